What follows belongs to an exercise in optimizing a design on an open flow for small area; a production flow would make more cautious choices. At most, simulation tests tie the RTL to the original design; equivalence was not proved. The runs stand in the order in which they began. Some may have run side by side, so a run need not build on the results above it, and the first need not be the original design. Some runs may be left out. An edit can pass the tests and still lose a function that they never use. Only the layout flow was run in run 1; the RTL was not checked for function there. Power is estimated from default activity; no workload was simulated. The flow treats the clock pin as an ideal source, which a real chip does not have.

File: design/flow/config.mk
export PLATFORM = sky130hd
export DESIGN_NAME = imem_stream_loader
export DESIGN_NICKNAME = imem_stream_loader
export VERILOG_FILES = /design/flow/design.v
export SDC_FILE = /design/flow/constraint.sdc
export NUM_CORES = 4
export LEC_CHECK = 0
export CAP_MARGIN = 20
export CORE_MARGIN = 2
export CORE_UTILIZATION = 40
export SLEW_MARGIN = 20
export SYNTH_HIERARCHICAL = 1
export SYNTH_MINIMUM_KEEP_SIZE = 0
File: design/flow/constraint.sdc
create_clock -name core_clock -period 7.0 [get_ports {clock}]
set_input_delay 1.4000 -clock core_clock [delete_from_list [all_inputs] [get_ports {clock}]]
set_output_delay 1.4000 -clock core_clock [all_outputs]
set_load 0.01 [all_outputs]
File: design/flow/design.v
module imem_stream_loader #(
  parameter int DEPTH = 128,
  parameter int AW    = 7
) (
  input  logic          clock,
  input  logic          reset,
  input  logic [15:0]   imemaddr,
  output logic [15:0]   imemrdata,
  input  logic [7:0]    ld_data,
  input  logic          ld_valid,
  output logic          ld_ready,
  input  logic          ld_start,
  output logic          cpu_reset,
  output logic          ld_busy,
  output logic          ld_done,
  output logic          ld_error,
  output logic [AW:0]   words_loaded
);
  logic        r_busy;        
  logic        r_hdr;         
  logic        r_lo;          
  logic        r_error;
  logic [7:0]  r_hi;          
  logic [15:0] r_rem;         
  logic [AW:0] r_ptr;         
  logic        w_xfer;
  logic [15:0] w_hdr_n;
  logic        w_hdr_lo;
  logic        w_dat_lo;
  logic        w_last;
  logic        w_zero;
  logic        w_we;
  logic        w_rd_en;
  logic [15:0] w_wdata;
  assign ld_ready     = r_busy;
  assign ld_busy      = r_busy;
  assign cpu_reset    = r_busy;
  assign ld_done      = ~r_busy;
  assign ld_error     = r_error;
  assign words_loaded = r_ptr;
  assign w_xfer   = ld_valid & r_busy;
  assign w_hdr_n  = {r_hi, ld_data};
  assign w_hdr_lo = w_xfer & r_hdr & r_lo;
  assign w_dat_lo = w_xfer & ~r_hdr & r_lo;
  assign w_zero   = (w_hdr_n == 16'd0);
  assign w_last   = (r_rem == 16'd1);
  always_ff @(posedge clock) begin
    if (!reset) begin
      r_busy  <= 1'b1;
      r_hdr   <= 1'b1;
      r_lo    <= 1'b0;
      r_error <= 1'b0;
      r_ptr   <= '0;
    end else if (!r_busy) begin
      if (ld_start) begin
        r_busy  <= 1'b1;
        r_hdr   <= 1'b1;
        r_lo    <= 1'b0;
        r_error <= 1'b0;
        r_ptr   <= '0;
      end
    end else if (ld_valid) begin
      r_lo <= ~r_lo;
      if (r_lo) begin
        if (r_hdr) begin
          r_hdr <= 1'b0;
          if (w_zero) r_busy <= 1'b0;
          if (r_hi != 8'd0 || (ld_data[7] && ld_data[6:0] != 7'd0)) r_error <= 1'b1;
        end else begin
          if (!r_ptr[AW]) r_ptr <= r_ptr + 1'b1;
          if (w_last) r_busy <= 1'b0;
        end
      end
    end
  end
  always_ff @(posedge clock) begin
    if (!r_lo) r_hi <= ld_data;
  end
  always_ff @(posedge clock) begin
    if (w_hdr_lo)      r_rem <= w_hdr_n;
    else if (w_dat_lo) r_rem <= r_rem - 16'd1;
  end
  assign w_we    = reset & w_dat_lo & ~r_ptr[AW];
  assign w_wdata = {r_hi, ld_data};
  logic [15:0] r_mem [DEPTH];
  for (genvar e = 0; e < DEPTH; e++) begin : g_word
    always_ff @(posedge clock) begin
      if (w_we && r_ptr[AW-1:0] == AW'(e)) r_mem[e] <= w_wdata;
    end
  end
  localparam int NG = (DEPTH + 2) / 3;
  logic [DEPTH-1:0]  w_sel;
  logic [NG*3-1:0]   w_sel_x;
  logic [15:0]       w_grp_n [NG];
  assign w_rd_en = ~r_busy & (imemaddr[15:AW+1] == '0);
  for (genvar e = 0; e < DEPTH; e++) begin : g_sel
    assign w_sel[e] = w_rd_en & (imemaddr[AW:1] == AW'(e));
  end
  assign w_sel_x = (NG*3)'(w_sel);
  for (genvar k = 0; k < NG; k++) begin : g_grp
    for (genvar b = 0; b < 16; b++) begin : g_bit
      if (3*k + 2 < DEPTH) begin : g_3
        imem_aoi222 u_aoi (
          .a1(w_sel_x[3*k]),   .a2(r_mem[3*k][b]),
          .b1(w_sel_x[3*k+1]), .b2(r_mem[3*k+1][b]),
          .c1(w_sel_x[3*k+2]), .c2(r_mem[3*k+2][b]),
          .y(w_grp_n[k][b]));
      end else begin : g_2
        imem_aoi22 u_aoi (
          .a1(w_sel_x[3*k]),   .a2(r_mem[3*k][b]),
          .b1(w_sel_x[3*k+1]), .b2(r_mem[3*k+1][b]),
          .y(w_grp_n[k][b]));
      end
    end
  end
  always_comb begin
    for (int b = 0; b < 16; b++) begin
      logic all_n;
      all_n = 1'b1;
      for (int k = 0; k < NG; k++) all_n = all_n & w_grp_n[k][b];
      imemrdata[b] = ~all_n;
    end
  end
endmodule
module imem_aoi222 (
  input  logic a1, a2, b1, b2, c1, c2,
  output logic y
);
  assign y = ~((a1 & a2) | (b1 & b2) | (c1 & c2));
endmodule
module imem_aoi22 (
  input  logic a1, a2, b1, b2,
  output logic y
);
  assign y = ~((a1 & a2) | (b1 & b2));
endmodule
File: design/flow/run.sh
#!/bin/bash
# synth_recipe.tcl (not shown) runs the flow's synth.tcl, then flattens the netlist and writes it again
# the make line also repeats each setting of config.mk as NAME=value (left out here)
make -C /OpenROAD-flow-scripts/flow DESIGN_CONFIG=/design/flow/config.mk WORK_HOME=/design/flow/orfs CLKGATE_MAP_FILE= SYNTH_SCRIPT=/design/flow/synth_recipe.tcl finish
==> results of run 1 <==
[Yosys stat by module (local to each module, per instance)]
module,copies in the design,cell area [um^2]
imem_aoi22,16,12.5
imem_stream_loader,1,66300
imem_aoi222,672,10.0
[registers in the layout, indices dropped and copies added (netlist names)]
| signal | count |
|---|---|
| r_lo | 1 |
| r_busy | 1 |
| r_hdr | 1 |
| r_rem | 16 |
| r_error | 1 |
| r_mem | 2048 |
| r_hi | 8 |
| r_ptr | 8 |
[cells in the mapped netlist, types with 3 or more instances]
| cell | instances |
|---|---|
| sky130_fd_sc_hd__a21oi_1 | 8 |
| sky130_fd_sc_hd__a222oi_1 | 672 |
| sky130_fd_sc_hd__a22oi_2 | 16 |
| sky130_fd_sc_hd__a31oi_1 | 3 |
| sky130_fd_sc_hd__and2_1 | 3 |
| sky130_fd_sc_hd__and4_1 | 5 |
| sky130_fd_sc_hd__buf_1 | 3 |
| sky130_fd_sc_hd__clkbuf_1 | 33 |
| sky130_fd_sc_hd__dfxtp_1 | 12 |
| sky130_fd_sc_hd__edfxtp_1 | 2072 |
| sky130_fd_sc_hd__ha_1 | 6 |
| sky130_fd_sc_hd__inv_1 | 7 |
| sky130_fd_sc_hd__nand2_1 | 48 |
| sky130_fd_sc_hd__nand2b_1 | 4 |
| sky130_fd_sc_hd__nand3_1 | 40 |
| sky130_fd_sc_hd__nand3b_1 | 8 |
| sky130_fd_sc_hd__nand4_1 | 162 |
| sky130_fd_sc_hd__nor2_1 | 275 |
| sky130_fd_sc_hd__nor2b_1 | 6 |
| sky130_fd_sc_hd__nor3_1 | 19 |
| sky130_fd_sc_hd__nor4_1 | 39 |
| sky130_fd_sc_hd__nor4_2 | 4 |
| sky130_fd_sc_hd__o21ai_0 | 12 |
| sky130_fd_sc_hd__o31ai_1 | 3 |
| sky130_fd_sc_hd__or3_1 | 6 |
| sky130_fd_sc_hd__or3b_2 | 5 |
| sky130_fd_sc_hd__or4_1 | 5 |
| sky130_fd_sc_hd__xnor2_1 | 13 |
[path summary, 6_finish.rpt]
path | from | cells past startpoint | endpoint
min reg2reg | r_ptr[7] | 1 | r_ptr[7]
max | imemaddr[11] | 16 | imemrdata[3]
min | r_ptr[7] | 1 | r_ptr[7]
max reg2reg | r_busy | 5 | r_mem[19][5]
[stage by stage]
step	utilization [%]	TNS [ns]	cell area (um^2)
after floorplan	-	0	73200
after global placement	44.4	-2.29	81000
after detailed placement	44.4	-1.32	81000
after CTS	48.1	0	87800
after global routing	48.1	0	87800
final	48.1	0	87800
[final cells by class]
type                            count  share of cell area [%]
Clock inverter                    128                    1.73
Antenna cell                        2                 0.00570
Inverter                            7                  0.0299
Clock buffer                      239                    5.87
Timing Repair Buffer              481                    5.64
Multi-Input combinational cell   1386                    12.2
Sequential cell                  2084                    71.1
Tap cell                         2385                    3.40
[logic make-up (layout without fill, tap and decap cells)]
logic type | Yosys count | in the layout | share of synthesized area [%]
DFF | 2084 | 2084 | 85.3
AOI/OAI and AO/OA | 721 | 721 | 9.72
and+or+nand+nor | 643 | 643 | 4.43
buffers and inverters | 48 | 855 | 0.270
xor gates and xnor gates | 14 | 14 | 0.167
adders and majority gates | 6 | 6 | 0.102
muxes | 2 | 2 | 0.0273
other | 0 | 2 | 0
[power breakdown]
part           internal, mW  switching [mW]
clock                  6.24            4.61
combinational        0.0491           0.358
sequential             13.8         0.00925
total                  20.1            4.98
[placed cells by master, fill, tap and decap left out, types with 40 or more instances in the layout]
master	netlist	routed
sky130_fd_sc_hd__edfxtp_1	2072	2072
sky130_fd_sc_hd__a222oi_1	672	672
sky130_fd_sc_hd__buf_4	2	334
sky130_fd_sc_hd__nor2_1	275	267
sky130_fd_sc_hd__clkbuf_16	0	200
sky130_fd_sc_hd__nand4_1	162	162
sky130_fd_sc_hd__buf_12	0	95
sky130_fd_sc_hd__nand2_1	48	48
sky130_fd_sc_hd__clkdlybuf4s50_1	0	47
sky130_fd_sc_hd__clkinv_1	0	40
[layer usage]
layer | share of wire (%) | up-vias | GRT usage (%)
met2 | 47 | 2250 | 33.4
met5 | 0.028 | - | 0
li1 | - | 17400 | -
met4 | 3.5 | 8 | 7.52
met3 | 9.5 | 314 | 4.05
met1 | 40 | 21100 | 30.0
[timing repair]
action                                  CTS  global route
endpoints found under the setup margin   13             7
resized for setup                        11             3
hold buffers                              0             0
pin swaps                                 4             2
setup buffers                             0             0
==> impl_summary.log, run 1 <==
INFO  metric outcome = timing/DRC/antenna clean
INFO  metric worst_setup_path_end_kind = output pin
INFO  metric synth.ff_latch_count = 2084
INFO  metric rrSetupSlack = 3.39 ns
INFO  metric number_of_global_route_vias_before_repair = 39.7k
INFO  metric synthDominantAreaCellType = sky130_fd_sc_hd__edfxtp_1
INFO  metric routed-via-count = 41.1k
INFO  metric clock_root_buffer = sky130_fd_sc_hd__clkbuf_16
INFO  metric critical_path.top_delay_family = buffers and inverters
INFO  metric hold_slack = 0.536 ns
INFO  metric place.gp.congestion = 0.836
INFO  metric cts.sinks = 2084
INFO  metric final.setup.worst_slack = 0.0959 ns
INFO  metric drt_drc_violations_left = 0
INFO  metric chipHeight = 432 um
INFO  metric cp_data_arrival_time = 5.50 ns
INFO  metric design.die.area = 187000 um^2
INFO  metric syn_avg_cell_area = 20.8 um^2
INFO  metric worst_pin_slew = 1.28 ns
INFO  metric synth-seq-area-share = 85.3%
INFO  metric top_level_ports = 57
INFO  metric relSlewSlack = 14.7%
INFO  metric cp_common_cell = sky130_fd_sc_hd__buf_4
INFO  metric synth.lib_cells_used.distinct = 52
INFO  metric postSynth.topFlopCell = sky130_fd_sc_hd__edfxtp_1
INFO  metric ir_worst_vdd = 0.222 mV
INFO  metric layout_min_cycle_time = 6.90 ns
INFO  metric synth_top_cells_by_area = sky130_fd_sc_hd__edfxtp_1 (85%), sky130_fd_sc_hd__a222oi_1 (9.2%), sky130_fd_sc_hd__nor2_1 (1.4%)
INFO  metric wire_per_inst = 30.2 um
INFO  metric number_of_max_slew_violations_in_the_final_report = 0
INFO  metric grt_setup_unrepaired = no
INFO  metric cts_max_path_buffers = 3
INFO  metric detail_route.vias_per_cell = 6.13
INFO  metric flow.area_growth_from_synthesis = 19.9%
INFO  metric setup_viol = 0
INFO  metric post_synth_inst_count = 3518
INFO  metric tritoncts = built
INFO  metric antenna_found_initial = 10
INFO  metric ant_nets = 0
INFO  metric drt_pass1_iterations = 10
INFO  metric worst-path-buf-inv = 8
INFO  metric portBuffers = 55
INFO  metric critPathKind = input pin to output pin
INFO  metric static_leakage = 27.3 nW
INFO  metric postRouteWirelength = 203000 um
INFO  metric synth_edf_count = 2072
INFO  metric critical_path.startpoint_type = input pin
INFO  metric report.final.hold_viol_count = 0
INFO  metric initial_cell_density_of_the_core = 40.1%
INFO  metric die_w = 432 um
INFO  metric worstHoldPathType = register to register
INFO  metric clock_insertion_delay_worst_skew = 0.84 ns
INFO  metric skew = 0.0230 ns
INFO  metric max-cap-violations = 0
INFO  metric std_cell_rows = 157
INFO  metric placedCellCount = 6342
INFO  metric placeableCoreArea = 182000 um^2
INFO  metric cts-buffers-inserted = 200
INFO  metric layout.cells.non_filler = 6712
INFO  metric layout_worst_path_cycle_share = 98.6%
INFO  metric slowest_stage = sky130_fd_sc_hd__a222oi_1
INFO  metric gr-total-overflow = 0
INFO  metric netlist.area_leader.share = 84.9%
INFO  metric finalNetCount = 4194
INFO  metric worst_setup_hold_path_clk_slew = 0.06 ns
INFO  metric dp_wirelength = 126000 um
INFO  metric syn_area = 73200 um^2
INFO  metric power_density = 286 nW/um^2
INFO  metric register_area = 62500 um^2
INFO  metric preCtsSetupSlack = -0.356 ns
INFO  metric worstPathCellList = clkdlybuf4s50_1 -> or2_2 -> nor4_2 -> buf_4 -> nand3_1 -> buf_4 -> nor2_1 -> buf_4 -> buf_4 -> a222oi_1 -> nand4_1 -> nor4_2 -> buf_2 -> nand3_2 -> buf_4 -> clkdlybuf4s50_1
INFO  metric grt_usage = 21.3%
INFO  metric multi_input_comb_area = 10700 um^2
INFO  metric fillers = 14.7k
INFO  metric fmaxAchievable = 145 MHz
INFO  metric cts-htree-levels = 4
INFO  metric slowest_delay = 0.51 ns
INFO  metric required = 5.60 ns
INFO  metric grt_first_pass_wirelength = 285000 um
INFO  metric timing.critical_path.fanout_max = 13
INFO  metric detailedRoute.firstIterationViolations = 7025
INFO  metric post-layout-total-power = 25.1 mW
INFO  metric ys.warnings.count = 10
INFO  metric async_set_or_reset_flop_fraction_in_the_synthesized_netlist = 0%
INFO  metric fraction_of_final_layout_cells_sized_beyond_drive_strength_1 = 17.9%
INFO  metric maximum_number_of_pins_on_one_net_before_global_route_repair = 94
==> run 2: changes to the inputs <==
--- a/design/flow/design.v
+++ b/design/flow/design.v
@@ -31,6 +31,7 @@
   logic        w_zero;
   logic        w_we;
   logic        w_rd_en;
+  logic        w_rd_off;
   logic [15:0] w_wdata;
   assign ld_ready     = r_busy;
   assign ld_busy      = r_busy;
@@ -82,45 +83,129 @@
   end
   assign w_we    = reset & w_dat_lo & ~r_ptr[AW];
   assign w_wdata = {r_hi, ld_data};
-  logic [15:0] r_mem [DEPTH];
+  logic [7:0]       w_wp_lo_n;
+  logic [15:0]      w_wp_hi_n;
+  logic [DEPTH-1:0] w_wen;
+  logic [15:0]      r_mem [DEPTH];
+  for (genvar j = 0; j < 8; j++) begin : g_wp_lo
+    assign w_wp_lo_n[j] = ~(w_we & (r_ptr[2:0] == 3'(j)));
+  end
+  for (genvar g = 0; g < 16; g++) begin : g_wp_hi
+    assign w_wp_hi_n[g] = ~(r_ptr[6:3] == 4'(g));
+  end
   for (genvar e = 0; e < DEPTH; e++) begin : g_word
+    imem_nor2 u_wen (.a(w_wp_lo_n[e % 8]), .b(w_wp_hi_n[e / 8]), .y(w_wen[e]));
     always_ff @(posedge clock) begin
-      if (w_we && r_ptr[AW-1:0] == AW'(e)) r_mem[e] <= w_wdata;
-    end
-  end
-  localparam int NG = (DEPTH + 2) / 3;
-  logic [DEPTH-1:0]  w_sel;
-  logic [NG*3-1:0]   w_sel_x;
+      if (w_wen[e]) r_mem[e] <= w_wdata;
+    end
+  end
+  localparam int NG = (DEPTH + 2) / 3;       
+  localparam int NQ = 11;                    
+  logic [AW-1:0]     w_a, w_a_n;
+  logic [7:0]        w_ra_lo_n;
+  logic [15:0]       w_ra_hi_n;
+  logic [NG*3-1:0]   w_sel;
   logic [15:0]       w_grp_n [NG];
-  assign w_rd_en = ~r_busy & (imemaddr[15:AW+1] == '0);
-  for (genvar e = 0; e < DEPTH; e++) begin : g_sel
-    assign w_sel[e] = w_rd_en & (imemaddr[AW:1] == AW'(e));
-  end
-  assign w_sel_x = (NG*3)'(w_sel);
+  logic [NQ*4-1:0]   w_grp_x [16];
+  logic [NQ-1:0]     w_any   [16];
+  assign w_rd_en  = ~r_busy & (imemaddr[15:AW+1] == '0);
+  assign w_rd_off = ~w_rd_en;
+  assign w_a     = imemaddr[AW:1];
+  assign w_a_n   = ~imemaddr[AW:1];
+  for (genvar j = 0; j < 8; j++) begin : g_ra_lo
+    imem_nand3 u_dec (
+      .a(j[0] ? w_a[0] : w_a_n[0]),
+      .b(j[1] ? w_a[1] : w_a_n[1]),
+      .c(j[2] ? w_a[2] : w_a_n[2]),
+      .y(w_ra_lo_n[j]));
+  end
+  for (genvar g = 0; g < 16; g++) begin : g_ra_hi
+    imem_nand4 u_dec (
+      .a(g[0] ? w_a[3] : w_a_n[3]),
+      .b(g[1] ? w_a[4] : w_a_n[4]),
+      .c(g[2] ? w_a[5] : w_a_n[5]),
+      .d(g[3] ? w_a[6] : w_a_n[6]),
+      .y(w_ra_hi_n[g]));
+  end
+  for (genvar e = 0; e < NG*3; e++) begin : g_sel
+    if (e < DEPTH) begin : g_w
+      imem_nor2 u_sel (.a(w_ra_lo_n[e % 8]), .b(w_ra_hi_n[e / 8]), .y(w_sel[e]));
+    end else begin : g_none
+      assign w_sel[e] = 1'b0;
+    end
+  end
   for (genvar k = 0; k < NG; k++) begin : g_grp
     for (genvar b = 0; b < 16; b++) begin : g_bit
       if (3*k + 2 < DEPTH) begin : g_3
         imem_aoi222 u_aoi (
-          .a1(w_sel_x[3*k]),   .a2(r_mem[3*k][b]),
-          .b1(w_sel_x[3*k+1]), .b2(r_mem[3*k+1][b]),
-          .c1(w_sel_x[3*k+2]), .c2(r_mem[3*k+2][b]),
+          .a1(w_sel[3*k]),   .a2(r_mem[3*k][b]),
+          .b1(w_sel[3*k+1]), .b2(r_mem[3*k+1][b]),
+          .c1(w_sel[3*k+2]), .c2(r_mem[3*k+2][b]),
           .y(w_grp_n[k][b]));
       end else begin : g_2
         imem_aoi22 u_aoi (
-          .a1(w_sel_x[3*k]),   .a2(r_mem[3*k][b]),
-          .b1(w_sel_x[3*k+1]), .b2(r_mem[3*k+1][b]),
+          .a1(w_sel[3*k]),   .a2(r_mem[3*k][b]),
+          .b1(w_sel[3*k+1]), .b2(r_mem[3*k+1][b]),
           .y(w_grp_n[k][b]));
       end
     end
   end
-  always_comb begin
-    for (int b = 0; b < 16; b++) begin
-      logic all_n;
-      all_n = 1'b1;
-      for (int k = 0; k < NG; k++) all_n = all_n & w_grp_n[k][b];
-      imemrdata[b] = ~all_n;
-    end
-  end
+  for (genvar b = 0; b < 16; b++) begin : g_out
+    for (genvar k = 0; k < NQ*4; k++) begin : g_x
+      assign w_grp_x[b][k] = (k < NG) ? w_grp_n[k][b] : 1'b1;
+    end
+    for (genvar q = 0; q < NQ; q++) begin : g_q
+      imem_nand4 u_nand (
+        .a(w_grp_x[b][4*q]),   .b(w_grp_x[b][4*q+1]),
+        .c(w_grp_x[b][4*q+2]), .d(w_grp_x[b][4*q+3]),
+        .y(w_any[b][q]));
+    end
+    logic [2:0] w_none;
+    imem_nor4 u_nor0 (.a(w_any[b][0]), .b(w_any[b][1]), .c(w_any[b][2]),
+                      .d(w_any[b][3]), .y(w_none[0]));
+    imem_nor4 u_nor1 (.a(w_any[b][4]), .b(w_any[b][5]), .c(w_any[b][6]),
+                      .d(w_any[b][7]), .y(w_none[1]));
+    imem_nor3 u_nor2 (.a(w_any[b][8]), .b(w_any[b][9]), .c(w_any[b][10]),
+                      .y(w_none[2]));
+    imem_a31oi u_out (.a1(w_none[0]), .a2(w_none[1]), .a3(w_none[2]),
+                      .b1(w_rd_off), .y(imemrdata[b]));
+  end
+endmodule
+module imem_nor2 (
+  input  logic a, b,
+  output logic y
+);
+  assign y = ~(a | b);
+endmodule
+module imem_nand3 (
+  input  logic a, b, c,
+  output logic y
+);
+  assign y = ~(a & b & c);
+endmodule
+module imem_nand4 (
+  input  logic a, b, c, d,
+  output logic y
+);
+  assign y = ~(a & b & c & d);
+endmodule
+module imem_nor4 (
+  input  logic a, b, c, d,
+  output logic y
+);
+  assign y = ~(a | b | c | d);
+endmodule
+module imem_nor3 (
+  input  logic a, b, c,
+  output logic y
+);
+  assign y = ~(a | b | c);
+endmodule
+module imem_a31oi (
+  input  logic a1, a2, a3, b1,
+  output logic y
+);
+  assign y = ~((a1 & a2 & a3) | b1);
 endmodule
 module imem_aoi222 (
   input  logic a1, a2, b1, b2, c1, c2,
==> design/flow/flow/run.sh (new file) <==
#!/bin/bash
# Own layout flow: the standard ORFS flow (standard.sh, unchanged
# synthesis, floorplan, power grid and tap cells) with these changes:
#  - input ports get buf_2 and output ports buf_1 cells as their buffers
#    (flow/pre_place.tcl);
#  - before repair_design, each write-data net gets one buffer at the centre
#    of its loads (flow/pre_resize.tcl);
#  - CTS uses clkbuf_16 cells, sink clusters of up to 30 flip-flops within
#    80 um, and no dummy loads.
# All tool output goes to standard.log (and ORFS's own logs under orfs/logs).
set -euo pipefail
here=$(pwd)
bash standard.sh \
  DONT_BUFFER_PORTS=1 \
  "PRE_GLOBAL_PLACE_TCL=$here/flow/pre_place.tcl" \
  "PRE_RESIZE_TCL=$here/flow/pre_resize.tcl" \
  "CTS_ARGS=-sink_clustering_enable -repair_clock_nets -sink_clustering_size 30 -sink_clustering_max_diameter 80 -dont_use_dummy_load -buf_list sky130_fd_sc_hd__clkbuf_16 -root_buf sky130_fd_sc_hd__clkbuf_16 -tree_buf sky130_fd_sc_hd__clkbuf_16" \
  finish > standard.log 2>&1
==> design/flow/flow/ins.tcl (new file) <==
# Buffer every signal net with at least MINF loads once, at the centroid of its loads.
proc bus_bufs {cell minf} {
  set block [ord::get_db_block]
  set dbu [$block getDbUnitsPerMicron]
  set nets {}
  foreach net [$block getNets] {
    if {[$net getSigType] != "SIGNAL"} continue
    set n 0
    foreach it [$net getITerms] { if {[$it isInputSignal]} { incr n } }
    if {$n >= $minf} { lappend nets $net }
  }
  foreach net $nets {
    set sx 0; set sy 0; set n 0
    foreach it [$net getITerms] {
      if {[$it isInputSignal]} {
        set b [[$it getInst] getBBox]
        incr sx [expr {([$b xMin]+[$b xMax])/2}]; incr sy [expr {([$b yMin]+[$b yMax])/2}]; incr n
      }
    }
    puts "bus_bufs: [$net getName] $n loads"
    insert_buffer -buffer_cell $cell -net [$net getName] -location [list [expr {$sx/$n/double($dbu)}] [expr {$sy/$n/double($dbu)}]]
  }
}
==> design/flow/flow/pre_place.tcl (new file) <==
# Runs before global placement, in place of ORFS's own port buffering
# (DONT_BUFFER_PORTS=1): every input port gets a buf_2, every output a buf_1.
buffer_ports -inputs -buffer_cell sky130_fd_sc_hd__buf_2
buffer_ports -outputs -buffer_cell sky130_fd_sc_hd__buf_1
==> design/flow/flow/pre_resize.tcl (new file) <==
# Runs before repair_design: give each write-data net (128+ flip-flop loads)
# one buffer at the centre of its loads, so repair_design does not split it
# into many large buffers.
source [file join [file dirname [info script]] ins.tcl]
bus_bufs sky130_fd_sc_hd__buf_6 64
estimate_parasitics -placement
==> design/flow/standard.sh (new file) <==
#!/bin/bash
# synth_recipe.tcl (not shown) runs the flow's synth.tcl, then flattens the netlist and writes it again
# the make line also repeats each setting of config.mk as NAME=value (left out here)
make -C /OpenROAD-flow-scripts/flow DESIGN_CONFIG=/design/flow/config.mk WORK_HOME=/design/flow/orfs CLKGATE_MAP_FILE= SYNTH_SCRIPT=/design/flow/synth_recipe.tcl "${@:-finish}"
==> design/flow/config.mk (replaced) <==
export PLATFORM = sky130hd
export DESIGN_NAME = imem_stream_loader
export DESIGN_NICKNAME = imem_stream_loader
export VERILOG_FILES = /design/flow/design.v
export SDC_FILE = /design/flow/constraint.sdc
export NUM_CORES = 4
export LEC_CHECK = 0
export CAP_MARGIN = 10
export CORE_MARGIN = 2
export CORE_UTILIZATION = 75
export GPL_TIMING_DRIVEN = 0
export SETUP_SLACK_MARGIN = 0.25
export SLEW_MARGIN = 10
export SYNTH_HIERARCHICAL = 1
export SYNTH_MINIMUM_KEEP_SIZE = 0
removed: design/flow/run.sh
==> run 2 against run 1 <==
Wire length is 4.2% lower; clock skew grew 0.018 ns; register-to-register slack got worse by 0.31 ns; critical endpoint is now imemrdata[12].
==> impl_summary.log, run 2 <==
INFO  metric outcome = timing/DRC/antenna clean
INFO  metric netlist.area_leader.share = 84.8% (-0.12 points)
INFO  metric flow.area_growth_from_synthesis = 7.38%
INFO  metric cts_hold_buffers = 0 (unchanged)
INFO  metric top_cells_by_count_synth = sky130_fd_sc_hd__edfxtp_1 (2072), sky130_fd_sc_hd__a222oi_1 (672), sky130_fd_sc_hd__nor2_1 (277), sky130_fd_sc_hd__nand4_1 (196), sky130_fd_sc_hd__nand2_1 (40)
INFO  metric top_level_ports = 57 (unchanged)
INFO  metric tritoncts = built
INFO  metric postCtsSetupBuffers = 0 (unchanged)
INFO  metric number_of_global_route_vias_before_repair = 38.5k (-2.9%)
INFO  metric initial_cell_density_of_the_core = 75.7% (+36 points)
INFO  metric syn_avg_cell_area = 21.1 um^2 (+1.1%)
INFO  metric synth-seq-area-share = 85.2% (-0.12 points)
INFO  metric ys.warnings.count = 13 (+3)
INFO  metric cellInternalPower = 15.9 mW (-21%)
INFO  metric largest_register = r_mem
INFO  metric post_synth_inst_count = 3484 (-0.97%)
INFO  metric cp_data_arrival_time = 5.41 ns (-0.09 ns)
INFO  metric async_set_or_reset_flop_fraction_in_the_synthesized_netlist = 0% (unchanged)
INFO  metric yosys.cell_count.top_type = sky130_fd_sc_hd__edfxtp_1
INFO  metric power_density = 252 nW/um^2 (-12%)
INFO  metric required = 5.60 ns (about the same)
INFO  metric routed-via-count = 41.0k (-0.32%)
INFO  metric synth_top_cells_by_area = sky130_fd_sc_hd__edfxtp_1 (85%), sky130_fd_sc_hd__a222oi_1 (9.2%), sky130_fd_sc_hd__nand4_1 (1.7%)
INFO  metric layout.cells.non_filler = 4978 (-26%)
INFO  metric die_w = 317 um (-27%)
INFO  metric grt_setup_unrepaired = no
INFO  metric ir_worst_vdd = 0.215 mV (-3.5%)
INFO  metric synth.lib_cells_used.distinct = 43 (-17%)
INFO  metric cts_max_path_buffers = 3 (unchanged)
INFO  metric post-layout-total-power = 19.8 mW (-21%)
INFO  metric report.final.hold_viol_count = 0 (unchanged)
INFO  metric fraction_of_final_layout_cells_sized_beyond_drive_strength_1 = 11.5% (-6.4 points)
INFO  metric maximum_number_of_pins_on_one_net_before_global_route_repair = 133 (+41%)
INFO  metric clock_insertion_delay_worst_skew = 0.69 ns (-0.15 ns)
INFO  metric dp_wirelength = 118000 um (-6.0%)
INFO  metric cts.sinks = 2084 (unchanged)
INFO  metric clock_root_buffer = sky130_fd_sc_hd__clkbuf_16
INFO  metric worst_pin_slew = 1.31 ns (+0.0358 ns)
INFO  metric reg_top3 = r_mem: 2048 flops, r_rem: 16 flops
INFO  metric setup_viol = 0 (unchanged)
INFO  metric postSynth.topFlopCell = sky130_fd_sc_hd__edfxtp_1
INFO  metric relSlewSlack = 12.2% (-2.5 points)
INFO  metric holdPathStages = 2 (+1)
INFO  metric placedCellCount = 4893 (-23%)
INFO  metric wire_per_inst = 39.0 um (+29%)
INFO  metric layout_min_cycle_time = 6.81 ns (-0.0919 ns)
INFO  metric grt_first_pass_wirelength = 271000 um (-4.8%)
INFO  metric sequentialPowerShare = 69.7% (+15 points)
INFO  metric chipHeight = 317 um (-27%)
INFO  metric antenna_found_initial = 6 (-4)
INFO  metric worstHoldPathType = register to register
INFO  metric final_cell_mix = sky130_fd_sc_hd__edfxtp_1 (2072), sky130_fd_sc_hd__a222oi_1 (672), sky130_fd_sc_hd__nand4_1 (196)
INFO  metric design.die.area = 100000 um^2 (-46%)
INFO  metric critPathKind = input pin to output pin
INFO  metric worst_setup_hold_path_clk_slew = 0.11 ns (+0.05 ns)
INFO  metric layout_worst_path_cycle_share = 97.3% (-1.3 points)
INFO  metric static_leakage = 23.0 nW (-16%)
INFO  metric power_frac_clock = 27.1% (-16 points)
INFO  metric synthDominantAreaCellType = sky130_fd_sc_hd__edfxtp_1
INFO  metric placeableCoreArea = 96900 um^2 (-47%)
INFO  metric synth.ff_latch_count = 2084 (unchanged)
INFO  metric drt_pass1_iterations = 9 (-1)
INFO  metric cts-buffers-inserted = 79 (-61%)
INFO  metric synth_edf_count = 2072 (unchanged)
INFO  metric rr_worst_depth = 5 (unchanged)
INFO  metric switching_power = 3.90 mW (-22%)
INFO  metric worst_setup_path_end_kind = output pin
INFO  metric skew = 0.0414 ns (+0.0185 ns)
INFO  metric layout_commonest_cell = sky130_fd_sc_hd__edfxtp_1
INFO  metric cts-htree-levels = 3 (-1)
INFO  metric std_cell_rows = 114 (-27%)
INFO  metric max-cap-violations = 0 (unchanged)
INFO  metric fmaxAchievable = 147 MHz (+1.3%)
INFO  metric postRouteWirelength = 194000 um (-4.2%)
INFO  metric p_comb_share = 3.2% (+1.6 points)
INFO  metric largest_register_ffs = 2048 (unchanged)
INFO  metric number_of_max_slew_violations_in_the_final_report = 0 (unchanged)
INFO  metric detailedRoute.firstIterationViolations = 10.4k (+48%)
INFO  metric post_cts_resized = 0 (-11)
INFO  metric syn_area = 73300 um^2 (+0.14%)
INFO  metric grt_usage = 38.9% (+18 points)
INFO  metric detail_route.vias_per_cell = 8.24 (+34%)
INFO  metric portBuffers = 55 (unchanged)
INFO  metric place.gp.congestion = 0.880 (+5.2%)
INFO  metric drt_drc_violations_left = 0 (unchanged)
INFO  metric gr-total-overflow = 0 (unchanged)
INFO  metric ant_nets = 0 (unchanged)
INFO  metric critical_path.startpoint_type = input pin
INFO  metric timing.critical_path.fanout_max = 16 (+3)
INFO  metric p_sw_share = 19.7% (-0.19 points)
INFO  metric finalNetCount = 3738 (-11%)
run 2: area by class of cell:
type / count / area [um^2]
Sequential cell: 2084 / 62500
Fill cell: 4525 / 18100
Timing Repair Buffer: 122 / 1290
Buffer: 7 / 41.3
Tap cell: 1276 / 1600
Clock buffer: 79 / 1980
Inverter: 15 / 56.3
Antenna cell: 2 / 5.00
Multi-Input combinational cell: 1393 / 11300
run 2: path summary, 6_finish.rpt:
check	from	end	slack (ns)
hold / removal	r_hdr	r_hdr	0.55
hold reg to reg	r_hdr	r_hdr	0.55
setup / recovery	imemaddr[7]	imemrdata[12]	0.19
setup reg to reg	r_busy	r_mem[86][2]	3.08
run 2: Yosys stat by module (local to each module, per instance), a selection:
| module | copies in the design | cells | area (um^2) | flops+latches |
|---|---|---|---|---|
| imem_nand4 | 192 | 1 | 6.26 | 0 |
| imem_nor2 | 256 | 1 | 3.75 | 0 |
| imem_aoi222 | 672 | 1 | 10.0 | 0 |
| imem_aoi22 | 16 | 1 | 12.5 | 0 |
| imem_a31oi | 16 | 1 | 6.26 | 0 |
| imem_nor4 | 32 | 1 | 12.5 | 0 |
| imem_stream_loader | 1 | 2276 | 63600 | 2084 |
| imem_nand3 | 8 | 1 | 5.00 | 0 |
run 2: power groups by stage:
stage	combinational [mW]	sequential (mW)	clock (mW)
after floorplan	0.130	14.2	0
after global placement	0.359	14.3	0
after detailed placement	0.607	14.1	0
after CTS	0.608	13.8	5.37
after global routing	0.644	13.8	5.76
final	0.636	13.8	5.38
run 2: critical path, cell delays in order:
cell	delay (ns)
sky130_fd_sc_hd__buf_2	0.17
sky130_fd_sc_hd__inv_1	0.15
sky130_fd_sc_hd__nand4_1	0.58
sky130_fd_sc_hd__nor2_1	0.47
sky130_fd_sc_hd__a222oi_1	0.84
sky130_fd_sc_hd__nand4_1	0.40
sky130_fd_sc_hd__nor4_2	0.76
sky130_fd_sc_hd__a31oi_1	0.39
sky130_fd_sc_hd__buf_1	0.22
run 2: layer usage:
layer / global-route usage (%) / wire length, um / up-vias / part of all wire (%)
met4: 15.7 / 9330 / 8 / 4.8
met3: 11.2 / 32300 / 462 / 17
li1: - / - / 16400 / -
met5: 0 / 46 / - / 0.024
met1: 55.2 / 63200 / 20500 / 33
met2: 58.8 / 89400 / 3715 / 46
run 2: kinds of logic after synthesis:
logic type	after synthesis	synth area share (%)
other	1	0.00511
multiplexers	1	0.0136
AO/OA/AOI/OAI	738	9.85
adder cells (fa/ha/maj)	8	0.136
buffers and inverters	22	0.133
XOR/XNOR	13	0.155
flip-flops	2084	85.2
AND/OR/NAND/NOR	617	4.55
run 2: per-stage QoR:
step / cell area [um^2] / setup TNS (ns) / setup WS [ns] / hold slack, ns / utilization [%]
after CTS: 78600 / 0 / 0.427 / 0.543 / 81.2
after global routing: 78800 / 0 / 0.263 / 0.588 / 81.3
after global placement: 75200 / -7.15 / -0.553 / 0.508 / 77.7
final: 78800 / 0 / 0.188 / 0.547 / 81.3
after detailed placement: 76600 / 0 / 0.456 / 0.522 / 79.1
after floorplan: 73400 / 0 / 2.13 / 0.483 / -
==> run 3: changes to the inputs <==
==> design/flow/run.sh (new file) <==
#!/bin/bash
# synth_recipe.tcl (not shown) runs the flow's synth.tcl, then flattens the netlist and writes it again
# the make line also repeats each setting of config.mk as NAME=value (left out here)
make -C /OpenROAD-flow-scripts/flow DESIGN_CONFIG=/design/flow/config.mk WORK_HOME=/design/flow/orfs CLKGATE_MAP_FILE= SYNTH_SCRIPT=/design/flow/synth_recipe.tcl finish
--- a/design/flow/config.mk
+++ b/design/flow/config.mk
@@ -5,11 +5,14 @@
 export SDC_FILE = /design/flow/constraint.sdc
 export NUM_CORES = 4
 export LEC_CHECK = 0
-export CAP_MARGIN = 10
+export CAP_MARGIN = 25
 export CORE_MARGIN = 2
 export CORE_UTILIZATION = 75
+export CTS_BUF_LIST = sky130_fd_sc_hd__clkbuf_16
+export CTS_CLUSTER_DIAMETER = 80
+export CTS_CLUSTER_SIZE = 30
 export GPL_TIMING_DRIVEN = 0
 export SETUP_SLACK_MARGIN = 0.25
-export SLEW_MARGIN = 10
+export SLEW_MARGIN = 25
 export SYNTH_HIERARCHICAL = 1
 export SYNTH_MINIMUM_KEEP_SIZE = 0
removed: design/flow/flow/run.sh
removed: design/flow/flow/ins.tcl
removed: design/flow/flow/pre_place.tcl
removed: design/flow/flow/pre_resize.tcl
removed: design/flow/standard.sh
==> run 3 against run 2 <==
Synthesized area did not move; die area did not move; largest cell class unchanged; power rose by 1.3%; largest power group unchanged; cell area rose by 2.7%; sequential share of layout area fell by 2.1 points; worst setup slack got worse by 0.11 ns.
==> impl_summary.log, run 3 <==
INFO  metric chipHeight = 317 um (unchanged)
INFO  metric ys.warnings.count = 13 (unchanged)
INFO  metric synth_compound_gate_area_share = 9.85% (unchanged)
INFO  metric place.gp.congestion = 0.939 (+6.7%)
INFO  metric power_frac_clock = 27.3% (+0.2 points)
INFO  metric synth_top_cells_by_area = sky130_fd_sc_hd__edfxtp_1 (85%), sky130_fd_sc_hd__a222oi_1 (9.2%), sky130_fd_sc_hd__nand4_1 (1.7%)
INFO  metric post_synth_and_or_nand_nor_area_fraction = 4.55% (unchanged)
INFO  metric cts_hold_buffers = 0 (unchanged)
INFO  metric routed-via-count = 41.6k (+1.4%)
INFO  metric report.final.hold_viol_count = 0 (unchanged)
INFO  metric critPathKind = input pin to output pin
INFO  metric largest_register_ffs = 2048 (unchanged)
INFO  metric antenna_found_initial = 5 (-1)
INFO  metric synth-adder-area-share = 0.136% (unchanged)
INFO  metric grt_first_pass_wirelength = 271000 um (about the same)
INFO  metric fraction_of_final_layout_cells_sized_beyond_drive_strength_1 = 15.0% (+3.5 points)
INFO  metric worst_setup_path_end_kind = output pin
INFO  metric initial_cell_density_of_the_core = 75.7% (unchanged)
INFO  metric p_sw_share = 19.9% (+0.21 points)
INFO  metric number_of_max_slew_violations_in_the_final_report = 0 (unchanged)
INFO  metric relSlewSlack = 30.6% (+18 points)
INFO  metric clock_insertion_delay_worst_skew = 0.70 ns (about the same)
INFO  metric synthDominantAreaCellType = sky130_fd_sc_hd__edfxtp_1
INFO  metric layout_min_cycle_time = 6.92 ns (+0.107 ns)
INFO  metric sequentialPowerShare = 68.8% (-0.9 points)
INFO  metric postSynth.topFlopCell = sky130_fd_sc_hd__edfxtp_1
INFO  metric slowest_stage = sky130_fd_sc_hd__nor4_4
INFO  metric placeableCoreArea = 96900 um^2 (unchanged)
INFO  metric top_level_ports = 57 (unchanged)
INFO  metric setup_viol = 0 (unchanged)
INFO  metric timing.critical_path.fanout_max = 16 (unchanged)
INFO  metric grt_usage = 38.8% (-0.11 points)
INFO  metric cts-buffers-inserted = 79 (unchanged)
INFO  metric cellInternalPower = 16.1 mW (+1.0%)
INFO  metric skew = 0.0232 ns (-0.0182 ns)
INFO  metric detailedRoute.firstIterationViolations = 10.5k (+0.95%)
INFO  metric max-cap-violations = 0 (unchanged)
INFO  metric dp_wirelength = 123000 um (+4.5%)
INFO  metric critical_path.startpoint_type = input pin
INFO  metric static_leakage = 23.8 nW (+3.3%)
INFO  metric number_of_global_route_vias_before_repair = 39.2k (+1.6%)
INFO  metric syn_avg_cell_area = 21.1 um^2 (unchanged)
INFO  metric layout_commonest_cell = sky130_fd_sc_hd__edfxtp_1
INFO  metric worst_setup_hold_path_clk_slew = 0.10 ns (about the same)
INFO  metric power_density = 249 nW/um^2 (-1.3%)
INFO  metric worstHoldPathType = register to register
INFO  metric fmaxAchievable = 145 MHz (-1.5%)
INFO  metric flow.area_growth_from_synthesis = 10.2%
INFO  metric synth.ff_latch_count = 2084 (unchanged)
INFO  metric reg_top3 = r_mem: 2048 flops, r_rem: 16 flops
INFO  metric worst-path-buf-inv = 4 (+1)
INFO  metric final.setup.worst_slack = 0.0811 ns (-0.107 ns)
INFO  metric preCtsSetupSlack = -0.602 ns (-1.06 ns)
INFO  metric clock_root_buffer = sky130_fd_sc_hd__clkbuf_16
INFO  metric top_cells_by_count_synth = sky130_fd_sc_hd__edfxtp_1 (2072), sky130_fd_sc_hd__a222oi_1 (672), sky130_fd_sc_hd__nor2_1 (277), sky130_fd_sc_hd__nand4_1 (196), sky130_fd_sc_hd__nand2_1 (40)
INFO  metric finalNetCount = 3791 (+1.4%)
INFO  metric wire_per_inst = 38.4 um (-1.6%)
INFO  metric worst_pin_slew = 1.04 ns (-0.273 ns)
INFO  metric ir_worst_vdd = 0.280 mV (+30%)
INFO  metric synth.lib_cells_used.distinct = 43 (unchanged)
INFO  metric outcome = timing/DRC/antenna clean
INFO  metric drt_drc_violations_left = 0 (unchanged)
INFO  metric final_cell_mix = sky130_fd_sc_hd__edfxtp_1 (2072), sky130_fd_sc_hd__a222oi_1 (672), sky130_fd_sc_hd__nor2_2 (213)
INFO  metric critical_path.top_delay_family = simple AND/OR/NAND/NOR gates
INFO  metric worstPathCellList = clkdlybuf4s18_2 -> clkinvlp_4 -> buf_4 -> nand3_4 -> nor2_2 -> a222oi_1 -> nand4_1 -> nor4_4 -> a31oi_4 -> clkdlybuf4s50_1
INFO  metric syn_area = 73300 um^2 (unchanged)
INFO  metric post-layout-total-power = 20.1 mW (+1.3%)
INFO  metric maximum_number_of_pins_on_one_net_before_global_route_repair = 87 (-35%)
INFO  metric postRouteWirelength = 194000 um (-0.16%)
INFO  metric cts-htree-levels = 3 (unchanged)
INFO  metric std_cell_rows = 114 (unchanged)
INFO  metric largest_register = r_mem
INFO  metric post_synth_xor_area_fraction = 0.155% (unchanged)
INFO  metric yosys.cell_count.top_type = sky130_fd_sc_hd__edfxtp_1
INFO  metric synth_edf_count = 2072 (unchanged)
INFO  metric switching_power = 3.99 mW (+2.4%)
INFO  metric cts.sinks = 2084 (unchanged)
INFO  metric design.die.area = 100000 um^2 (unchanged)
INFO  metric async_set_or_reset_flop_fraction_in_the_synthesized_netlist = 0% (unchanged)
INFO  metric netlist.area_leader.share = 84.8% (unchanged)
INFO  metric die_w = 317 um (unchanged)
INFO  metric portBuffers = 55 (unchanged)
INFO  metric detail_route.vias_per_cell = 8.23 (about the same)
INFO  metric synth-seq-area-share = 85.2% (unchanged)
INFO  metric synth_comb_area_leader = compound AO/OA/AOI/OAI gates
INFO  metric slowest_delay = 0.71 ns (-0.13 ns)
INFO  metric share_of_synthesized_area_spent_on_multiplexers = 0.0136% (unchanged)
INFO  metric tritoncts = built
INFO  metric layout_worst_path_cycle_share = 98.8% (+1.5 points)
INFO  metric cp_data_arrival_time = 5.52 ns (+0.11 ns)
INFO  metric grt_setup_unrepaired = yes
INFO  metric p_comb_share = 4.0% (+0.8 points)
INFO  metric drt_pass1_iterations = 11 (+2)
INFO  metric post_synth_inst_count = 3484 (unchanged)
INFO  metric gr-total-overflow = 0 (unchanged)
INFO  metric ant_nets = 0 (unchanged)
INFO  metric required = 5.60 ns (about the same)
INFO  metric cts_max_path_buffers = 3 (unchanged)
-- run 3: cell type report --
type / instances / area [um^2]
inverters: 15 / 60.1
fillers: 4162 / 16000
clock inverters: 15 / 68.8
repair buffers: 175 / 2440
well taps: 1276 / 1600
plain buffers: 7 / 41.3
multi-input cells: 1393 / 12100
flip-flops and latches: 2084 / 62500
diodes: 3 / 7.51
clock buffers: 81 / 2030
-- run 3: cell families after synthesis --
group                      count (synthesis)
xor gates and xnor gates                  13
other                                      1
adders and majority gates                  8
and+or+nand+nor                          617
muxes                                      1
buffers and inverters                     22
DFF                                     2084
AOI/OAI and AO/OA                        738
-- run 3: per-module statistics from Yosys, one instance, submodules excluded --
module              times used  cells inside  flip-flops and latches
imem_nor2                  256             1                       0
imem_nand3                   8             1                       0
imem_stream_loader           1          2276                    2084
imem_nand4                 192             1                       0
imem_nor3                   16             1                       0
imem_a31oi                  16             1                       0
imem_aoi22                  16             1                       0
imem_aoi222                672             1                       0
imem_nor4                   32             1                       0
-- run 3: worst min-delay path, stage by stage, from the launching register on --
cell	delay, ns
sky130_fd_sc_hd__dfxtp_1	0.34
sky130_fd_sc_hd__o21ai_0	0.15
sky130_fd_sc_hd__nor2_1	0.04
-- run 3: metal layers --
| layer | up-vias | wire, um | track usage (%) |
|---|---|---|---|
| met5 | - | 34 | 0 |
| met3 | 485 | 32700 | 10.8 |
| met1 | 20600 | 62800 | 55.6 |
| met2 | 3957 | 89400 | 58.2 |
| met4 | 6 | 9140 | 15.9 |
| li1 | 16500 | - | - |
-- run 3: per-stage QoR --
| step | area [um^2] | std cells | utilization, % | hold WS (ns) | setup TNS (ns) |
|---|---|---|---|---|---|
| 4_1_cts | 80700 | 5045 | 83.3 | 0.562 | 0 |
| 5_1_grt | 80800 | 5046 | 83.5 | 0.578 | 0 |
| 6_report | 80900 | 5049 | 83.5 | 0.561 | 0 |
| 3_5_place_dp | 77600 | 4911 | 80.1 | 0.537 | -7.89 |
| 2_1_floorplan | 73400 | 3499 | - | 0.483 | 0 |
| 3_3_place_gp | 75500 | 4830 | 78.0 | 0.507 | -26.84 |
-- run 3: path summary, 6_finish.rpt --
check                                 start           end  slack [ns]  depth (start not counted)
worst max-delay path            imemaddr[3]  imemrdata[7]        0.08                         10
worst min-delay path                r_error       r_error        0.56                          2
worst max register to register     r_ptr[2]  r_mem[81][8]        3.25                          5
worst min register to register      r_error       r_error        0.56                          2
-- run 3: power groups by stage --
| stage | clock network [mW] | registers [mW] | logic, mW |
|---|---|---|---|
| 4_1_cts | 5.47 | 13.8 | 0.750 |
| 6_report | 5.49 | 13.8 | 0.794 |
| 3_3_place_gp | 0 | 14.3 | 0.375 |
| 2_1_floorplan | 0 | 14.2 | 0.130 |
| 5_1_grt | 5.87 | 13.8 | 0.803 |
| 3_5_place_dp | 0 | 14.1 | 0.710 |
-- run 3: timing repair --
item,4_1_cts,5_1_grt
resized for setup,123,29
gates cloned,0,0
hold endpoints to repair,0,0
setup buffers,38,1
pin swaps,21,31
endpoints found under the setup margin,16,16
==> run 4: changes to the inputs <==
--- a/design/flow/design.v
+++ b/design/flow/design.v
@@ -83,18 +83,18 @@
   end
   assign w_we    = reset & w_dat_lo & ~r_ptr[AW];
   assign w_wdata = {r_hi, ld_data};
-  logic [7:0]       w_wp_lo_n;
-  logic [15:0]      w_wp_hi_n;
+  logic [7:0]       w_wp_lo;
+  logic [15:0]      w_wp_hi;
   logic [DEPTH-1:0] w_wen;
   logic [15:0]      r_mem [DEPTH];
   for (genvar j = 0; j < 8; j++) begin : g_wp_lo
-    assign w_wp_lo_n[j] = ~(w_we & (r_ptr[2:0] == 3'(j)));
+    assign w_wp_lo[j] = w_we & (r_ptr[2:0] == 3'(j));
   end
   for (genvar g = 0; g < 16; g++) begin : g_wp_hi
-    assign w_wp_hi_n[g] = ~(r_ptr[6:3] == 4'(g));
+    assign w_wp_hi[g] = (r_ptr[6:3] == 4'(g));
   end
   for (genvar e = 0; e < DEPTH; e++) begin : g_word
-    imem_nor2 u_wen (.a(w_wp_lo_n[e % 8]), .b(w_wp_hi_n[e / 8]), .y(w_wen[e]));
+    imem_and2 u_wen (.a(w_wp_lo[e % 8]), .b(w_wp_hi[e / 8]), .y(w_wen[e]));
     always_ff @(posedge clock) begin
       if (w_wen[e]) r_mem[e] <= w_wdata;
     end
@@ -106,7 +106,6 @@
   logic [15:0]       w_ra_hi_n;
   logic [NG*3-1:0]   w_sel;
   logic [15:0]       w_grp_n [NG];
-  logic [NQ*4-1:0]   w_grp_x [16];
   logic [NQ-1:0]     w_any   [16];
   assign w_rd_en  = ~r_busy & (imemaddr[15:AW+1] == '0);
   assign w_rd_off = ~w_rd_en;
@@ -151,14 +150,17 @@
     end
   end
   for (genvar b = 0; b < 16; b++) begin : g_out
-    for (genvar k = 0; k < NQ*4; k++) begin : g_x
-      assign w_grp_x[b][k] = (k < NG) ? w_grp_n[k][b] : 1'b1;
-    end
     for (genvar q = 0; q < NQ; q++) begin : g_q
-      imem_nand4 u_nand (
-        .a(w_grp_x[b][4*q]),   .b(w_grp_x[b][4*q+1]),
-        .c(w_grp_x[b][4*q+2]), .d(w_grp_x[b][4*q+3]),
-        .y(w_any[b][q]));
+      if (4*q + 3 < NG) begin : g_4
+        imem_nand4 u_nand (
+          .a(w_grp_n[4*q][b]),   .b(w_grp_n[4*q+1][b]),
+          .c(w_grp_n[4*q+2][b]), .d(w_grp_n[4*q+3][b]),
+          .y(w_any[b][q]));
+      end else begin : g_3
+        imem_nand3 u_nand (
+          .a(w_grp_n[4*q][b]), .b(w_grp_n[4*q+1][b]), .c(w_grp_n[4*q+2][b]),
+          .y(w_any[b][q]));
+      end
     end
     logic [2:0] w_none;
     imem_nor4 u_nor0 (.a(w_any[b][0]), .b(w_any[b][1]), .c(w_any[b][2]),
@@ -171,6 +173,12 @@
                       .b1(w_rd_off), .y(imemrdata[b]));
   end
 endmodule
+module imem_and2 (
+  input  logic a, b,
+  output logic y
+);
+  assign y = a & b;
+endmodule
 module imem_nor2 (
   input  logic a, b,
   output logic y
==> design/flow/flow/run.sh (new file) <==
#!/bin/bash
# Own layout flow: the standard ORFS flow (standard.sh, unchanged
# synthesis, floorplan, power grid and tap cells) with these changes:
#  - input ports get buf_2 and output ports buf_1 cells as their buffers
#    (flow/pre_place.tcl);
#  - before repair_design, each write-data net gets one buffer at the centre
#    of its loads (flow/pre_resize.tcl);
#  - CTS uses clkbuf_16 cells, sink clusters of up to 30 flip-flops within
#    80 um, and no dummy loads.
# All tool output goes to standard.log (and ORFS's own logs under orfs/logs).
set -euo pipefail
here=$(pwd)
bash standard.sh \
  DONT_BUFFER_PORTS=1 \
  "PRE_GLOBAL_PLACE_TCL=$here/flow/pre_place.tcl" \
  "PRE_RESIZE_TCL=$here/flow/pre_resize.tcl" \
  "CTS_ARGS=-sink_clustering_enable -repair_clock_nets -sink_clustering_size 30 -sink_clustering_max_diameter 80 -dont_use_dummy_load -buf_list sky130_fd_sc_hd__clkbuf_16 -root_buf sky130_fd_sc_hd__clkbuf_16 -tree_buf sky130_fd_sc_hd__clkbuf_16" \
  finish > standard.log 2>&1
==> design/flow/flow/ins.tcl (new file) <==
# Buffer every signal net with at least MINF loads once, at the centroid of its loads.
proc bus_bufs {cell minf} {
  set block [ord::get_db_block]
  set dbu [$block getDbUnitsPerMicron]
  set nets {}
  foreach net [$block getNets] {
    if {[$net getSigType] != "SIGNAL"} continue
    set n 0
    foreach it [$net getITerms] { if {[$it isInputSignal]} { incr n } }
    if {$n >= $minf} { lappend nets $net }
  }
  foreach net $nets {
    set sx 0; set sy 0; set n 0
    foreach it [$net getITerms] {
      if {[$it isInputSignal]} {
        set b [[$it getInst] getBBox]
        incr sx [expr {([$b xMin]+[$b xMax])/2}]; incr sy [expr {([$b yMin]+[$b yMax])/2}]; incr n
      }
    }
    puts "bus_bufs: [$net getName] $n loads"
    insert_buffer -buffer_cell $cell -net [$net getName] -location [list [expr {$sx/$n/double($dbu)}] [expr {$sy/$n/double($dbu)}]]
  }
}
==> design/flow/flow/pre_place.tcl (new file) <==
# Runs before global placement, in place of ORFS's own port buffering
# (DONT_BUFFER_PORTS=1): every input port gets a buf_2, every output a buf_1.
buffer_ports -inputs -buffer_cell sky130_fd_sc_hd__buf_2
buffer_ports -outputs -buffer_cell sky130_fd_sc_hd__buf_1
==> design/flow/flow/pre_resize.tcl (new file) <==
# Runs before repair_design: give each write-data net (128+ flip-flop loads)
# one buffer at the centre of its loads, so repair_design does not split it
# into many large buffers.
source [file join [file dirname [info script]] ins.tcl]
bus_bufs sky130_fd_sc_hd__buf_6 64
estimate_parasitics -placement
==> design/flow/standard.sh (new file) <==
#!/bin/bash
# synth_recipe.tcl (not shown) runs the flow's synth.tcl, then flattens the netlist and writes it again
# the make line also repeats each setting of config.mk as NAME=value (left out here)
make -C /OpenROAD-flow-scripts/flow DESIGN_CONFIG=/design/flow/config.mk WORK_HOME=/design/flow/orfs CLKGATE_MAP_FILE= SYNTH_SCRIPT=/design/flow/synth_recipe.tcl "${@:-finish}"
==> design/flow/config.mk (replaced) <==
export PLATFORM = sky130hd
export DESIGN_NAME = imem_stream_loader
export DESIGN_NICKNAME = imem_stream_loader
export VERILOG_FILES = /design/flow/design.v
export SDC_FILE = /design/flow/constraint.sdc
export NUM_CORES = 4
export LEC_CHECK = 0
export CAP_MARGIN = 10
export CORE_MARGIN = 2
export CORE_UTILIZATION = 75
export GPL_TIMING_DRIVEN = 0
export SETUP_SLACK_MARGIN = 0.25
export SLEW_MARGIN = 10
export SYNTH_HIERARCHICAL = 1
export SYNTH_MINIMUM_KEEP_SIZE = 0
removed: design/flow/run.sh
==> run 4 against run 3 <==
Count of clock-buffer cells in the layout decreased by 2; core utilization shrank 2.9 points; hold slack worse by 0.023 ns; synthesized cell count hardly changed; final cell count is 2.2% lower; largest cell class unchanged; sequential power about the same; clock skew down 0.0010 ns; non-clock buffer count shrank 83; cell area decreased by 3.3%; fmax rose by 3.2%.
==> impl_summary.log, run 4 <==
INFO  metric outcome = timing/DRC/antenna clean
INFO  metric synth_top_cells_by_area = sky130_fd_sc_hd__edfxtp_1 (84%), sky130_fd_sc_hd__a222oi_1 (9.1%), sky130_fd_sc_hd__nand4_1 (1.5%)
INFO  metric final_cell_mix = sky130_fd_sc_hd__edfxtp_1 (2072), sky130_fd_sc_hd__a222oi_1 (672), sky130_fd_sc_hd__nand4_1 (180)
INFO  metric largest_register_ffs = 2048 (unchanged)
INFO  metric netlist.area_leader.share = 84.4% (-0.42 points)
INFO  metric clock_insertion_delay_worst_skew = 0.71 ns (about the same)
INFO  metric grt_first_pass_wirelength = 265000 um (-2.3%)
INFO  metric design.die.area = 101000 um^2 (+0.50%)
INFO  metric critPathKind = input pin to output pin
INFO  metric placeableCoreArea = 97000 um^2 (+0.15%)
INFO  metric share_of_synthesized_area_spent_on_multiplexers = 0.0136% (-0.000068 points)
INFO  metric worstPathCellList = buf_2 -> inv_1 -> nand4_1 -> nor2_1 -> a222oi_1 -> nand4_1 -> nor4_2 -> a31oi_1 -> buf_1
INFO  metric max-cap-violations = 0 (unchanged)
INFO  metric slowest_stage = sky130_fd_sc_hd__nor4_2
INFO  metric relSlewSlack = 14.6% (-16 points)
INFO  metric chipHeight = 318 um (+0.25%)
INFO  metric worst_setup_hold_path_clk_slew = 0.09 ns (about the same)
INFO  metric portBuffers = 55 (unchanged)
INFO  metric post_synth_and_or_nand_nor_area_fraction = 4.95% (+0.41 points)
INFO  metric worst_pin_slew = 1.28 ns (+0.236 ns)
INFO  metric die_w = 318 um (+0.25%)
INFO  metric number_of_max_slew_violations_in_the_final_report = 0 (unchanged)
INFO  metric synth.ff_latch_count = 2084 (unchanged)
INFO  metric postSynth.topFlopCell = sky130_fd_sc_hd__edfxtp_1
INFO  metric largest_register = r_mem
INFO  metric worst-path-buf-inv = 3 (-1)
INFO  metric fillers = 4652 (+12%)
INFO  metric gr-total-overflow = 0 (unchanged)
INFO  metric drt_drc_violations_left = 0 (unchanged)
INFO  metric detailedRoute.firstIterationViolations = 10.3k (-1.3%)
INFO  metric std_cell_rows = 114 (unchanged)
INFO  metric grt_setup_unrepaired = no
INFO  metric critical_path.top_delay_family = simple AND/OR/NAND/NOR gates
INFO  metric postRouteWirelength = 189000 um (-2.6%)
INFO  metric top_cells_by_count_synth = sky130_fd_sc_hd__edfxtp_1 (2072), sky130_fd_sc_hd__a222oi_1 (672), sky130_fd_sc_hd__nand4_1 (180), sky130_fd_sc_hd__nor2_1 (160), sky130_fd_sc_hd__and2_1 (130)
INFO  metric antenna_found_initial = 14 (+9)
INFO  metric routed-via-count = 40.6k (-2.4%)
INFO  metric final_util = 80.6% (-2.9 points)
INFO  metric slowest_delay = 0.89 ns (+0.18 ns)
INFO  metric cp_common_cell = sky130_fd_sc_hd__nand4_1
INFO  metric layout_commonest_cell = sky130_fd_sc_hd__edfxtp_1
INFO  metric static_leakage = 23.1 nW (-2.9%)
INFO  metric cts.sinks = 2084 (unchanged)
INFO  metric top_level_ports = 57 (unchanged)
INFO  metric cts_hold_buffers = 0 (unchanged)
INFO  metric syn_avg_cell_area = 21.2 um^2 (+0.56%)
INFO  metric dp_wirelength = 112000 um (-9.3%)
INFO  metric postCtsSetupBuffers = 0 (-100%)
INFO  metric grt_util_met1 = 51.0% (-4.6 points)
INFO  metric timing.critical_path.fanout_max = 16 (unchanged)
INFO  metric drt_pass1_iterations = 11 (unchanged)
INFO  metric cp_data_arrival_time = 5.30 ns (-0.22 ns)
INFO  metric ys.warnings.count = 11 (-2)
INFO  metric synth-seq-area-share = 84.7% (-0.42 points)
INFO  metric required = 5.60 ns (about the same)
INFO  metric preCtsSetupSlack = 0.499 ns (+1.10 ns)
INFO  metric cts-htree-levels = 3 (unchanged)
INFO  metric setup_viol = 0 (unchanged)
INFO  metric final.setup.worst_slack = 0.298 ns (+0.216 ns)
INFO  metric worst_setup_path_end_kind = output pin
INFO  metric synth_compound_gate_area_share = 9.83% (-0.015 points)
INFO  metric flow.area_growth_from_synthesis = 6.01%
INFO  metric yosys.cell_count.top_type = sky130_fd_sc_hd__edfxtp_1
INFO  metric tritoncts = built
INFO  metric synth_comb_area_leader = compound AO/OA/AOI/OAI gates
INFO  metric fmaxAchievable = 149 MHz (+3.2%)
INFO  metric grt_usage = 37.3% (-1.5 points)
INFO  metric report.final.hold_viol_count = 0 (unchanged)
INFO  metric post_synth_xor_area_fraction = 0.166% (+0.011 points)
INFO  metric cts-buffers-inserted = 79 (unchanged)
INFO  metric cts_max_path_buffers = 3 (unchanged)
INFO  metric async_set_or_reset_flop_fraction_in_the_synthesized_netlist = 0% (unchanged)
INFO  metric number_of_global_route_vias_before_repair = 38.3k (-2.1%)
INFO  metric placed_area = 76100 um^2 (-2.0%)
INFO  metric layout_min_cycle_time = 6.70 ns (-0.216 ns)
INFO  metric ant_nets = 0 (unchanged)
INFO  metric reg_top3 = r_mem: 2048 flops, r_rem: 16 flops
INFO  metric wire_per_inst = 38.3 um (-0.42%)
INFO  metric grt_util_met3 = 8.60% (-2.2 points)
INFO  metric hold_slack = 0.537 ns (-0.0232 ns)
INFO  metric worstHoldPathType = register to register
INFO  metric skew = 0.0222 ns (-0.00103 ns)
INFO  metric syn_area = 73700 um^2 (+0.50%)
INFO  metric rrSetupSlack = 3.68 ns (+0.43 ns)
INFO  metric clock_root_buffer = sky130_fd_sc_hd__clkbuf_16
INFO  metric synth_edf_count = 2072 (unchanged)
INFO  metric finalNetCount = 3688 (-2.7%)
INFO  metric post_synth_inst_count = 3482 (-0.057%)
INFO  metric synthDominantAreaCellType = sky130_fd_sc_hd__edfxtp_1
INFO  metric place.gp.congestion = 0.923 (-1.7%)
INFO  metric met2_usage = 59.7% (+1.6 points)
INFO  metric detail_route.vias_per_cell = 8.21 (-0.24%)
INFO  metric layout_worst_path_cycle_share = 95.7% (-3.1 points)
INFO  metric grt_most_used_layer = met2
INFO  metric maximum_number_of_pins_on_one_net_before_global_route_repair = 133 (+53%)
INFO  metric synth-adder-area-share = 0.136% (-0.00068 points)
INFO  metric fraction_of_final_layout_cells_sized_beyond_drive_strength_1 = 6.79% (-8.2 points)
INFO  metric synth.lib_cells_used.distinct = 48 (+12%)
INFO  metric critical_path.startpoint_type = input pin
INFO  metric ir_worst_vdd = 0.224 mV (-20%)
INFO  metric initial_cell_density_of_the_core = 76.0% (+0.27 points)
INFO  metric power_density = 254 nW/um^2 (+2.1%)
INFO  metric layout.cell_area.non_filler = 78100 um^2 (-3.3%)
==> run 4: changes by cell type after synthesis, moves of 4 or more <==
cell                      change
sky130_fd_sc_hd__and3_1       +7
sky130_fd_sc_hd__or3_1        -4
sky130_fd_sc_hd__nand3_1     +11
sky130_fd_sc_hd__nor3_1       +8
sky130_fd_sc_hd__a21oi_1     +13
sky130_fd_sc_hd__nor2_1     -117
sky130_fd_sc_hd__nand4_1     -16
sky130_fd_sc_hd__o21ai_0     -12
sky130_fd_sc_hd__nand2_1     -27
sky130_fd_sc_hd__and2_1     +127
==> run 4: worst paths after layout <==
kind,start,to,cells after the start
setup / recovery,imemaddr[4],imemrdata[11],9
hold reg to reg,r_hdr,r_hdr,2
setup reg to reg,r_ptr[6],r_mem[103][1],4
hold / removal,r_hdr,r_hdr,2
==> run 4: logic make-up (layout without fill, tap and decap cells) <==
logic type                 after synthesis  in the layout
xor gates and xnor gates                14             14
other                                    0             14
adders and majority gates                8              8
buffers and inverters                   25            193
DFF                                   2084           2084
and+or+nand+nor                        610            610
AOI/OAI and AO/OA                      740            740
muxes                                    1              1
==> run 4: cell type report <==
cell class	count	area (um^2)	area share (%)
flip-flops and latches	2084	62500	79.9
multi-input cells	1373	11200	14.4
clock buffers	79	1980	2.53
well taps	1276	1600	2.04
repair buffers	89	742	0.949
plain buffers	10	63.8	0.0817
inverters	15	56.3	0.0721
diodes	14	35.0	0.0448
==> run 4: modules after synthesis, one instance, submodules excluded, a selection <==
module	cells	area [um^2]
imem_aoi222	1	10.0
imem_nand3	1	5.00
imem_nand4	1	6.26
imem_nor4	1	12.5
imem_and2	1	6.26
imem_stream_loader	2274	63600
imem_a31oi	1	6.26
imem_nor3	1	10.0
==> run 4: stage by stage <==
step	power, mW	instances	setup TNS (ns)
5_1_grt	20.2	4928	0
6_report	19.8	4940	0
4_1_cts	19.8	4922	0
3_5_place_dp	14.7	4843	0
3_3_place_gp	14.7	4813	-9.97
2_1_floorplan	14.3	3482	0
==> run 4: repair_timing <==
item                                    4_1_cts  5_1_grt
hold endpoints to repair                      0        0
resized for setup                             0        2
endpoints found under the setup margin        0        1
==> run 4: worst min-delay path: stages, from the launching register on <==
cell and delay [ns]:
sky130_fd_sc_hd__dfxtp_1 0.35, sky130_fd_sc_hd__inv_1 0.06, sky130_fd_sc_hd__o21ai_0 0.08
==> run 4: where the power goes <==
| group | switching (mW) | internal (mW) | total [mW] | leakage [nW] |
|---|---|---|---|---|
| logic | 0.537 | 0.0896 | 0.626 | 3.37 |
| registers | 0.0214 | 13.8 | 13.8 | 18.7 |
| clock network | 3.34 | 2.04 | 5.39 | 0.974 |
==> run 4: routing by layer <==
layer  routed length, um  vias up  share of wire (%)
li1                    -    16300                  -
met1               60100    20300                 32
met2               91000     3528                 48
met3               28100      468                 15
met4                9760       10                5.2
met5                  57        -              0.030
==> run 5: changes to the inputs <==
--- a/design/flow/design.v
+++ b/design/flow/design.v
@@ -162,15 +162,7 @@
           .y(w_any[b][q]));
       end
     end
-    logic [2:0] w_none;
-    imem_nor4 u_nor0 (.a(w_any[b][0]), .b(w_any[b][1]), .c(w_any[b][2]),
-                      .d(w_any[b][3]), .y(w_none[0]));
-    imem_nor4 u_nor1 (.a(w_any[b][4]), .b(w_any[b][5]), .c(w_any[b][6]),
-                      .d(w_any[b][7]), .y(w_none[1]));
-    imem_nor3 u_nor2 (.a(w_any[b][8]), .b(w_any[b][9]), .c(w_any[b][10]),
-                      .y(w_none[2]));
-    imem_a31oi u_out (.a1(w_none[0]), .a2(w_none[1]), .a3(w_none[2]),
-                      .b1(w_rd_off), .y(imemrdata[b]));
+    imem_out11 u_out (.any(w_any[b]), .off(w_rd_off), .y(imemrdata[b]));
   end
 endmodule
 module imem_and2 (
@@ -197,23 +189,14 @@
 );
   assign y = ~(a & b & c & d);
 endmodule
-module imem_nor4 (
-  input  logic a, b, c, d,
-  output logic y
-);
-  assign y = ~(a | b | c | d);
-endmodule
-module imem_nor3 (
-  input  logic a, b, c,
-  output logic y
-);
-  assign y = ~(a | b | c);
-endmodule
-module imem_a31oi (
-  input  logic a1, a2, a3, b1,
-  output logic y
-);
-  assign y = ~((a1 & a2 & a3) | b1);
+module imem_out11 (
+  input  logic [10:0] any,
+  input  logic        off,
+  output logic        y
+);
+  assign y = ~((~(any[0] | any[1] | any[2] | any[3]) &
+                ~(any[4] | any[5] | any[6] | any[7]) &
+                ~(any[8] | any[9] | any[10])) | off);
 endmodule
 module imem_aoi222 (
   input  logic a1, a2, b1, b2, c1, c2,
--- a/design/flow/config.mk
+++ b/design/flow/config.mk
@@ -5,11 +5,11 @@
 export SDC_FILE = /design/flow/constraint.sdc
 export NUM_CORES = 4
 export LEC_CHECK = 0
-export CAP_MARGIN = 10
+export CAP_MARGIN = 20
 export CORE_MARGIN = 2
 export CORE_UTILIZATION = 75
 export GPL_TIMING_DRIVEN = 0
 export SETUP_SLACK_MARGIN = 0.25
-export SLEW_MARGIN = 10
+export SLEW_MARGIN = 20
 export SYNTH_HIERARCHICAL = 1
 export SYNTH_MINIMUM_KEEP_SIZE = 0
==> run 5 against run 4 <==
Register-to-register slack gained 0.05 ns; power hardly changed; final cell count grew 0.18%; synthesized cell count stayed put; clock skew increased by 0.0073 ns; combinational power grew 2%; worst setup slack got worse by 0.22 ns; critical path depth unchanged; first-iteration DRC count down 3.3%; still clean; sequential share of layout area decreased by 0.38 points; sequential cell count stayed put; sequential power about the same.
==> impl_summary.log, run 5 <==
INFO  metric placed_area = 76100 um^2 (about the same)
INFO  metric ys.warnings.count = 11 (unchanged)
INFO  metric design.die.area = 100000 um^2 (-0.37%)
INFO  metric drt_pass1_iterations = 8 (-3)
INFO  metric layout_worst_path_cycle_share = 98.9% (+3.2 points)
INFO  metric setup_viol = 0 (unchanged)
INFO  metric postRouteWirelength = 193000 um (+2.0%)
INFO  metric outcome = timing/DRC/antenna clean
INFO  metric reg_top3 = r_mem: 2048 flops, r_rem: 16 flops
INFO  metric synth.lib_cells_used.distinct = 47 (-2.1%)
INFO  metric cts-buffers-inserted = 79 (unchanged)
INFO  metric synth_edf_count = 2072 (unchanged)
INFO  metric finalNetCount = 3699 (+0.30%)
INFO  metric syn_area = 73400 um^2 (-0.38%)
INFO  metric layout_min_cycle_time = 6.93 ns (+0.223 ns)
INFO  metric synth_top_cells_by_area = sky130_fd_sc_hd__edfxtp_1 (85%), sky130_fd_sc_hd__a222oi_1 (9.2%), sky130_fd_sc_hd__nand4_1 (1.5%)
INFO  metric report.final.hold_viol_count = 0 (unchanged)
INFO  metric register_area = 62500 um^2 (unchanged)
INFO  metric postSynth.topFlopCell = sky130_fd_sc_hd__edfxtp_1
INFO  metric initial_cell_density_of_the_core = 75.8% (-0.18 points)
INFO  metric gr-total-overflow = 0 (unchanged)
INFO  metric largest_register = r_mem
INFO  metric cts.sinks = 2084 (unchanged)
INFO  metric critPathKind = input pin to output pin
INFO  metric worst_setup_path_end_kind = output pin
INFO  metric place.gp.congestion = 0.920 (-0.30%)
INFO  metric top_level_ports = 57 (unchanged)
INFO  metric fmaxAchievable = 144 MHz (-3.2%)
INFO  metric cts-htree-levels = 3 (unchanged)
INFO  metric post-layout-total-power = 19.8 mW (about the same)
INFO  metric rr_worst_depth = 4 (unchanged)
INFO  metric clock_root_buffer = sky130_fd_sc_hd__clkbuf_16
INFO  metric worst_setup_hold_path_clk_slew = 0.10 ns (about the same)
INFO  metric r2r_end = r_mem[110][3]
INFO  metric relSlewSlack = 17.7% (+3.1 points)
INFO  metric timing.critical_path.fanout_max = 16 (unchanged)
INFO  metric worst_pin_slew = 1.23 ns (-0.0461 ns)
INFO  metric rrSetupSlack = 3.73 ns (+0.05 ns)
INFO  metric required = 5.60 ns (about the same)
INFO  metric final_cell_mix = sky130_fd_sc_hd__edfxtp_1 (2072), sky130_fd_sc_hd__a222oi_1 (672), sky130_fd_sc_hd__nand4_1 (180)
INFO  metric async_set_or_reset_flop_fraction_in_the_synthesized_netlist = 0% (unchanged)
INFO  metric top_cells_by_count_synth = sky130_fd_sc_hd__edfxtp_1 (2072), sky130_fd_sc_hd__a222oi_1 (672), sky130_fd_sc_hd__nand4_1 (180), sky130_fd_sc_hd__nor2_1 (160), sky130_fd_sc_hd__and2_1 (130)
INFO  metric routed-via-count = 40.8k (+0.54%)
INFO  metric detail_route.vias_per_cell = 8.24 (+0.36%)
INFO  metric largest_register_ffs = 2048 (unchanged)
INFO  metric grt_first_pass_wirelength = 269000 um (+1.6%)
INFO  metric max-cap-violations = 0 (unchanged)
INFO  metric critical_path.startpoint_type = input pin
INFO  metric fillers = 4575 (-1.7%)
INFO  metric fraction_of_final_layout_cells_sized_beyond_drive_strength_1 = 8.60% (+1.8 points)
INFO  metric yosys.cell_count.top_type = sky130_fd_sc_hd__edfxtp_1
INFO  metric layout.cell_area.non_filler = 78500 um^2 (+0.48%)
INFO  metric layout.cells.non_filler = 4949 (+0.18%)
INFO  metric chipHeight = 317 um (-0.19%)
INFO  metric syn_avg_cell_area = 21.1 um^2 (-0.38%)
INFO  metric portBuffers = 55 (unchanged)
INFO  metric grt_setup_unrepaired = no
INFO  metric layout_commonest_cell = sky130_fd_sc_hd__edfxtp_1
INFO  metric maximum_number_of_pins_on_one_net_before_global_route_repair = 133 (unchanged)
INFO  metric die_w = 317 um (-0.19%)
INFO  metric cts_max_path_buffers = 3 (unchanged)
INFO  metric tritoncts = built
INFO  metric ant_nets = 0 (unchanged)
INFO  metric critPathCapture = imemrdata[5]
INFO  metric flow.area_growth_from_synthesis = 6.92%
INFO  metric cts_hold_buffers = 0 (unchanged)
INFO  metric multi_input_comb_area = 11300 um^2 (+0.81%)
INFO  metric drt_drc_violations_left = 0 (unchanged)
INFO  metric placeableCoreArea = 96900 um^2 (-0.15%)
INFO  metric ir_worst_vdd = 0.221 mV (-1.4%)
INFO  metric detailedRoute.firstIterationViolations = 9994 (-3.3%)
INFO  metric placedCellCount = 4847 (+0.083%)
INFO  metric std_cell_rows = 114 (unchanged)
INFO  metric netlist.area_leader.share = 84.7% (+0.32 points)
INFO  metric wire_per_inst = 38.9 um (+1.8%)
INFO  metric skew = 0.0295 ns (+0.00732 ns)
INFO  metric clock_insertion_delay_worst_skew = 0.72 ns (about the same)
INFO  metric power_density = 253 nW/um^2 (-0.50%)
INFO  metric post_synth_inst_count = 3482 (unchanged)
INFO  metric cp_data_arrival_time = 5.53 ns (+0.23 ns)
INFO  metric dp_wirelength = 117000 um (+4.6%)
INFO  metric antenna_found_initial = 15 (+1)
INFO  metric worst_r2r_startpoint = r_ptr[6]
INFO  metric worstHoldPathType = register to register
INFO  metric number_of_max_slew_violations_in_the_final_report = 0 (unchanged)
INFO  metric number_of_global_route_vias_before_repair = 38.0k (-0.96%)
INFO  metric synth.ff_latch_count = 2084 (unchanged)
INFO  metric synthDominantAreaCellType = sky130_fd_sc_hd__edfxtp_1
INFO  metric synth-seq-area-share = 85.1% (+0.32 points)
INFO  metric static_leakage = 23.2 nW (+0.43%)
INFO  metric grt_usage = 38.6% (+1.3 points)
INFO  metric setup.worst_path.start = imemaddr[4]
-- run 5: changes by cell type in the layout (fill, tap and decap cells not counted), sizes merged --
| cell | delta |
|---|---|
| clkbuf | +10 |
| diode | -2 |
| buf | +1 |
-- run 5: how the worst min path moves through the flow --
stage	start	to	slack, ns	cells past startpoint
after floorplan	r_hdr	r_hdr	0.48	2
after global placement	r_hdr	r_hdr	0.50	2
after detailed placement	r_hdr	r_hdr	0.52	2
after CTS	r_hdr	r_hdr	0.55	2
after global routing	r_hdr	r_hdr	0.59	2
final	r_hdr	r_hdr	0.55	2
-- run 5: critical path: stages --
cell and delay (ns):
sky130_fd_sc_hd__buf_2 0.19, sky130_fd_sc_hd__inv_1 0.17, sky130_fd_sc_hd__nand4_1 0.63, sky130_fd_sc_hd__nor2_2 0.34, sky130_fd_sc_hd__a222oi_1 0.88, sky130_fd_sc_hd__nand4_1 0.36
sky130_fd_sc_hd__nor4_1 0.84, sky130_fd_sc_hd__a31oi_1 0.45, sky130_fd_sc_hd__buf_1 0.24
-- run 5: logic make-up (layout without fill, tap and decap cells) --
kind of cell	count (synthesis)	count (layout)	synth area share (%)
DFF	2084	2084	85.1
buffers and inverters	25	204	0.164
adders and majority gates	8	8	0.136
AOI/OAI and AO/OA	740	740	9.87
muxes	1	1	0.0136
other	0	12	0
xor gates and xnor gates	14	14	0.167
and+or+nand+nor	610	610	4.59
-- run 5: cell type report --
| cell class | count | area share (%) |
|---|---|---|
| Inverter | 15 | 0.0717 |
| Multi-Input combinational cell | 1373 | 14.4 |
| Clock buffer | 79 | 2.52 |
| Antenna cell | 12 | 0.0382 |
| Buffer | 10 | 0.0813 |
| Sequential cell | 2084 | 79.5 |
| Timing Repair Buffer | 100 | 1.31 |
| Tap cell | 1276 | 2.03 |
-- run 5: stage by stage --
stage | hold WS (ns) | setup WS [ns] | TNS (ns) | utilization [%]
final | 0.552 | 0.0747 | 0 | 81.1
after global routing | 0.594 | 0.218 | 0 | 81.0
after CTS | 0.545 | 0.274 | 0 | 80.6
after detailed placement | 0.517 | 0.283 | 0 | 78.5
after global placement | 0.505 | -0.976 | -11.23 | 77.7
after floorplan | 0.480 | 2.15 | 0 | -
-- run 5: timing repair --
action,CTS,global route
gates resized for setup,1,20
setup buffers,0,1
cloned,0,0
pin swaps,0,1
endpoints found under the setup margin,1,7
-- run 5: layer usage --
metal | global-route usage, % | part of all wire, % | wire length [um]
met5 | 0 | 0.063 | 122
met4 | 15.6 | 4.5 | 8640
met3 | 12.2 | 17 | 32600
met2 | 56.7 | 45 | 87100
met1 | 55.3 | 33 | 64300
-- run 5: report_power, final --
group,switching [mW],internal [mW],leakage [nW]
clock network,3.33,2.04,0.974
logic,0.543,0.0946,3.47
registers,0.0238,13.8,18.7
total,3.89,15.9,23.2
-- run 5: per-module statistics from Yosys, one instance, submodules excluded --
module / copies in the design / cells inside / flops+latches / cell area (um^2)
imem_out11: 16 / 4 / 0 / 23.8
imem_nor2: 128 / 1 / 0 / 3.75
imem_nand3: 24 / 1 / 0 / 5.00
imem_aoi222: 672 / 1 / 0 / 10.0
imem_nand4: 176 / 1 / 0 / 6.26
imem_and2: 128 / 1 / 0 / 6.26
imem_aoi22: 16 / 1 / 0 / 12.5
imem_stream_loader: 1 / 2274 / 2084 / 63600

what the ideal ports hide:
The flow's constraints put no driver on any port. The routed layouts listed below were extracted and timed again, unchanged, in two steps.
Step 1 (the two cells are an assumption about what drives the block):
set clk [get_ports {clock}]
set_driving_cell -lib_cell sky130_fd_sc_hd__clkbuf_16 $clk
set_driving_cell -lib_cell sky130_fd_sc_hd__buf_2 [delete_from_list [all_inputs] $clk]
Step 2 times the ports against the registers' clock, not the clock port: input delays grow and output delays shrink by t, the midpoint of the rising clock arrivals with the driver on.
Three values: ideal ports, drivers, drivers and shift; two values: the first two.
| run | t, ns | setup WS [ns] | hold WS [ns] | worst setup path after step 2 | worst data-port slew with drivers (ns) |
|---|---|---|---|---|---|
| run 1 | 0.927 | 0.096 / 0.053 / 0.053 | 0.536 / 0.536 / 0.536 | input to output | 0.13 |
| run 2 | 0.757 | 0.188 / -0.032 / -0.032 | 0.547 / 0.547 / 0.547 | input to output | 0.21 |
| run 3 | 0.772 | 0.081 / 0.046 / 0.046 | 0.561 / 0.561 / 0.561 | input to output | 0.19 |
| run 4 | 0.782 | 0.298 / 0.142 / 0.142 | 0.537 / 0.537 / 0.537 | input to output | 0.16 |
| run 5 | 0.776 | 0.075 / -0.074 / -0.074 | 0.552 / 0.552 / 0.552 | input to output | 0.15 |
With both steps, setup timing fails in run 2 and run 5, where it was met with ideal ports. For run 2, which loses most, drivers alone change the setup slack by -0.220 ns; drivers and shift together by -0.220 ns.
